What follows belongs to an exercise in optimizing a design on an open flow for small area; a production flow would make more cautious choices.
Only simulation tests tie the RTL to the original design; equivalence was not proved.
The runs stand in the order in which they began. Some may have run side by side, so a run need not build on the results above it, and the first need not be the original design.
The series may have gaps, and a smaller design here may also do less where the tests do not look. The clock port is modelled as an ideal driver; clocking choices that lean on that would not hold on a real chip.

==> design.v <==
module pad_config_sequencer #(
  parameter int NPADS  = 46,
  parameter int SETTLE = 4,
  parameter int AW     = 6
) (
  input  logic                 clk,
  input  logic                 rst,
  input  logic                 bus_wr_valid,
  output logic                 bus_wr_ready,
  input  logic [AW-1:0]        bus_wr_addr,
  input  logic [7:0]           bus_wr_data,
  output logic                 bus_wr_err,
  input  logic [AW-1:0]        bus_rd_addr,
  output logic [7:0]           bus_rd_data,
  input  logic                 bus_commit_valid,
  output logic                 bus_commit_ready,
  output logic                 bus_busy,
  output logic                 bus_commit_done,
  output logic [NPADS-1:0]     pad_oe,
  output logic [NPADS-1:0]     pad_ie,
  output logic [NPADS-1:0]     pad_pu,
  output logic [NPADS-1:0]     pad_pd,
  output logic [NPADS-1:0]     pad_pdrv0,
  output logic [NPADS-1:0]     pad_pdrv1,
  output logic [NPADS-1:0]     pad_sl,
  output logic [NPADS-1:0]     pad_cs
);
  localparam int              CW          = (SETTLE > 1) ? $clog2(SETTLE) : 1;
  localparam logic [CW-1:0]   SETTLE_LOAD = CW'(SETTLE - 1);
  localparam logic [AW:0]     NPADS_W     = (AW + 1)'(NPADS);
  localparam logic [7:0]      RST_WORD    = 8'h02;
  typedef enum logic [2:0] {
    IDLE, QUIESCE, SETTLE1, UPDATE, SETTLE2, ENABLE, DONE
  } state_t;
  state_t            state, state_nx;
  logic [CW-1:0]     cnt;
  logic [7:0]        shadow [NPADS];
  logic [NPADS-1:0]  chg, chg_now;
  logic [7:0]        rd_q;
  logic              err_q;
  logic              wr_fire, wr_in_range, rd_in_range;
  assign wr_fire     = bus_wr_valid && (state == IDLE);
  assign wr_in_range = {1'b0, bus_wr_addr} < NPADS_W;
  assign rd_in_range = {1'b0, bus_rd_addr} < NPADS_W;
  assign bus_wr_ready     = (state == IDLE);
  assign bus_commit_ready = (state == IDLE);
  assign bus_busy         = (state != IDLE);
  assign bus_commit_done  = (state == DONE);
  assign bus_rd_data      = rd_q;
  assign bus_wr_err       = err_q;
  always_comb begin
    chg_now = '0;
    for (int unsigned i = 0; i < NPADS; i++) begin
      chg_now[i] = shadow[i] != {pad_cs[i], pad_sl[i], pad_pdrv1[i], pad_pdrv0[i],
                                 pad_pd[i], pad_pu[i], pad_ie[i], pad_oe[i]};
    end
  end
  always_comb begin
    state_nx = state;
    unique case (state)
      IDLE:    if (bus_commit_valid) state_nx = QUIESCE;
      QUIESCE: state_nx = (|chg_now) ? SETTLE1 : DONE;
      SETTLE1: if (cnt == '0) state_nx = UPDATE;
      UPDATE:  state_nx = SETTLE2;
      SETTLE2: if (cnt == '0) state_nx = ENABLE;
      ENABLE:  state_nx = DONE;
      DONE:    state_nx = IDLE;
      default: state_nx = IDLE;
    endcase
  end
  always_ff @(posedge clk or posedge rst) begin
    if (rst) begin
      state <= IDLE;
      cnt   <= '0;
      chg   <= '0;
    end else begin
      state <= state_nx;
      if (state == QUIESCE) chg <= chg_now;
      if (state == QUIESCE || state == UPDATE) cnt <= SETTLE_LOAD;
      else if (cnt != '0)                      cnt <= cnt - 1'b1;
    end
  end
  always_ff @(posedge clk or posedge rst) begin
    if (rst) begin
      for (int unsigned i = 0; i < NPADS; i++) shadow[i] <= RST_WORD;
      rd_q  <= RST_WORD;
      err_q <= 1'b0;
    end else begin
      err_q <= wr_fire && !wr_in_range;
      if (wr_fire && wr_in_range) shadow[bus_wr_addr] <= bus_wr_data;
      rd_q <= rd_in_range ? shadow[bus_rd_addr] : 8'h00;
    end
  end
  always_ff @(posedge clk or posedge rst) begin
    if (rst) begin
      pad_oe    <= '0;
      pad_ie    <= '1;
      pad_pu    <= '0;
      pad_pd    <= '0;
      pad_pdrv0 <= '0;
      pad_pdrv1 <= '0;
      pad_sl    <= '0;
      pad_cs    <= '0;
    end else begin
      case (state)
        QUIESCE: pad_oe <= pad_oe & ~chg_now;
        UPDATE: begin
          for (int unsigned i = 0; i < NPADS; i++) begin
            if (chg[i]) begin
              pad_ie[i]    <= shadow[i][1];
              pad_pu[i]    <= shadow[i][2];
              pad_pd[i]    <= shadow[i][3];
              pad_pdrv0[i] <= shadow[i][4];
              pad_pdrv1[i] <= shadow[i][5];
              pad_sl[i]    <= shadow[i][6];
              pad_cs[i]    <= shadow[i][7];
            end
          end
        end
        ENABLE: begin
          for (int unsigned i = 0; i < NPADS; i++) begin
            if (chg[i]) pad_oe[i] <= shadow[i][0];
          end
        end
        default: ;
      endcase
    end
  end
endmodule
==> run.sh <==
#!/bin/bash
# synth_recipe.tcl (not shown) runs the flow's synth.tcl, then flattens the netlist and writes it again
# the make line also repeats each setting of config.mk as NAME=value (left out here)
make -C /OpenROAD-flow-scripts/flow DESIGN_CONFIG=/design/flow/config.mk WORK_HOME=/design/flow/orfs CLKGATE_MAP_FILE= SYNTH_SCRIPT=/design/flow/synth_recipe.tcl finish
==> config.mk <==
export PLATFORM = sky130hd
export DESIGN_NAME = pad_config_sequencer
export DESIGN_NICKNAME = pad_config_sequencer
export VERILOG_FILES = /design/flow/design.v
export SDC_FILE = /design/flow/constraint.sdc
export NUM_CORES = 4
export LEC_CHECK = 0
export CAP_MARGIN = 20
export CORE_MARGIN = 2
export CORE_UTILIZATION = 40
export SLEW_MARGIN = 20
==> constraint.sdc <==
create_clock -name core_clock -period 3.5 [get_ports {clk}]
set_input_delay 0.7000 -clock core_clock [delete_from_list [all_inputs] [get_ports {clk}]]
set_output_delay 0.7000 -clock core_clock [all_outputs]
set_load 0.01 [all_outputs]
==> key figures, run 1 <==
Outcome
  • Status: finished clean

Die
  • Die area: 95700 um2
  • Initial core utilization: 0.405
  • Chip height: 309 um
  • Core area: 92100 um2
  • IO Count: 405
  • Die width: 309 um
  • Rows: 111

Synth
  • Cells after Synth: 2890
  • Post-synthesis compound-gate area fraction: 0.0618
  • Asr flop ratio synth: 1.00
  • Sequential share of the synthesized area: 0.537
  • #FFs+latches synth: 796
  • Syn Nets: 2915
  • Post-Syn Area per Cell: 12.9 um2
  • Most used DFF post-synth: dfrtp_1
  • Post-synthesis xor/xnor area fraction: 0.0867
  • Number of synthesized flops with an enable pin: 0
  • Post-Syn Area: 37300 um2
  • Post-synth cell types: 54
  • Adder-cell share of the synthesized area: 0.000335
  • Mux share of post-synthesis cell area: 0.221
  • Simple-Gate Fraction of Synth Area: 0.0766
  • Largest family of logic cells by synthesized area: multiplexers
  • Warnings, synthesis: 2

Timing
  • Slew @ Worst Pin: 0.962 ns
  • Min Tclk post-route: 3.29 ns
  • Clock Skew: 0.0270 ns
  • Final Cycle Share: 0.941
  • Fmax: 304 MHz
  • Final Max Tran Viols: 0
  • Final setup margin: 0.206 ns
  • WHS: 0.376 ns
  • RSZ-0062 raised after global routing: no
  • Final Hold Vio Count: 0
  • Slew margin rel.: 0.359
  • Final Setup Violations: 0

Setup path
  • Reg2reg path depth: 7
  • Crit-path cells: clkdlybuf4s50_1, buf_4, buf_4, nor4b_2, buf_4, and3_1, a2111oi_1, buf_4, nand3_1, nor4_1, a211oi_1
  • Crit path DAT: 3.83 ns
  • CP required: 4.03 ns
  • CP max stage cell: a2111oi_1
  • CP most frequent cell: buf_4
  • Critical setup path kind: in2reg
  • CP max FO: 11
  • Critical path's largest stage delay: 0.82 ns
  • Crit start category: input pin
  • Crit end category: flip-flop

Clock tree
  • CTS H-tree depth: 3
  • Clock buffer depth: 3
  • TritonCTS buffer count: 90
  • Clock sink total: 796
  • CTS Root Cell: clkbuf_16
  • Clk Latency, worst-skew pair: 0.67 ns
  • CTS Hold Buffers Added: 0
  • Post-CTS sizing: 0
  • Reg clk slew, reported paths: 0.07 ns
  • CTS tree: built
  • Setup Buffers After CTS: 0

Cells and area
  • Layout area overhead: 29.0%
  • Fraction of layout cells with a size suffix above 1: 0.349
  • Final Util: 0.523
  • Register area: 20000 um2
  • Final non-filler cell area: 48100 um2
  • Area of the multi-input gates: 16800 um2
  • # nets final: 3541
  • Layout fillers: 7834

Global route
  • Initial antenna violation count: 9
  • Total GRT Usage: 0.352
  • First-pass GRT wire length: 234000 um
  • GRT overflow: 0
  • Vias in the first global route: 29000
  • Largest net degree at the start of global routing: 108

Place
  • Placed cell areas: 45000 um2
  • DP Wirelength: 134000 um
  • Final Wtd Congestion: 1.01
  • Dpl ws: -0.416 ns
  • IO buf count: 404

Worst hold path
  • Hold Path Depth: 2
  • Worst min path class: in2reg

Drt
  • Initial DRC count: 2447
  • Vias per cell: 5.85
  • Antenna Nets Post-Route: 0
  • Drt first pass iters: 7
  • DRC errors left: 0
  • Final WL: 168000 um
  • DR vias: 28300
  • DR WL/cell: 34.8 um

Flow run
  • Max Cap Viol: 0
-- state kept, by name (all words and copies together), names as in the netlist --
signal	cells
pad_ie	46
pad_pu	46
err_q	1
shadow	368
rd_q	8
state	3
pad_pdrv0	46
chg	46
pad_pdrv1	46
pad_sl	46
pad_cs	46
pad_oe	46
cnt	2
pad_pd	46
-- per-layer routing --
metal	share of wire	track usage	vias up	wire (um)
met2	0.47	0.571	948	79400
li1	-	-	11900	-
met4	0.036	0.116	6	6010
met1	0.44	0.485	15300	73900
met5	0.00046	0	-	77
met3	0.052	0.0489	218	8730
-- kinds of logic (layout without fill, tap and decap cells) --
kind of cell	count (synthesis)	count (layout)
mux	738	738
buf+inv	150	851
simple gates	518	518
flops	796	796
fa+ha+maj	1	1
xor+xnor	369	369
other cells	0	2
compound gates	318	318
-- area by class of cell --
type / instances / share of cell area
antenna: 2 / 0.000104
clock buffer: 126 / 0.0542
clock inverter: 41 / 0.0114
inverter: 6 / 0.000546
multi-input combinational: 1944 / 0.348
sequential: 796 / 0.416
tap: 1243 / 0.0323
timing repair buffer: 678 / 0.137
-- through the flow --
| step | TNS (ns) | std cells |
|---|---|---|
| global placement | -1.66 | 4667 |
| CTS | 0 | 4834 |
| finish | 0 | 4836 |
| detailed placement | -1.05 | 4667 |
| floorplan | -6119.60 | 2890 |
| global route | 0 | 4834 |
-- worst max-delay path: cells and delay by family --
| kind | cells | cell delay (ns) |
|---|---|---|
| buf+inv | 5 | 1.39 |
| simple gates | 4 | 0.78 |
| compound gates | 2 | 0.95 |
-- Yosys cell counts (3+ instances only) --
| library cell | count | area [um2] |
|---|---|---|
| a2111oi_0 | 6 | 52.6 |
| a2111oi_2 | 4 | 60.1 |
| a211oi_1 | 6 | 45.0 |
| a21boi_0 | 30 | 225 |
| a21oi_1 | 19 | 95.1 |
| a221o_1 | 7 | 70.1 |
| a221oi_1 | 5 | 43.8 |
| a22oi_1 | 74 | 556 |
| a31oi_1 | 49 | 307 |
| a32o_1 | 3 | 30.0 |
| a32oi_1 | 60 | 526 |
| and2_0 | 3 | 18.8 |
| and2_1 | 29 | 181 |
| and3_1 | 48 | 300 |
| and4b_1 | 3 | 30.0 |
| buf_1 | 14 | 52.6 |
| buf_2 | 17 | 85.1 |
| buf_4 | 3 | 22.5 |
| clkbuf_1 | 109 | 409 |
| dfrtp_1 | 703 | 17600 |
| dfstp_2 | 93 | 2440 |
| inv_1 | 6 | 22.5 |
| mux2_2 | 690 | 7770 |
| mux2i_1 | 47 | 470 |
| nand2_1 | 110 | 413 |
| nand2b_1 | 5 | 31.3 |
| nand3_1 | 16 | 80.1 |
| nand4_1 | 47 | 294 |
| nor2_1 | 98 | 368 |
| nor2b_1 | 5 | 31.3 |
| nor3_1 | 21 | 105 |
| nor3_2 | 4 | 40.0 |
| nor3_4 | 6 | 97.6 |
| nor4_1 | 105 | 657 |
| nor4bb_1 | 5 | 50.1 |
| o21ai_0 | 49 | 245 |
| xor2_1 | 369 | 3230 |
-- cells in the final DEF, fill, tap and decap left out, types with 22 or more instances in the layout --
| cell type | synthesis | layout |
|---|---|---|
| a22oi_1 | 74 | 74 |
| nand2_1 | 110 | 110 |
| nor2_1 | 98 | 95 |
| a21boi_0 | 30 | 30 |
| and3_1 | 48 | 48 |
| xor2_1 | 369 | 369 |
| dfrtp_1 | 703 | 703 |
| clkinv_2 | 0 | 22 |
| buf_4 | 3 | 231 |
| a32oi_1 | 60 | 60 |
| clkbuf_16 | 0 | 91 |
| a31oi_1 | 49 | 49 |
| and2_1 | 29 | 29 |
| nor4_1 | 105 | 98 |
| buf_12 | 0 | 43 |
| dfstp_2 | 93 | 93 |
| clkdlybuf4s50_1 | 0 | 396 |
| o21ai_0 | 49 | 49 |
| mux2i_1 | 47 | 47 |
| mux2_2 | 690 | 690 |
| nand4_1 | 47 | 47 |
-- worst paths after layout --
path | endpoint | slack, ns | start
max in group asynchronous | pad_ie[9] | 1.92 | rst
max reg2reg | state[2] | 0.63 | shadow[15][6]
min reg2reg | cnt[0] | 0.53 | cnt[0]
max | rd_q[2] | 0.21 | bus_rd_addr[3]
min | shadow[42][4] | 0.38 | bus_wr_data[4]
min in group asynchronous | rd_q[7] | 0.52 | rst
Power of run 1 is not shown: the default activity estimate is doubtful for this run.
==> inputs of run 2 (changes only) <==
==> design.v (replaced) <==
module pad_config_sequencer #(
  parameter int NPADS  = 46,
  parameter int AW     = 6
) (
  input  logic                 clk,
  input  logic                 rst,
  input  logic                 bus_wr_valid,
  output logic                 bus_wr_ready,
  input  logic [AW-1:0]        bus_wr_addr,
  input  logic [7:0]           bus_wr_data,
  output logic                 bus_wr_err,
  input  logic [AW-1:0]        bus_rd_addr,
  output logic [7:0]           bus_rd_data,
  input  logic                 bus_commit_valid,
  output logic                 bus_commit_ready,
  output logic                 bus_busy,
  output logic                 bus_commit_done,
  output logic [NPADS-1:0]     pad_oe,
  output logic [NPADS-1:0]     pad_ie,
  output logic [NPADS-1:0]     pad_pu,
  output logic [NPADS-1:0]     pad_pd,
  output logic [NPADS-1:0]     pad_pdrv0,
  output logic [NPADS-1:0]     pad_pdrv1,
  output logic [NPADS-1:0]     pad_sl,
  output logic [NPADS-1:0]     pad_cs
);
  localparam logic [7:0] RST_WORD = 8'h02;
  logic [3:0]        step;
  logic [7:0]        shadow [NPADS];
  logic [NPADS-1:0]  chg_now;
  logic [7:0]        rd_q;
  logic              err_q;
  logic              idle, wr_fire;
  assign idle    = (step == 4'd0);
  assign wr_fire = bus_wr_valid && idle;
  assign bus_wr_ready     = idle;
  assign bus_commit_ready = idle;
  assign bus_busy         = !idle;
  assign bus_commit_done  = (step == 4'd12);
  assign bus_rd_data      = rd_q;
  assign bus_wr_err       = err_q;
  always_comb begin
    for (int i = 0; i < NPADS; i++) begin
      chg_now[i] = shadow[i] != {pad_cs[i], pad_sl[i], pad_pdrv1[i], pad_pdrv0[i],
                                 pad_pd[i], pad_pu[i], pad_ie[i], pad_oe[i]};
    end
  end
  always_ff @(posedge clk or posedge rst) begin
    if (rst) begin
      step <= 4'd0;
    end else begin
      case (step)
        4'd0:    if (bus_commit_valid) step <= 4'd1;
        4'd1:    step <= (|chg_now) ? 4'd2 : 4'd12;
        4'd12:   step <= 4'd0;
        default: step <= step + 4'd1;
      endcase
    end
  end
  always_ff @(posedge clk or posedge rst) begin
    if (rst) begin
      for (int i = 0; i < NPADS; i++) shadow[i] <= RST_WORD;
      rd_q  <= RST_WORD;
      err_q <= 1'b0;
    end else begin
      err_q <= wr_fire && (bus_wr_addr >= AW'(NPADS));
      for (int i = 0; i < NPADS; i++)
        if (wr_fire && bus_wr_addr == AW'(i)) shadow[i] <= bus_wr_data;
      rd_q <= (bus_rd_addr < AW'(NPADS)) ? shadow[bus_rd_addr] : 8'h00;
    end
  end
  always_ff @(posedge clk or posedge rst) begin
    if (rst) begin
      pad_oe    <= '0;
      pad_ie    <= '1;
      pad_pu    <= '0;
      pad_pd    <= '0;
      pad_pdrv0 <= '0;
      pad_pdrv1 <= '0;
      pad_sl    <= '0;
      pad_cs    <= '0;
    end else begin
      if (step == 4'd1) pad_oe <= pad_oe & ~chg_now;
      if (step == 4'd11) begin
        for (int i = 0; i < NPADS; i++) pad_oe[i] <= shadow[i][0];
      end
      if (step == 4'd6) begin
        for (int i = 0; i < NPADS; i++) begin
          pad_ie[i]    <= shadow[i][1];
          pad_pu[i]    <= shadow[i][2];
          pad_pd[i]    <= shadow[i][3];
          pad_pdrv0[i] <= shadow[i][4];
          pad_pdrv1[i] <= shadow[i][5];
          pad_sl[i]    <= shadow[i][6];
          pad_cs[i]    <= shadow[i][7];
        end
      end
    end
  end
endmodule
==> key figures, run 2 <==
Outcome
  • Status: finished clean

Setup path
  • Worst r2r src: shadow[8][1]
  • CP required: 4.06 ns
  • Crit path DAT: 3.79 ns
  • CP max FO: 4
  • Crit start category: flip-flop
  • Critical setup path kind: reg2reg
  • Crit end category: flip-flop
  • CP Launch Point: shadow[8][1]

Die
  • Rows: 107
  • Initial core utilization: 0.405
  • Die width: 298 um
  • Die area: 89100 um2
  • IO Count: 405
  • Core area: 85500 um2
  • Chip height: 298 um

Timing
  • Final Cycle Share: 0.921
  • Final Max Tran Viols: 0
  • RSZ-0062 raised after global routing: no
  • Slew margin rel.: 0.388
  • Fmax: 310 MHz
  • Final Setup Violations: 0
  • Slew @ Worst Pin: 0.918 ns
  • Min Tclk post-route: 3.22 ns
  • Clock Skew: 0.0339 ns
  • Final Hold Vio Count: 0

Clock tree
  • Setup Buffers After CTS: 0
  • Post-CTS sizing: 0
  • Reg clk slew, reported paths: 0.06 ns
  • CTS tree: built
  • Clock buffer depth: 3
  • CTS H-tree depth: 3
  • TritonCTS buffer count: 85
  • CTS Root Cell: clkbuf_16
  • Clock sink total: 749
  • Clk Latency, worst-skew pair: 0.66 ns
  • CTS Hold Buffers Added: 0

Synth
  • Simple-Gate Fraction of Synth Area: 0.0643
  • Post-synth cell types: 51
  • Most numerous cell in the Yosys netlist: mux2_2
  • Warnings, synthesis: 2
  • Share of Yosys cell area claimed by the top area cell type: 0.473
  • Post-synthesis compound-gate area fraction: 0.0567
  • Cell taking the most area after synthesis: dfrtp_1
  • #FFs+latches synth: 749
  • Most used DFF post-synth: dfrtp_1
  • Adder-cell share of the synthesized area: 0.00144
  • Syn Nets: 2675
  • Mux share of post-synthesis cell area: 0.227
  • Post-synth top cells: 697 x mux2_2, 656 x dfrtp_1, 369 x xnor2_1, 167 x a22oi_1, 140 x nand4_1
  • Post-Syn Area per Cell: 13.1 um2
  • Synth top area cells: dfrtp_1 47%, mux2_2 23%, xnor2_1 9.3%
  • Sequential share of the synthesized area: 0.544
  • Post-Syn Area: 34700 um2
  • Post-synthesis xor/xnor area fraction: 0.0932
  • Largest family of logic cells by synthesized area: multiplexers
  • Asr flop ratio synth: 1.00
  • Cells after Synth: 2647
  • Number of synthesized flops with an enable pin: 0

Drt
  • Antenna Nets Post-Route: 0
  • Initial DRC count: 2255
  • Final WL: 157000 um
  • Vias per cell: 5.84
  • Drt first pass iters: 5
  • DRC errors left: 0
  • DR WL/cell: 35.2 um
  • DR vias: 26100

Place
  • Placed cell areas: 41700 um2
  • IO buf count: 404
  • Placed insts: 4311
  • DP Wirelength: 125000 um
  • Final Wtd Congestion: 1.03

Cells and area
  • Fraction of layout cells with a size suffix above 1: 0.359
  • Layout fillers: 7341
  • Final non-filler cell area: 44800 um2
  • Max reg flops: 368
  • Register area: 18900 um2
  • # nets final: 3282
  • Layout area overhead: 29.1%
  • Most frequent cells in the layout: 697 x mux2_2, 656 x dfrtp_1, 397 x clkdlybuf4s50_1, 369 x xnor2_1, 198 x buf_4
  • Area of the multi-input gates: 15400 um2
  • Non-Filler Instances: 4473
  • Reg with most FFs: shadow
  • Final Util: 0.523
  • Commonest non-fill, non-tap cell in the layout: mux2_2

Global route
  • Total GRT Usage: 0.350
  • Initial antenna violation count: 12
  • Vias in the first global route: 26000
  • Largest net degree at the start of global routing: 127
  • First-pass GRT wire length: 217000 um
  • GRT overflow: 0

Worst hold path
  • Worst min path class: in2async

Flow run
  • Max Cap Viol: 0
==> run 2: cell count changes after synthesis, moves of 48 or more <==
| cell | before | now |
|---|---|---|
| a31oi_1 | 49 | 1 |
| nand4_1 | 47 | 140 |
| o21ai_0 | 49 | 99 |
| nor4_1 | 105 | 13 |
| xor2_1 | 369 | 0 |
| a32oi_1 | 60 | 0 |
| a22oi_1 | 74 | 167 |
| xnor2_1 | 0 | 369 |
==> run 2: through the flow <==
stage / hold slack [ns] / worst slack, ns / TNS [ns]
3_5_place_dp: 0.540 / -0.160 / -0.590
2_1_floorplan: 0.502 / -7.39 / -5266.89
3_3_place_gp: 0.535 / -0.173 / -0.550
6_report: 0.459 / 0.278 / 0
5_1_grt: 0.448 / 0.219 / 0
4_1_cts: 0.439 / 0.240 / 0
==> run 2: kinds of logic (layout without fill, tap and decap cells) <==
group           count (synthesis)  after routing
fa+ha+maj                       4              4
compound gates                291            291
mux                           698            698
other cells                     0              2
simple gates                  421            421
buf+inv                       115            795
flops                         749            749
xor+xnor                      369            369
==> run 2: worst max-delay path, stage by stage (launching register included) <==
cell and delay, ns:
dfstp_2 0.64, xnor2_1 0.15, nand4_1 0.13, nor2_1 0.32, nand4_1 0.44, nor4_1 0.70
buf_4 0.27, nand4b_1 0.11, buf_4 0.19, o211ai_1 0.16
==> run 2: area by class of cell <==
type / count / share of cell area
Multi-Input combinational cell: 1783 / 0.343
Inverter: 6 / 0.000587
Antenna cell: 2 / 0.000112
Clock inverter: 35 / 0.0117
Clock buffer: 125 / 0.0563
Sequential cell: 749 / 0.421
Timing Repair Buffer: 629 / 0.135
Tap cell: 1144 / 0.0320
==> run 2: final timing paths <==
path	slack (ns)	cells after the start	endpoint
setup reg to reg	0.28	9	step[3]
min in group core_clock	0.55	1	pad_pdrv1[10]
hold / removal	0.46	2	pad_cs[26]
hold reg to reg	0.55	1	pad_pdrv1[10]
max in group asynchronous	1.95	3	shadow[15][6]
setup / recovery	0.28	9	step[3]
==> run 2: per-layer routing <==
metal | up-vias | global-route usage | wire length, um
met5 | - | 0 | 41
met4 | 6 | 0.105 | 5140
met3 | 190 | 0.0530 | 9670
met2 | 983 | 0.556 | 72900
met1 | 14100 | 0.494 | 69700
li1 | 10900 | - | -
Power of run 2 is not shown: the default activity estimate is doubtful for this run.
==> inputs of run 3 (changes only) <==
==> flow/run.sh (new file) <==
#!/bin/bash
# Own layout flow: the standard ORFS flow with three changes.
#  1. Synthesis is the standard one (synth_recipe.tcl and ORFS synth.tcl, so the
#     same registers with the same names and cells), except that ABC maps the
#     combinational logic with an area-oriented script (flow/area.abc).
#  2. Port buffers are sky130_fd_sc_hd__buf_1 (every input and output port
#     still gets its own buffer).
#  3. CTS uses clkbuf_4/clkbuf_8 and inserts no dummy loads.
# Each tool's output goes to the ORFS logs under orfs/logs and to flow.log here.
set -euo pipefail
here=$(pwd)

# ORFS synth.tcl, with the ABC script replaced right after the preamble sets it.
sed '/^source \$::env(SCRIPTS_DIR)\/synth_preamble.tcl/a lset abc_args 1 '"$here"'/flow/area.abc' \
  "$FLOW_HOME/scripts/synth.tcl" > "$here/flow_synth.tcl"
grep -q "flow/area.abc" "$here/flow_synth.tcl"
sed 's#^source \$::env(SCRIPTS_DIR)/synth.tcl$#source '"$here"'/flow_synth.tcl#' \
  "$here/synth_recipe.tcl" > "$here/flow_synth_recipe.tcl"
grep -q "flow_synth.tcl" "$here/flow_synth_recipe.tcl"
sed "s#$here/synth_recipe.tcl#$here/flow_synth_recipe.tcl#" "$here/standard.sh" > "$here/flow_standard.sh"
grep -q "flow_synth_recipe.tcl" "$here/flow_standard.sh"

export BUFFER_PORTS_ARGS="-buffer_cell sky130_fd_sc_hd__buf_1"
export CTS_ARGS="-sink_clustering_enable -repair_clock_nets -dont_use_dummy_load -buf_list {sky130_fd_sc_hd__clkbuf_4 sky130_fd_sc_hd__clkbuf_8}"

bash "$here/flow_standard.sh" > "$here/flow.log" 2>&1
==> flow/area.abc (new file) <==
strash
ifraig
scorr
dc2
strash
dch -f
amap
==> standard.sh (new file) <==
#!/bin/bash
# synth_recipe.tcl (not shown) runs the flow's synth.tcl, then flattens the netlist and writes it again
# the make line also repeats each setting of config.mk as NAME=value (left out here)
make -C /OpenROAD-flow-scripts/flow DESIGN_CONFIG=/design/flow/config.mk WORK_HOME=/design/flow/orfs CLKGATE_MAP_FILE= SYNTH_SCRIPT=/design/flow/synth_recipe.tcl "${@:-finish}"
removed: run.sh
==> key figures, run 3 <==
Setup path
  • Critical setup path kind: reg2reg
  • Reg2reg path depth: 10
  • Crit path DAT: 3.97 ns
  • CP required: 4.20 ns
  • Crit Reg-Reg Endpoint: shadow[41][5]
  • CP max FO: 8
  • Crit start category: flip-flop
  • Crit end category: flip-flop
  • Reg2reg setup slack: 0.23 ns
  • Worst r2r src: step[1]

Timing
  • Final Hold Vio Count: 0
  • RSZ-0062 raised after global routing: no
  • Min Tclk post-route: 3.27 ns
  • Final Max Tran Viols: 0
  • Slew margin rel.: 0.275
  • Clock Skew: 0.0626 ns
  • Fmax: 305 MHz
  • Final Setup Violations: 0
  • Final Cycle Share: 0.935
  • Slew @ Worst Pin: 1.09 ns

Synth
  • Syn Nets: 3338
  • Share of Yosys cell area claimed by the top area cell type: 0.502
  • Most used DFF post-synth: dfrtp_1
  • Synth top area cells: dfrtp_1 50%, o22ai_1 21%, clkinv_1 9.8%
  • Number of synthesized flops with an enable pin: 0
  • Cell taking the most area after synthesis: dfrtp_1
  • Cells after Synth: 3310
  • Post-Syn Area per Cell: 9.89 um2
  • Post-synth top cells: 1083 x o22ai_1, 852 x clkinv_1, 656 x dfrtp_1, 166 x nor2_1, 93 x dfstp_2
  • Post-synth cell types: 35
  • Asr flop ratio synth: 1.00
  • #FFs+latches synth: 749
  • Most numerous cell in the Yosys netlist: o22ai_1
  • Sequential share of the synthesized area: 0.576
  • Post-Syn Area: 32700 um2
  • Warnings, synthesis: 2

Clock tree
  • Clock buffer depth: 3
  • CTS tree: built
  • CTS Hold Buffers Added: 0
  • TritonCTS buffer count: 132
  • Post-CTS sizing: 0
  • CTS H-tree depth: 4
  • Clk Latency, worst-skew pair: 0.81 ns
  • Reg clk slew, reported paths: 0.06 ns
  • Setup Buffers After CTS: 0
  • CTS Root Cell: clkbuf_8
  • Clock sink total: 749

Outcome
  • Status: finished clean

Worst hold path
  • Worst min path class: in2async

Global route
  • Vias in the first global route: 30600
  • GRT overflow: 0
  • First-pass GRT wire length: 220000 um
  • Initial antenna violation count: 13
  • Largest net degree at the start of global routing: 154
  • Total GRT Usage: 0.362

Drt
  • Drt first pass iters: 9
  • DRC errors left: 0
  • Initial DRC count: 3994
  • DR vias: 32600
  • Final WL: 156000 um
  • Vias per cell: 6.39
  • DR WL/cell: 30.5 um
  • Antenna Nets Post-Route: 0

Die
  • Chip height: 290 um
  • Rows: 104
  • Die area: 84100 um2
  • Initial core utilization: 0.405
  • Die width: 290 um
  • IO Count: 405
  • Core area: 80800 um2

Cells and area
  • Layout area overhead: 19.3%
  • Layout fillers: 7771
  • Most frequent cells in the layout: 1083 x o22ai_1, 840 x clkinv_1, 656 x dfrtp_1, 404 x buf_1, 170 x buf_4
  • # nets final: 4060
  • Commonest non-fill, non-tap cell in the layout: o22ai_1
  • Max reg flops: 368
  • Reg with most FFs: shadow
  • Non-Filler Instances: 5097
  • Final Util: 0.483
  • Fraction of layout cells with a size suffix above 1: 0.106

Place
  • IO buf count: 404
  • DP Wirelength: 114000 um
  • Final Wtd Congestion: 1.06
  • Placed insts: 4958

Flow run
  • Max Cap Viol: 0
## run 3: cell count changes after synthesis, moves of 69 or more
cell,change
o22ai_1,+1082
clkinv_1,+852
mux2_2,-697
xnor2_1,-369
a22oi_1,-149
nand4_1,-114
o21ai_0,-94
clkbuf_1,-90
nor2_1,+69
## run 3: how the worst max path moves through the flow
stage | from | endpoint | slack (ns) | depth (start not counted)
floorplan | step[0] | pad_ie[0] | -5.29 | 5
global placement | bus_rd_addr[3] | rd_q[1] | -0.26 | 12
detailed placement | bus_rd_addr[3] | rd_q[4] | -0.20 | 14
CTS | shadow[27][5] | step[1] | 0.30 | 12
global route | step[1] | shadow[41][6] | 0.08 | 10
finish | step[1] | shadow[41][5] | 0.23 | 10
## run 3: final cells by class
type / instances / area (um2) / area share
diodes: 7 / 17.5 / 0.000449
clock buffers: 132 / 1820 / 0.0465
inverters: 852 / 3240 / 0.0831
multi-input cells: 1708 / 10700 / 0.274
flip-flops and latches: 749 / 18900 / 0.483
well taps: 1060 / 1330 / 0.0340
repair buffers: 589 / 3090 / 0.0792
## run 3: critical path: stages (launching register included)
cell and delay (ns):
dfrtp_1 0.43, clkinv_1 0.10, ha_1 0.14, clkinv_1 0.07, nor3_1 0.27, nand2_1 0.36, or3_1 0.43, or3_1 0.37
nor2_1 0.38, clkinv_1 0.37, o22ai_1 0.27
## run 3: per-stage QoR
step                      hold WS [ns]  worst slack [ns]  setup TNS, ns  instance area, um2
final                           0.0853             0.226              0               39000
after global routing             0.114            0.0786              0               39000
after CTS                       0.0687             0.303              0               39000
after detailed placement         0.488            -0.199         -0.377               37200
after global placement           0.484            -0.256         -0.640               37200
after floorplan                  0.484             -5.29       -1785.64               32800
## run 3: logic make-up (layout without fill, tap and decap cells)
family | after synthesis | in the layout | synth area share
adders and majority gates | 4 | 4 | 0.00153
other | 0 | 7 | 0
AOI/OAI and AO/OA | 1286 | 1286 | 0.262
buffers and inverters | 853 | 1573 | 0.0980
and+or+nand+nor | 418 | 418 | 0.0621
DFF | 749 | 749 | 0.576
## run 3: per-layer routing
layer  vias to the layer above  share of wire  global-route usage
li1                      14000              -                   -
met1                     16100           0.39               0.480
met2                      1951           0.43               0.531
met3                       462           0.11               0.103
met4                         6          0.064               0.211
met5                         -        0.00028                   0
Power of run 3 is not shown: the default activity estimate is doubtful for this run.
==> inputs of run 4 (changes only) <==
--- a/flow/run.sh
+++ b/flow/run.sh
@@ -5,7 +5,7 @@
 #     combinational logic with an area-oriented script (flow/area.abc).
 #  2. Port buffers are sky130_fd_sc_hd__buf_1 (every input and output port
 #     still gets its own buffer).
-#  3. CTS uses clkbuf_4/clkbuf_8 and inserts no dummy loads.
+#  3. CTS clusters up to 30 sinks per leaf buffer and inserts no dummy loads.
 # Each tool's output goes to the ORFS logs under orfs/logs and to flow.log here.
 set -euo pipefail
 here=$(pwd)
@@ -21,6 +21,6 @@
 grep -q "flow_synth_recipe.tcl" "$here/flow_standard.sh"
 
 export BUFFER_PORTS_ARGS="-buffer_cell sky130_fd_sc_hd__buf_1"
-export CTS_ARGS="-sink_clustering_enable -repair_clock_nets -dont_use_dummy_load -buf_list {sky130_fd_sc_hd__clkbuf_4 sky130_fd_sc_hd__clkbuf_8}"
+export CTS_ARGS="-sink_clustering_enable -repair_clock_nets -dont_use_dummy_load -sink_clustering_size 30 -sink_clustering_max_diameter 100 -buf_list {sky130_fd_sc_hd__clkbuf_4 sky130_fd_sc_hd__clkbuf_8 sky130_fd_sc_hd__clkbuf_16}"
 
 bash "$here/flow_standard.sh" > "$here/flow.log" 2>&1
==> key figures, run 4 <==
Clock tree
  • Post-CTS sizing: 0
  • CTS H-tree depth: 1
  • Clock buffer depth: 3
  • CTS Hold Buffers Added: 0
  • CTS Root Cell: clkbuf_16
  • Reg clk slew, reported paths: 0.12 ns
  • Setup Buffers After CTS: 0
  • CTS tree: built
  • TritonCTS buffer count: 30
  • Clock sink total: 749
  • Clk Latency, worst-skew pair: 0.66 ns

Timing
  • Final Cycle Share: 0.960
  • Final Setup Violations: 0
  • Fmax: 297 MHz
  • Min Tclk post-route: 3.36 ns
  • Slew margin rel.: 0.274
  • Slew @ Worst Pin: 1.09 ns
  • Final Max Tran Viols: 0
  • Final Hold Vio Count: 0
  • Setup TNS: 0 ns
  • RSZ-0062 raised after global routing: no
  • Clock Skew: 0.0480 ns

Synth
  • Post-synth cell types: 35
  • Most used DFF post-synth: dfrtp_1
  • #FFs+latches synth: 749
  • Number of synthesized flops with an enable pin: 0
  • Post-synth top cells: 1083 x o22ai_1, 852 x clkinv_1, 656 x dfrtp_1, 166 x nor2_1, 93 x dfstp_2
  • Cells after Synth: 3310
  • Most numerous cell in the Yosys netlist: o22ai_1
  • Syn Nets: 3338
  • Warnings, synthesis: 2
  • Sequential share of the synthesized area: 0.576
  • Post-Syn Area: 32700 um2
  • Synth top area cells: dfrtp_1 50%, o22ai_1 21%, clkinv_1 9.8%
  • Post-Syn Area per Cell: 9.89 um2
  • Cell taking the most area after synthesis: dfrtp_1
  • Asr flop ratio synth: 1.00
  • Share of Yosys cell area claimed by the top area cell type: 0.502

Cells and area
  • Fraction of layout cells with a size suffix above 1: 0.0825
  • Max reg flops: 368
  • Reg with most FFs: shadow
  • Layout fillers: 7833
  • # nets final: 3958
  • Area of the multi-input gates: 10700 um2
  • Commonest non-fill, non-tap cell in the layout: o22ai_1
  • Register area: 18900 um2
  • Most frequent cells in the layout: 1083 x o22ai_1, 840 x clkinv_1, 656 x dfrtp_1, 404 x buf_1, 170 x buf_4
  • Layout area overhead: 16.1%

Setup path
  • CP max FO: 8
  • CP required: 4.03 ns
  • CP Launch Point: step[1]
  • CP Depth: 10
  • Crit end category: flip-flop
  • Crit-path cells: clkinv_1, ha_1, clkinv_1, nor3_1, nand2_1, or3_1, or3_1, nor2_1, clkinv_1, o22ai_1
  • CP most frequent cell: clkinv_1
  • Critical path buffers and inverters: 3
  • Top Family by Delay on Critical Path: simple AND/OR/NAND/NOR gates
  • CP max stage cell: dfrtp_1
  • Worst r2r src: step[1]
  • Critical path's largest stage delay: 0.46 ns
  • Crit start category: flip-flop
  • Crit path DAT: 3.89 ns
  • Critical setup path kind: reg2reg
  • Reg2reg path depth: 10

Drt
  • Drt first pass iters: 6
  • DR vias: 32000
  • DRC errors left: 0
  • Vias per cell: 6.40
  • Final WL: 153000 um
  • Antenna Nets Post-Route: 0
  • Initial DRC count: 3716
  • DR WL/cell: 30.7 um

Die
  • Chip height: 290 um
  • Die width: 290 um
  • Die area: 84100 um2
  • Initial core utilization: 0.405
  • IO Count: 405
  • Core area: 80800 um2
  • Rows: 104

Global route
  • Total GRT Usage: 0.354
  • Largest net degree at the start of global routing: 154
  • Initial antenna violation count: 14
  • Vias in the first global route: 29700
  • GRT overflow: 0
  • First-pass GRT wire length: 217000 um

Worst hold path
  • Worst min path class: in2async

Flow run
  • Max Cap Viol: 0

Outcome
  • Status: finished clean

Place
  • DP Wirelength: 114000 um
  • IO buf count: 404
  • Final Wtd Congestion: 1.06
run 4: metal layers:
metal / wire length, um / vias up / global-route usage
met4: 10200 / 6 / 0.194
li1: - / 13900 / -
met5: 35 / - / 0
met2: 66400 / 1837 / 0.524
met1: 60700 / 15800 / 0.479
met3: 16100 / 420 / 0.0863
run 4: cell type report:
cell class,count,area share
flip-flops and latches,749,0.497
multi-input cells,1708,0.282
inverters,852,0.0854
repair buffers,589,0.0814
well taps,1060,0.0349
clock buffers,30,0.0198
diodes,6,0.000395
run 4: worst paths after layout:
| kind | to | slack, ns |
|---|---|---|
| min in group core_clock | step[0] | 0.30 |
| max in group asynchronous | pad_ie[18] | 2.41 |
| min | shadow[11][4] | 0.17 |
| max reg2reg | shadow[41][3] | 0.14 |
| min reg2reg | pad_ie[28] | 0.50 |
| max | shadow[41][3] | 0.14 |
run 4: logic make-up after synthesis:
logic type | after synthesis | synth area share
buf+inv | 853 | 0.0980
compound gates | 1286 | 0.262
fa+ha+maj | 4 | 0.00153
flops | 749 | 0.576
simple gates | 418 | 0.0621
run 4: through the flow:
stage	cells	utilization	cell area, um2	worst slack [ns]	hold WS, ns
2_1_floorplan	3310	-	32800	-5.29	0.484
4_1_cts	4988	0.470	38000	0.246	0.191
3_5_place_dp	4958	0.461	37200	-0.199	0.488
3_3_place_gp	4958	0.461	37200	-0.256	0.484
5_1_grt	4991	0.470	38000	0.0516	0.222
6_report	4994	0.470	38000	0.139	0.170
Power of run 4 is not shown: the default activity estimate is doubtful for this run.
==> inputs of run 5 (changes only) <==
--- a/design.v
+++ b/design.v
@@ -26,7 +26,8 @@
 );
   localparam logic [7:0] RST_WORD = 8'h02;
   logic [3:0]        step;
-  logic [7:0]        shadow [NPADS];
+  logic [7:0]        shadow [NPADS], shadow_nx [NPADS];
+  logic              clr_q;
   logic [NPADS-1:0]  chg_now;
   logic [7:0]        rd_q;
   logic              err_q;
@@ -39,6 +40,12 @@
   assign bus_commit_done  = (step == 4'd12);
   assign bus_rd_data      = rd_q;
   assign bus_wr_err       = err_q;
+  logic [7:0] rd_mux;
+  always_comb begin
+    rd_mux = 8'h00;
+    for (int i = 0; i < NPADS; i++)
+      rd_mux = rd_mux | ({8{bus_rd_addr == AW'(i)}} & shadow[i]);
+  end
   always_comb begin
     for (int i = 0; i < NPADS; i++) begin
       chg_now[i] = shadow[i] != {pad_cs[i], pad_sl[i], pad_pdrv1[i], pad_pdrv0[i],
@@ -58,15 +65,29 @@
     end
   end
   always_ff @(posedge clk or posedge rst) begin
+    if (rst) clr_q <= 1'b1;
+    else     clr_q <= 1'b0;
+  end
+  always_comb begin
+    for (int i = 0; i < NPADS; i++) begin
+      logic sel, keep;
+      sel  = wr_fire && bus_wr_addr == AW'(i);
+      keep = !sel && !clr_q;
+      shadow_nx[i] = ({8{sel}} & bus_wr_data) | ({8{keep}} & shadow[i]) |
+                     ({8{!sel && clr_q}} & RST_WORD);
+    end
+  end
+  always_ff @(posedge clk) begin
+    for (int i = 0; i < NPADS; i++) shadow[i] <= shadow_nx[i];
+  end
+  always_ff @(posedge clk or posedge rst) begin
     if (rst) begin
-      for (int i = 0; i < NPADS; i++) shadow[i] <= RST_WORD;
       rd_q  <= RST_WORD;
       err_q <= 1'b0;
     end else begin
       err_q <= wr_fire && (bus_wr_addr >= AW'(NPADS));
-      for (int i = 0; i < NPADS; i++)
-        if (wr_fire && bus_wr_addr == AW'(i)) shadow[i] <= bus_wr_data;
-      rd_q <= (bus_rd_addr < AW'(NPADS)) ? shadow[bus_rd_addr] : 8'h00;
+      if (clr_q) rd_q <= (bus_rd_addr < AW'(NPADS)) ? RST_WORD : 8'h00;
+      else       rd_q <= rd_mux;
     end
   end
   always_ff @(posedge clk or posedge rst) begin
==> flow/run.sh (replaced) <==
#!/bin/bash
set -euo pipefail
here=$(pwd)

# ORFS synth.tcl, with the ABC script replaced right after the preamble sets it.
sed '/^source \$::env(SCRIPTS_DIR)\/synth_preamble.tcl/a lset abc_args 1 '"$here"'/flow/area.abc' \
  "$FLOW_HOME/scripts/synth.tcl" > "$here/flow_synth.tcl"
grep -q "flow/area.abc" "$here/flow_synth.tcl"
sed 's#^source \$::env(SCRIPTS_DIR)/synth.tcl$#source '"$here"'/flow_synth.tcl#' \
  "$here/synth_recipe.tcl" > "$here/flow_synth_recipe.tcl"
grep -q "flow_synth.tcl" "$here/flow_synth_recipe.tcl"
sed "s#$here/synth_recipe.tcl#$here/flow_synth_recipe.tcl#" "$here/standard.sh" > "$here/flow_standard.sh"
grep -q "flow_synth_recipe.tcl" "$here/flow_standard.sh"

export BUFFER_PORTS_ARGS="-buffer_cell sky130_fd_sc_hd__buf_1"
export GPL_KEEP_OVERFLOW=0
export CTS_ARGS="-sink_clustering_enable -repair_clock_nets -dont_use_dummy_load -sink_clustering_size 30 -sink_clustering_max_diameter 100 -buf_list {sky130_fd_sc_hd__clkbuf_4 sky130_fd_sc_hd__clkbuf_8 sky130_fd_sc_hd__clkbuf_16}"

bash "$here/flow_standard.sh" > "$here/flow.log" 2>&1
==> flow/area.abc (replaced) <==
strash
ifraig
scorr
dc2
strash
dch -f
amap -F 3 -A 8
--- a/config.mk
+++ b/config.mk
@@ -8,4 +8,5 @@
 export CAP_MARGIN = 20
 export CORE_MARGIN = 2
 export CORE_UTILIZATION = 40
+export SETUP_SLACK_MARGIN = 0.2
 export SLEW_MARGIN = 20
==> key figures, run 5 <==
Outcome
  • Status: finished clean

Drt
  • Drt first pass iters: 8
  • DR vias: 30800
  • DRC errors left: 0
  • Antenna Nets Post-Route: 0
  • Final WL: 149000 um
  • Vias per cell: 6.39
  • DR WL/cell: 30.8 um
  • Initial DRC count: 3465

Synth
  • Post-synth cell types: 35
  • Most used DFF post-synth: dfxtp_1
  • Asr flop ratio synth: 0.509
  • Synth top area cells: dfrtp_1 27%, dfxtp_1 24%, o22ai_1 22%
  • Cell taking the most area after synthesis: dfrtp_1
  • Most numerous cell in the Yosys netlist: o22ai_1
  • Share of Yosys cell area claimed by the top area cell type: 0.270
  • Warnings, synthesis: 3
  • Post-Syn Area: 31000 um2
  • #FFs+latches synth: 750
  • Post-Syn Area per Cell: 9.33 um2
  • Cells after Synth: 3320
  • Syn Nets: 3348
  • Post-synth top cells: 1085 x o22ai_1, 807 x clkinv_1, 368 x dfxtp_1, 334 x dfrtp_1, 117 x nor4_1
  • Number of synthesized flops with an enable pin: 0
  • Sequential share of the synthesized area: 0.549

Timing
  • Final setup margin: 0.171 ns
  • Fmax: 300 MHz
  • Slew margin rel.: 0.216
  • Slew @ Worst Pin: 1.17 ns
  • Final Hold Vio Count: 0
  • Final Setup Violations: 0
  • Final Cycle Share: 0.951
  • Final Max Tran Viols: 0
  • Setup TNS: 0 ns
  • Clock Skew: 0.0740 ns
  • Min Tclk post-route: 3.33 ns
  • RSZ-0062 raised after global routing: yes
  • WHS: 0.312 ns

Setup path
  • Crit path DAT: 3.90 ns
  • Worst r2r src: pad_sl[19]
  • Crit end category: flip-flop
  • Critical setup path kind: reg2reg
  • Crit Reg-Reg Endpoint: step[3]
  • CP max FO: 3
  • Reg2reg setup slack: 0.17 ns
  • Crit start category: flip-flop
  • CP required: 4.07 ns
  • Reg2reg path depth: 10
  • Worst Setup EP: step[3]
  • CP Launch Point: pad_sl[19]

Place
  • Placed insts: 4784
  • Dpl ws: -0.520 ns
  • DP Wirelength: 110000 um
  • IO buf count: 404
  • Final Wtd Congestion: 1.05

Die
  • Rows: 102
  • Die area: 79600 um2
  • Die width: 282 um
  • Chip height: 282 um
  • IO Count: 405
  • Core area: 77100 um2
  • Initial core utilization: 0.402

Cells and area
  • Layout fillers: 7601
  • Max reg flops: 368
  • Reg with most FFs: shadow
  • Layout area overhead: 14.1%
  • Most frequent cells in the layout: 1085 x o22ai_1, 794 x clkinv_1, 403 x buf_1, 368 x dfxtp_1, 334 x dfrtp_1
  • # nets final: 3804
  • Commonest non-fill, non-tap cell in the layout: o22ai_1
  • Fraction of layout cells with a size suffix above 1: 0.0464
  • Non-Filler Instances: 4821

Clock tree
  • CTS H-tree depth: 1
  • Clk Latency, worst-skew pair: 0.66 ns
  • Setup Buffers After CTS: 0
  • CTS Root Cell: clkbuf_16
  • Reg clk slew, reported paths: 0.12 ns
  • Clock buffer depth: 3
  • CTS tree: built
  • TritonCTS buffer count: 30
  • Clock sink total: 750

Worst hold path
  • Worst min path class: in2async

Global route
  • Initial antenna violation count: 9
  • Total GRT Usage: 0.363
  • GRT overflow: 0
  • First-pass GRT wire length: 207000 um
  • Vias in the first global route: 28000
  • Largest net degree at the start of global routing: 144

Flow run
  • Max Cap Viol: 0
==> run 5: changes by cell type in the layout (fill, tap and decap cells not counted), moves of 40 or more <==
cell	delta
dfxtp_1	+368
dfrtp_1	-322
buf_4	-170
nor2_1	-98
nor4_1	+69
nor3_1	-61
a21oi_1	+55
clkinv_1	-46
o22a_1	+46
dfstp_2	-45
nand2_1	+40
==> run 5: repair_timing <==
| item | 4_1_cts | 5_1_grt |
|---|---|---|
| pin swaps | 1 | 2 |
| resized for setup | 32 | 62 |
| hold buffers | 0 | 0 |
| setup endpoints to repair | 373 | 442 |
==> run 5: worst min path at each step <==
stage,start,endpoint,depth (start not counted)
finish,rst,pad_sl[29],3
detailed placement,pad_ie[29],pad_ie[29],2
global route,rst,pad_sl[29],3
CTS,bus_commit_valid,step[0],3
floorplan,shadow[0][1],pad_ie[0],2
global placement,shadow[8][1],pad_ie[8],2
==> run 5: area by class of cell <==
class	instances	area, um2	area share
Sequential cell	750	17000	0.481
Multi-Input combinational cell	1762	11200	0.317
Inverter	807	3110	0.0880
Timing Repair Buffer	425	1970	0.0556
Tap cell	1040	1300	0.0368
Clock buffer	30	751	0.0212
Antenna cell	7	17.5	0.000496
==> run 5: kinds of logic (layout without fill, tap and decap cells) <==
group           count (synthesis)  after routing  share of synthesized area
compound gates               1338           1338                      0.282
fa+ha+maj                       4              4                    0.00162
buf+inv                       808           1262                     0.0981
flops                         750            750                      0.549
other cells                     1              8                   0.000121
simple gates                  419            419                     0.0695
==> run 5: critical path: stages, from the launching register on <==
cell	delay [ns]
dfrtp_1	0.42
clkinv_1	0.07
o22ai_1	0.08
nor4_1	0.47
nand2_1	0.24
nor4_4	0.48
nand4_1	0.52
or3_4	0.60
nor2_1	0.18
a21oi_1	0.08
nor2_1	0.10
==> run 5: stage by stage <==
step	utilization	area [um2]
final	0.458	35300
after global routing	0.458	35300
after CTS	0.456	35200
after detailed placement	0.446	34400
after global placement	0.439	33800
after floorplan	-	31000
==> run 5: routing by layer <==
layer / part of all wire / track usage
met4: 0.050 / 0.160
met3: 0.098 / 0.0705
met2: 0.44 / 0.558
met1: 0.41 / 0.497
met5: 0.00062 / 0
Power of run 5 is not shown: the default activity estimate is doubtful for this run.
==> inputs of run 6 (changes only) <==
--- a/design.v
+++ b/design.v
@@ -26,18 +26,19 @@
 );
   localparam logic [7:0] RST_WORD = 8'h02;
   logic [3:0]        step;
-  logic [7:0]        shadow [NPADS], shadow_nx [NPADS];
+  logic              idle_q, any_q;
+  logic [7:0]        shadow [NPADS], shadow_q [NPADS], shadow_nx [NPADS];
   logic              clr_q;
   logic [NPADS-1:0]  chg_now;
   logic [7:0]        rd_q;
   logic              err_q;
   logic              idle, wr_fire;
-  assign idle    = (step == 4'd0);
+  assign idle    = idle_q;
   assign wr_fire = bus_wr_valid && idle;
   assign bus_wr_ready     = idle;
   assign bus_commit_ready = idle;
   assign bus_busy         = !idle;
-  assign bus_commit_done  = (step == 4'd12);
+  assign bus_commit_done  = (step == 4'd12) || (step == 4'd2 && !any_q);
   assign bus_rd_data      = rd_q;
   assign bus_wr_err       = err_q;
   logic [7:0] rd_mux;
@@ -54,31 +55,40 @@
   end
   always_ff @(posedge clk or posedge rst) begin
     if (rst) begin
-      step <= 4'd0;
+      step   <= 4'd0;
+      idle_q <= 1'b1;
+      any_q  <= 1'b0;
+    end else if (idle_q) begin
+      if (bus_commit_valid) begin
+        step   <= 4'd1;
+        idle_q <= 1'b0;
+      end
     end else begin
-      case (step)
-        4'd0:    if (bus_commit_valid) step <= 4'd1;
-        4'd1:    step <= (|chg_now) ? 4'd2 : 4'd12;
-        4'd12:   step <= 4'd0;
-        default: step <= step + 4'd1;
-      endcase
+      if (step == 4'd1) any_q <= |chg_now;
+      if (bus_commit_done) begin
+        step   <= 4'd0;
+        idle_q <= 1'b1;
+      end else begin
+        step   <= step + 4'd1;
+      end
     end
   end
   always_ff @(posedge clk or posedge rst) begin
     if (rst) clr_q <= 1'b1;
     else     clr_q <= 1'b0;
   end
+  localparam logic [7:0] INV_MASK = 8'h02;
   always_comb begin
     for (int i = 0; i < NPADS; i++) begin
       logic sel, keep;
       sel  = wr_fire && bus_wr_addr == AW'(i);
       keep = !sel && !clr_q;
-      shadow_nx[i] = ({8{sel}} & bus_wr_data) | ({8{keep}} & shadow[i]) |
-                     ({8{!sel && clr_q}} & RST_WORD);
+      shadow[i]    = shadow_q[i] ^ INV_MASK;
+      shadow_nx[i] = ({8{sel}} & (bus_wr_data ^ INV_MASK)) | ({8{keep}} & shadow_q[i]);
     end
   end
   always_ff @(posedge clk) begin
-    for (int i = 0; i < NPADS; i++) shadow[i] <= shadow_nx[i];
+    for (int i = 0; i < NPADS; i++) shadow_q[i] <= shadow_nx[i];
   end
   always_ff @(posedge clk or posedge rst) begin
     if (rst) begin
--- a/flow/run.sh
+++ b/flow/run.sh
@@ -14,6 +14,6 @@
 
 export BUFFER_PORTS_ARGS="-buffer_cell sky130_fd_sc_hd__buf_1"
 export GPL_KEEP_OVERFLOW=0
-export CTS_ARGS="-sink_clustering_enable -repair_clock_nets -dont_use_dummy_load -sink_clustering_size 30 -sink_clustering_max_diameter 100 -buf_list {sky130_fd_sc_hd__clkbuf_4 sky130_fd_sc_hd__clkbuf_8 sky130_fd_sc_hd__clkbuf_16}"
+export CTS_ARGS="-sink_clustering_enable -repair_clock_nets -dont_use_dummy_load -sink_clustering_size 30 -sink_clustering_max_diameter 90 -buf_list {sky130_fd_sc_hd__clkbuf_4 sky130_fd_sc_hd__clkbuf_8 sky130_fd_sc_hd__clkbuf_16}"
 
 bash "$here/flow_standard.sh" > "$here/flow.log" 2>&1
==> flow/area.abc (replaced) <==
strash
ifraig
scorr
dc2
strash
dch -f
amap -F 3 -A 8
topo
stime -c
upsize -c
dnsize -c
==> key figures, run 6 <==
Outcome
  • Status: finished clean

Setup path
  • CP max FO: 3
  • Crit start category: flip-flop
  • CP Launch Point: shadow_q[24][2]
  • Critical path's largest stage delay: 0.52 ns
  • Critical setup path kind: reg2reg
  • CP max stage cell: or4_4
  • Crit end category: flip-flop
  • Worst r2r src: shadow_q[24][2]
  • Top Family by Delay on Critical Path: simple AND/OR/NAND/NOR gates
  • CP required: 4.03 ns
  • Crit-path cells: clkinv_1, a22oi_1, o221ai_1, or3_1, nor4_4, nand2_1, nand4b_1, or4_4, or4_1, nor4_1, nor2_1
  • Crit path DAT: 3.88 ns
  • Critical path buffers and inverters: 1

Drt
  • Antenna Nets Post-Route: 0
  • DR vias: 31100
  • DRC errors left: 0
  • Final WL: 146000 um
  • Vias per cell: 6.51
  • Drt first pass iters: 9
  • Initial DRC count: 4523
  • DR WL/cell: 30.5 um

Synth
  • #FFs+latches synth: 752
  • Post-Syn Area: 30900 um2
  • Warnings, synthesis: 4
  • Number of synthesized flops with an enable pin: 0
  • Post-synth cell types: 39
  • Post-Syn Area per Cell: 9.47 um2
  • Synth top area cells: dfrtp_1 27%, dfxtp_1 24%, o22ai_1 22%
  • Most numerous cell in the Yosys netlist: o22ai_1
  • Cell taking the most area after synthesis: dfrtp_1
  • Share of Yosys cell area claimed by the top area cell type: 0.271
  • Syn Nets: 3291
  • Cells after Synth: 3263
  • Post-synth top cells: 1063 x o22ai_1, 798 x clkinv_1, 368 x dfxtp_1, 335 x dfrtp_1, 90 x nor4_1
  • Sequential share of the synthesized area: 0.551
  • Most used DFF post-synth: dfxtp_1
  • Asr flop ratio synth: 0.511

Clock tree
  • CTS H-tree depth: 1
  • Clk Latency, worst-skew pair: 0.68 ns
  • Clock sink total: 752
  • Reg clk slew, reported paths: 0.12 ns
  • TritonCTS buffer count: 30
  • CTS Root Cell: clkbuf_16
  • Clock buffer depth: 3
  • CTS Hold Buffers Added: 0
  • CTS tree: built

Timing
  • Final Cycle Share: 0.956
  • RSZ-0062 raised after global routing: yes
  • Fmax: 299 MHz
  • Final Max Tran Viols: 0
  • Final Setup Violations: 0
  • Slew @ Worst Pin: 1.12 ns
  • Min Tclk post-route: 3.35 ns
  • Final Hold Vio Count: 0
  • Slew margin rel.: 0.246
  • Clock Skew: 0.0420 ns

Place
  • Placed insts: 4731
  • IO buf count: 404
  • DP Wirelength: 106000 um
  • Final Wtd Congestion: 1.11

Die
  • Die width: 282 um
  • Chip height: 282 um
  • Die area: 79500 um2
  • IO Count: 405
  • Rows: 101
  • Core area: 76200 um2
  • Initial core utilization: 0.406

Cells and area
  • # nets final: 3763
  • Commonest non-fill, non-tap cell in the layout: o22ai_1
  • Most frequent cells in the layout: 1063 x o22ai_1, 784 x clkinv_1, 403 x buf_1, 365 x dfxtp_1, 335 x dfrtp_1
  • Non-Filler Instances: 4773
  • Max reg flops: 368
  • Layout area overhead: 14.2%
  • Reg with most FFs: shadow_q
  • Fraction of layout cells with a size suffix above 1: 0.0399

Global route
  • Largest net degree at the start of global routing: 178
  • Vias in the first global route: 27600
  • Initial antenna violation count: 18
  • First-pass GRT wire length: 203000 um
  • GRT overflow: 0
  • Total GRT Usage: 0.354

Flow run
  • Max Cap Viol: 0

Worst hold path
  • Worst min path class: in2async
## run 6: cell families (layout without fill, tap and decap cells)
family / after synthesis / count (layout) / share of synthesized area
compound gates: 1321 / 1321 / 0.283
fa+ha+maj: 4 / 4 / 0.00162
buf+inv: 801 / 1270 / 0.0983
flops: 752 / 752 / 0.551
other cells: 1 / 11 / 0.000121
simple gates: 384 / 385 / 0.0656
## run 6: worst register-to-register path, cell delays in order, from the launching register on
cell and delay (ns):
dfxtp_1 0.45, clkinv_1 0.14, a22oi_1 0.15, o221ai_1 0.14, or3_1 0.39, nor4_4 0.25
nand2_1 0.08, nand4b_1 0.33, or4_4 0.52, or4_1 0.50, nor4_1 0.20, nor2_1 0.06
## run 6: area by class of cell
cell class | count | area (um2)
Clock buffer | 30 | 751
Fill cell | 7387 | 40900
Tap cell | 1030 | 1290
Sequential cell | 752 | 17000
Multi-Input combinational cell | 1711 | 10900
Antenna cell | 10 | 25.0
Inverter | 800 | 3100
Timing Repair Buffer | 440 | 2140
## run 6: stage by stage
stage          setup WS (ns)  cell area, um2  setup TNS, ns  utilization  hold WS, ns
4_1_cts                0.225           35300              0        0.463        0.171
6_report               0.153           35300              0        0.463        0.174
5_1_grt               0.0829           35300              0        0.463        0.199
2_1_floorplan          -3.60           30900       -1155.24            -        0.417
3_3_place_gp           -8.35           33700       -3428.08        0.443        0.424
3_5_place_dp          -0.347           34400          -1.74        0.452        0.429
## run 6: repair_timing
item | CTS | global route
gates cloned | 1 | 0
endpoints found under the setup margin | 1 | 7
gates resized for setup | 13 | 6
setup buffers | 1 | 0
pin swaps | 1 | 1
## run 6: final timing paths
check                                  end  slack (ns)  depth (start not counted)
min in group core_clock              err_q        0.26                          2
worst min-delay path             pad_ie[7]        0.17                          2
worst min register to register  pad_ie[13]        0.44                          1
worst max register to register       any_q        0.15                         11
max in group asynchronous       pad_oe[38]        1.96                          4
worst max-delay path                 any_q        0.15                         11
## run 6: layer usage
layer,track usage,vias to the layer above,share of wire
li1,-,13600,-
met5,0,-,0.00082
met2,0.532,2034,0.43
met4,0.194,16,0.066
met3,0.101,425,0.12
met1,0.461,15000,0.38
Power of run 6 is not shown: the default activity estimate is doubtful for this run.
==> inputs of run 7 (changes only) <==
--- a/design.v
+++ b/design.v
@@ -43,9 +43,15 @@
   assign bus_wr_err       = err_q;
   logic [7:0] rd_mux;
   always_comb begin
+    logic [7:0] grp;
     rd_mux = 8'h00;
-    for (int i = 0; i < NPADS; i++)
-      rd_mux = rd_mux | ({8{bus_rd_addr == AW'(i)}} & shadow[i]);
+    for (int g = 0; g < (NPADS + 15) / 16; g++) begin
+      grp = 8'h00;
+      for (int j = 0; j < 16; j++)
+        if (16 * g + j < NPADS)
+          grp = grp | ({8{bus_rd_addr[3:0] == 4'(j)}} & shadow[16 * g + j]);
+      rd_mux = rd_mux | ({8{bus_rd_addr[5:4] == 2'(g)}} & grp);
+    end
   end
   always_comb begin
     for (int i = 0; i < NPADS; i++) begin
@@ -78,10 +84,17 @@
     else     clr_q <= 1'b0;
   end
   localparam logic [7:0] INV_MASK = 8'h02;
+  logic [7:0] wr_hi, wr_lo;
+  always_comb begin
+    for (int k = 0; k < 8; k++) begin
+      wr_hi[k] = wr_fire && bus_wr_addr[5:3] == 3'(k);
+      wr_lo[k] = bus_wr_addr[2:0] == 3'(k);
+    end
+  end
   always_comb begin
     for (int i = 0; i < NPADS; i++) begin
       logic sel, keep;
-      sel  = wr_fire && bus_wr_addr == AW'(i);
+      sel  = wr_hi[i / 8] && wr_lo[i % 8];
       keep = !sel && !clr_q;
       shadow[i]    = shadow_q[i] ^ INV_MASK;
       shadow_nx[i] = ({8{sel}} & (bus_wr_data ^ INV_MASK)) | ({8{keep}} & shadow_q[i]);
--- a/flow/run.sh
+++ b/flow/run.sh
@@ -14,6 +14,6 @@
 
 export BUFFER_PORTS_ARGS="-buffer_cell sky130_fd_sc_hd__buf_1"
 export GPL_KEEP_OVERFLOW=0
-export CTS_ARGS="-sink_clustering_enable -repair_clock_nets -dont_use_dummy_load -sink_clustering_size 30 -sink_clustering_max_diameter 90 -buf_list {sky130_fd_sc_hd__clkbuf_4 sky130_fd_sc_hd__clkbuf_8 sky130_fd_sc_hd__clkbuf_16}"
+export CTS_ARGS="-sink_clustering_enable -repair_clock_nets -dont_use_dummy_load -sink_clustering_size 28 -sink_clustering_max_diameter 100 -buf_list {sky130_fd_sc_hd__clkbuf_4 sky130_fd_sc_hd__clkbuf_8 sky130_fd_sc_hd__clkbuf_16}"
 
 bash "$here/flow_standard.sh" > "$here/flow.log" 2>&1
==> flow/area.abc (replaced) <==
strash
ifraig
scorr
dc2
strash
dch -f
amap -F 3 -A 8
--- a/config.mk
+++ b/config.mk
@@ -8,5 +8,5 @@
 export CAP_MARGIN = 20
 export CORE_MARGIN = 2
 export CORE_UTILIZATION = 40
-export SETUP_SLACK_MARGIN = 0.2
+export SETUP_SLACK_MARGIN = 0.4
 export SLEW_MARGIN = 20
==> key figures, run 7 <==
Setup path
  • Crit-path cells: buf_1, clkinv_1, nand2_1, nor2_1, buf_4, clkinv_1, o22ai_1, a221oi_1, a41o_1, a31oi_1
  • Top Family by Delay on Critical Path: compound AO/OA/AOI/OAI gates
  • Critical path's largest stage delay: 0.73 ns
  • CP Depth: 10
  • Reg2reg setup slack: 0.48 ns
  • CP max stage cell: o22ai_1
  • CP most frequent cell: clkinv_1
  • CP max FO: 14
  • Critical path buffers and inverters: 4
  • Critical setup path kind: in2reg
  • Crit path DAT: 3.75 ns
  • Crit start category: input pin
  • Crit end category: flip-flop
  • CP required: 4.09 ns
  • Reg2reg path depth: 7

Place
  • DP Wirelength: 98200 um
  • Dpl ws: -0.954 ns
  • Final Wtd Congestion: 0.950
  • IO buf count: 404

Clock tree
  • Clk Latency, worst-skew pair: 0.66 ns
  • CTS H-tree depth: 1
  • Reg clk slew, reported paths: 0.12 ns
  • Clock sink total: 752
  • Clock buffer depth: 3
  • CTS Root Cell: clkbuf_16
  • CTS tree: built
  • TritonCTS buffer count: 31

Timing
  • Final setup margin: 0.348 ns
  • Clock Skew: 0.0535 ns
  • Final Hold Vio Count: 0
  • Final Cycle Share: 0.901
  • Slew @ Worst Pin: 1.09 ns
  • Min Tclk post-route: 3.15 ns
  • Slew margin rel.: 0.271
  • Fmax: 317 MHz
  • Final Max Tran Viols: 0
  • RSZ-0062 raised after global routing: yes
  • Final Setup Violations: 0

Synth
  • Sequential share of the synthesized area: 0.558
  • Post-Syn Area: 30600 um2
  • Warnings, synthesis: 4
  • Asr flop ratio synth: 0.511
  • Synth top area cells: dfrtp_1 27%, dfxtp_1 24%, o22ai_1 23%
  • Cell taking the most area after synthesis: dfrtp_1
  • Syn Nets: 3239
  • Share of Yosys cell area claimed by the top area cell type: 0.274
  • Number of synthesized flops with an enable pin: 0
  • #FFs+latches synth: 752
  • Post-synth top cells: 1126 x o22ai_1, 784 x clkinv_1, 368 x dfxtp_1, 335 x dfrtp_1, 96 x nor4_1
  • Cells after Synth: 3211
  • Post-Syn Area per Cell: 9.52 um2
  • Most numerous cell in the Yosys netlist: o22ai_1
  • Most used DFF post-synth: dfxtp_1
  • Post-synth cell types: 37

Die
  • Core area: 75800 um2
  • Rows: 101
  • Die width: 280 um
  • IO Count: 405
  • Initial core utilization: 0.403
  • Chip height: 280 um
  • Die area: 78600 um2

Cells and area
  • Reg with most FFs: shadow_q
  • Layout fillers: 7416
  • Layout area overhead: 14.6%
  • Commonest non-fill, non-tap cell in the layout: o22ai_1
  • Most frequent cells in the layout: 1126 x o22ai_1, 761 x clkinv_1, 403 x buf_1, 368 x dfxtp_1, 335 x dfrtp_1
  • Max reg flops: 368
  • Fraction of layout cells with a size suffix above 1: 0.0448
  • # nets final: 3716

Drt
  • Final WL: 138000 um
  • DR WL/cell: 29.6 um
  • DR vias: 30500
  • Initial DRC count: 4274
  • DRC errors left: 0
  • Vias per cell: 6.53
  • Drt first pass iters: 9
  • Antenna Nets Post-Route: 0

Global route
  • Total GRT Usage: 0.339
  • Vias in the first global route: 27700
  • GR Util met2: 0.516
  • Routing usage on met1: 0.455
  • Met3 Track Usage GR: 0.0776
  • GRT overflow: 0
  • Initial antenna violation count: 6
  • Largest net degree at the start of global routing: 149
  • First-pass GRT wire length: 196000 um
  • Most crowded layer after global routing: met2

Outcome
  • Status: finished clean

Flow run
  • Max Cap Viol: 0

Worst hold path
  • Worst min path class: in2async
[run 7: metrics by stage]
stage,cells,hold WS (ns),cell area (um2),setup TNS [ns],util
floorplan,3211,0.417,30600,-3521.91,-
global placement,4592,0.428,33300,-8287.18,0.440
detailed placement,4633,0.436,34200,-6.31,0.451
CTS,4664,0.181,35000,0,0.461
global route,4664,0.213,35000,0,0.462
finish,4671,0.153,35000,0,0.462
[run 7: final cells by class]
cell class / instances / area, um2 / area share
timing repair buffer: 445 / 2240 / 0.0639
clock buffer: 31 / 776 / 0.0222
tap: 978 / 1220 / 0.0349
inverter: 784 / 3040 / 0.0868
multi-input combinational: 1674 / 10700 / 0.305
antenna: 7 / 17.5 / 0.000500
sequential: 752 / 17000 / 0.487
[run 7: final timing paths]
| kind | startpoint | endpoint |
|---|---|---|
| worst max-delay path | bus_rd_addr[2] | rd_q[7] |
| worst min-delay path | rst | pad_pdrv0[16] |
| worst max register to register | pad_ie[26] | any_q |
| worst min register to register | shadow_q[44][1] | pad_ie[44] |
| max in group asynchronous | rst | pad_pd[2] |
| min in group core_clock | bus_commit_valid | idle_q |
[run 7: layer usage]
metal / wire (um) / vias up / part of all wire
met3: 15200 / 381 / 0.11
met5: 23 / - / 0.00017
met1: 55300 / 14800 / 0.40
met4: 7720 / 4 / 0.056
li1: - / 13400 / -
met2: 60100 / 1925 / 0.43
[run 7: repair_timing]
item | in CTS | in global routing
gates resized for setup | 14 | 7
hold buffers | 0 | 0
setup buffers | 0 | 0
setup endpoints to repair | 9 | 8
[run 7: logic make-up (layout without fill, tap and decap cells)]
kind of cell / count (synthesis) / count (layout) / synth area share
DFF: 752 / 752 / 0.558
buffers and inverters: 785 / 1260 / 0.0965
adders and majority gates: 4 / 4 / 0.00164
AOI/OAI and AO/OA: 1343 / 1343 / 0.286
other: 1 / 8 / 0.000123
and+or+nand+nor: 326 / 326 / 0.0577
[run 7: worst register-to-register path: stages, from the launching register on]
cell and delay (ns):
dfstp_2 0.56, o22ai_1 0.09, nor4_1 0.61, and4_1 0.37
nand4_1 0.24, or4_1 0.70, nor4_1 0.20, a31oi_1 0.13
Power of run 7 is not shown: the default activity estimate is doubtful for this run.
==> inputs of run 8 (changes only) <==
--- a/config.mk
+++ b/config.mk
@@ -7,6 +7,6 @@
 export LEC_CHECK = 0
 export CAP_MARGIN = 20
 export CORE_MARGIN = 2
-export CORE_UTILIZATION = 40
+export CORE_UTILIZATION = 37
 export SETUP_SLACK_MARGIN = 0.4
 export SLEW_MARGIN = 20
==> key figures, run 8 <==
Outcome
  • Status: finished clean

Clock tree
  • CTS Root Cell: clkbuf_16
  • Clock sink total: 752
  • Reg clk slew, reported paths: 0.12 ns
  • Clk Latency, worst-skew pair: 0.68 ns
  • CTS H-tree depth: 1
  • Clock buffer depth: 3
  • Setup Buffers After CTS: 0
  • CTS tree: built
  • CTS Hold Buffers Added: 0
  • TritonCTS buffer count: 30

Cells and area
  • # nets final: 3711
  • Most frequent cells in the layout: 1126 x o22ai_1, 759 x clkinv_1, 403 x buf_1, 368 x dfxtp_1, 335 x dfrtp_1
  • Commonest non-fill, non-tap cell in the layout: o22ai_1
  • Register area: 17000 um2
  • Area of the multi-input gates: 10700 um2
  • Max reg flops: 368
  • Layout area overhead: 14.6%
  • Non-Filler Instances: 4761
  • Fraction of layout cells with a size suffix above 1: 0.0443
  • Reg with most FFs: shadow_q
  • Layout fillers: 8139

Synth
  • Synth top area cells: dfrtp_1 27%, dfxtp_1 24%, o22ai_1 23%
  • Post-synth top cells: 1126 x o22ai_1, 784 x clkinv_1, 368 x dfxtp_1, 335 x dfrtp_1, 96 x nor4_1
  • Post-synth cell types: 37
  • Post-Syn Area per Cell: 9.52 um2
  • Most used DFF post-synth: dfxtp_1
  • Asr flop ratio synth: 0.511
  • Syn Nets: 3239
  • Most numerous cell in the Yosys netlist: o22ai_1
  • Number of synthesized flops with an enable pin: 0
  • #FFs+latches synth: 752
  • Share of Yosys cell area claimed by the top area cell type: 0.274
  • Cell taking the most area after synthesis: dfrtp_1
  • Warnings, synthesis: 4
  • Cells after Synth: 3211
  • Post-Syn Area: 30600 um2
  • Sequential share of the synthesized area: 0.558

Timing
  • Min Tclk post-route: 3.23 ns
  • Final Setup Violations: 0
  • Final Max Tran Viols: 0
  • Fmax: 309 MHz
  • RSZ-0062 raised after global routing: yes
  • Clock Skew: 0.0510 ns
  • Final Cycle Share: 0.924
  • Slew margin rel.: 0.258
  • Slew @ Worst Pin: 1.08 ns
  • Final Hold Vio Count: 0
  • Setup TNS: 0 ns

Die
  • Die area: 84900 um2
  • Chip height: 291 um
  • Rows: 105
  • IO Count: 405
  • Core area: 82000 um2
  • Die width: 291 um
  • Initial core utilization: 0.373

Flow run
  • Max Cap Viol: 0

Drt
  • Final WL: 140000 um
  • Initial DRC count: 3973
  • DRC errors left: 0
  • Drt first pass iters: 10
  • DR WL/cell: 29.4 um
  • Antenna Nets Post-Route: 0
  • DR vias: 30400
  • Vias per cell: 6.39

Place
  • Placed insts: 4721
  • IO buf count: 404
  • Final Wtd Congestion: 0.953
  • DP Wirelength: 100000 um

Setup path
  • Reg2reg path depth: 8
  • Crit start category: flip-flop
  • CP max FO: 33
  • CP required: 4.00 ns
  • Critical setup path kind: reg2reg
  • Crit end category: flip-flop
  • Crit path DAT: 3.74 ns

Global route
  • First-pass GRT wire length: 198000 um
  • Largest net degree at the start of global routing: 170
  • Vias in the first global route: 27600
  • Total GRT Usage: 0.317
  • GRT overflow: 0
  • Initial antenna violation count: 12

Worst hold path
  • Worst min path class: in2async
run 8: cell counts after synthesis:
No cell type changed its count.
run 8: worst paths after layout:
kind | to | slack (ns) | startpoint
setup / recovery | any_q | 0.27 | step[1]
hold / removal | pad_pd[16] | 0.08 | rst
setup reg to reg | any_q | 0.27 | step[1]
hold reg to reg | pad_ie[21] | 0.42 | shadow_q[21][1]
max in group asynchronous | pad_pu[42] | 1.39 | rst
min in group core_clock | idle_q | 0.36 | bus_commit_valid
run 8: cell type report:
class	instances	area share
sequential	752	0.486
multi-input combinational	1674	0.305
inverter	784	0.0870
timing repair buffer	441	0.0610
tap	1070	0.0382
clock buffer	30	0.0214
antenna	10	0.000715
run 8: routing by layer:
layer | routed length (um) | GRT usage | vias to the layer above | part of all wire
li1 | - | - | 13300 | -
met5 | 79 | 0 | - | 0.00056
met2 | 61400 | 0.484 | 1956 | 0.44
met1 | 54000 | 0.417 | 14800 | 0.39
met3 | 17000 | 0.0867 | 354 | 0.12
met4 | 7330 | 0.145 | 12 | 0.052
run 8: stage by stage:
step | setup WS (ns) | hold WS (ns) | instance area [um2] | utilization
after floorplan | -10.97 | 0.417 | 30600 | -
after global placement | -23.73 | 0.426 | 33500 | 0.408
after detailed placement | -0.982 | 0.431 | 34200 | 0.417
after CTS | 0.452 | 0.0890 | 35000 | 0.427
after global routing | 0.341 | 0.109 | 35000 | 0.427
final | 0.266 | 0.0803 | 35000 | 0.427
run 8: kinds of logic (layout without fill, tap and decap cells):
kind of cell,Yosys count,in the layout,share of synthesized area
adder cells (fa/ha/maj),4,4,0.00164
buffers and inverters,785,1255,0.0965
AO/OA/AOI/OAI,1343,1343,0.286
AND/OR/NAND/NOR,326,326,0.0577
other,1,11,0.000123
flip-flops,752,752,0.558
run 8: critical path, stage by stage, from the launching register on:
cell and delay [ns]:
dfrtp_1 0.45, clkinv_1 0.11, ha_1 0.19, nand3_4 0.33, buf_16 0.34, nor2_1 0.50
nand4_1 0.34, nor4_1 0.64, a31oi_1 0.16
run 8: repair_timing:
action / CTS / global route
endpoints found under the hold margin: 0 / 0
resized for setup: 17 / 4
endpoints found under the setup margin: 9 / 5
Power of run 8 is not shown: the default activity estimate is doubtful for this run.

-- port drivers added, routing unchanged --
How much do the figures lean on ideal ports? The routed layouts below were timed once more, with nothing changed but the port constraints. Step 1: set_driving_cell puts a clkbuf_16 on clk and a buf_2 on each other input, an assumption about the parent block. Step 2 adds t to the input delays and takes it off the output delays; t is the mean of the earliest and latest rising clock arrival at the registers after step 1. Input paths then give back, and output paths get back, about the clock's delay inside the block. Slacks: ideal / step 1 / step 2; pairs: ideal / step 1.
run | shift t [ns] | slack for setup (ns) | pins driven straight from the clock port
run 1 | 0.728 | 0.206 / 0.243 / -0.484 | 1
run 2 | 0.716 | 0.278 / 0.278 / -0.239 | 1
run 3 | 0.848 | 0.226 / 0.226 / -0.380 | 1
run 4 | 0.703 | 0.139 / 0.139 / -0.387 | 1
run 5 | 0.695 | 0.171 / 0.171 / -0.422 | 1
run 6 | 0.724 | 0.153 / 0.153 / -0.520 | 1
run 7 | 0.701 | 0.348 / 0.303 / -0.398 | 1
run 8 | 0.721 | 0.266 / 0.266 / -0.428 | 1
Met with ideal ports but missed after step 2: setup timing in every run listed. The setup slack of run 7, which loses most, moves by -0.045 ns with the drivers and by -0.746 ns with both steps.
